From an optimization exercise on the open Yosys and OpenROAD flow, aimed at small area, a short achievable clock period and few clock cycles per item; shortcuts taken in it are not production practice.
Function was checked by simulation only, so behaviour that the tests miss may differ from the original.
Order is by start time. A run may have started before the one above it ended, and the first run may already hold edits.
The series may have gaps, and a smaller design here may also do less where the tests do not look.

==> flow/design.v <==
package cau_pkg;
   localparam int WORD_BITS_DEF = 32;
   localparam int FRAC_BITS_DEF = 16;
   localparam int FIELD_BITS    = 32;
   localparam int OP_BITS       = 3;
   localparam int STATUS_BITS   = 2;
   localparam int ANG_FRAC      = 24;
   localparam int CORDIC_STEPS  = 28;
   localparam int NORM_EXP      = 40;
   localparam longint DEG90     = 64'd90 << ANG_FRAC;
   localparam logic [OP_BITS-1:0] OP_ADD   = 3'd0;
   localparam logic [OP_BITS-1:0] OP_SUB   = 3'd1;
   localparam logic [OP_BITS-1:0] OP_MUL   = 3'd2;
   localparam logic [OP_BITS-1:0] OP_DIV   = 3'd3;
   localparam logic [OP_BITS-1:0] OP_POLAR = 3'd4;
   localparam logic [STATUS_BITS-1:0] ST_OK   = 2'd0;
   localparam logic [STATUS_BITS-1:0] ST_DIV0 = 2'd1;
   localparam logic [STATUS_BITS-1:0] ST_SAT  = 2'd2;
   typedef enum logic [3:0] {
      S_IDLE,
      S_LOAD,
      S_MULT,
      S_POST,
      S_DIVIDE,
      S_DFIN,
      S_SQRT,
      S_SFIN,
      S_NORM,
      S_ROTATE,
      S_AFIN,
      S_DONE
   } state_type;
   function automatic logic [29:0] atan_deg(input logic [4:0] idx);
      case (idx)
         5'd0:  atan_deg = 30'd754974720;
         5'd1:  atan_deg = 30'd445687602;
         5'd2:  atan_deg = 30'd235489088;
         5'd3:  atan_deg = 30'd119537938;
         5'd4:  atan_deg = 30'd60000934;
         5'd5:  atan_deg = 30'd30029717;
         5'd6:  atan_deg = 30'd15018523;
         5'd7:  atan_deg = 30'd7509720;
         5'd8:  atan_deg = 30'd3754917;
         5'd9:  atan_deg = 30'd1877466;
         5'd10: atan_deg = 30'd938734;
         5'd11: atan_deg = 30'd469367;
         5'd12: atan_deg = 30'd234684;
         5'd13: atan_deg = 30'd117342;
         5'd14: atan_deg = 30'd58671;
         5'd15: atan_deg = 30'd29335;
         5'd16: atan_deg = 30'd14668;
         5'd17: atan_deg = 30'd7334;
         5'd18: atan_deg = 30'd3667;
         5'd19: atan_deg = 30'd1833;
         5'd20: atan_deg = 30'd917;
         5'd21: atan_deg = 30'd458;
         5'd22: atan_deg = 30'd229;
         5'd23: atan_deg = 30'd115;
         5'd24: atan_deg = 30'd57;
         5'd25: atan_deg = 30'd29;
         5'd26: atan_deg = 30'd14;
         5'd27: atan_deg = 30'd7;
         default: atan_deg = 30'd0;
      endcase
   endfunction
endpackage
module complex_arithmetic_unit #(
   parameter int WORD_BITS = cau_pkg::WORD_BITS_DEF,
   parameter int FRAC_BITS = cau_pkg::FRAC_BITS_DEF
) (
   input logic       clock,
   input logic       reset,
   input  logic                                  req_valid,
   output logic                                  req_ready,
   input  logic [cau_pkg::OP_BITS-1:0]           req_op,
   input  logic                                  req_use_acc,
   input  logic signed [cau_pkg::FIELD_BITS-1:0] req_a_re,
   input  logic signed [cau_pkg::FIELD_BITS-1:0] req_a_im,
   input  logic signed [cau_pkg::FIELD_BITS-1:0] req_b_re,
   input  logic signed [cau_pkg::FIELD_BITS-1:0] req_b_im,
   output logic                                  rsp_valid,
   input  logic                                  rsp_ready,
   output logic signed [cau_pkg::FIELD_BITS-1:0] rsp_res_re,
   output logic signed [cau_pkg::FIELD_BITS-1:0] rsp_res_im,
   output logic [cau_pkg::STATUS_BITS-1:0]       rsp_status
);
   localparam int W    = WORD_BITS;
   localparam int F    = FRAC_BITS;
   localparam int PW   = 2 * W + 2;
   localparam int DW   = 3 * W;
   localparam int RW   = 2 * W + 1;
   localparam int SRW  = W + 3;
   localparam int CW   = 46;
   localparam int ZW   = 34;
   localparam int AW   = ZW + 8;
   localparam int CNTW = ($clog2(W) > 5) ? $clog2(W) : 5;
   localparam int ANG_SHR = (F <= cau_pkg::ANG_FRAC) ? cau_pkg::ANG_FRAC - F : 0;
   localparam int ANG_SHL = (F > cau_pkg::ANG_FRAC) ? F - cau_pkg::ANG_FRAC : 0;
   localparam logic signed [CW-1:0] LIMP = CW'(64'd1 << cau_pkg::NORM_EXP);
   localparam logic signed [ZW-1:0] Z90  = ZW'(cau_pkg::DEG90);
   function automatic logic [W:0] sat_w(input logic neg, input logic [DW-1:0] mag);
      logic [DW-1:0] lim;
      logic [W-1:0]  low;
      lim = DW'(1) << (W - 1);
      low = mag[W-1:0];
      if (neg) begin
         if (mag > lim) sat_w = {1'b1, 1'b1, {(W - 1){1'b0}}};
         else sat_w = {1'b0, W'(-low)};
      end else begin
         if (mag > lim - DW'(1)) sat_w = {1'b1, 1'b0, {(W - 1){1'b1}}};
         else sat_w = {1'b0, low};
      end
   endfunction
   function automatic logic [W:0] sat_sv(input logic signed [DW-1:0] v);
      logic [DW-1:0] m;
      m = v[DW-1] ? unsigned'(-v) : unsigned'(v);
      sat_sv = sat_w(v[DW-1], m);
   endfunction
   function automatic logic [W-1:0] mag_w(input logic signed [W-1:0] v);
      mag_w = v[W-1] ? unsigned'(-v) : unsigned'(v);
   endfunction
   cau_pkg::state_type state_ff, state_in;
   logic [cau_pkg::OP_BITS-1:0] op_ff;
   logic [1:0]                  pass_ff;
   logic signed [W-1:0]         ar_ff, ai_ff, br_ff, bi_ff;
   logic signed [W-1:0]         acc_re_ff, acc_im_ff;
   logic signed [W-1:0]         res_re_ff, res_im_ff;
   logic                        sat_ff, dz_ff;
   logic [2*W-1:0]              mc1_ff, mc2_ff;
   logic [W-1:0]                mp1_ff, mp2_ff;
   logic                        sg1_ff, sg2_ff;
   logic signed [PW-1:0]        macc_ff;
   logic [CNTW-1:0]             cnt_ff;
   logic [2*W-1:0]              den_ff;
   logic [RW-1:0]               rem_ff;
   logic [W-1:0]                dl_ff;
   logic                        nneg_ff;
   logic [2*W-1:0]              sq_ff;
   logic [W-1:0]                root_ff;
   logic [SRW-1:0]              srem_ff;
   logic signed [CW-1:0]        x_ff, y_ff;
   logic signed [ZW-1:0]        z_ff;
   logic                        rsp_valid_ff;
   logic signed [cau_pkg::FIELD_BITS-1:0] rsp_re_ff, rsp_im_ff;
   logic [cau_pkg::STATUS_BITS-1:0]       rsp_status_ff;
   logic signed [W-1:0] x1, y1, x2, y2;
   logic                n1, n2;
   logic signed [PW-1:0] t1, t2;
   logic                macc_neg;
   logic [PW-1:0]       macc_mag, mul_rnd;
   logic [W:0]          mul_res;
   logic signed [W:0]   sum_re, sum_im;
   logic [W:0]          as_re, as_im;
   logic [DW-1:0]       divd, div_hi;
   logic                div_ovf;
   logic [W:0]          div_ovf_res;
   logic [RW-1:0]       r2;
   logic                r2_ge;
   logic [W:0]          q_rnd, dfin_res;
   logic [SRW+1:0]      sq_t, sq_trial;
   logic                sq_ge;
   logic [W:0]          smag, sfin_res;
   logic                pt_zero, norm_more;
   logic signed [CW-1:0] xa, ya, dx, dy;
   logic signed [ZW-1:0] atan_v;
   logic [ZW-1:0]       zmag;
   logic [AW-1:0]       aconv;
   logic [W:0]          afin_res;
   logic                last_bit, last_rot;
   logic                req_fire, done_fire;
   logic                req_long;
   always_comb begin
      x1 = ar_ff;
      y1 = ar_ff;
      n1 = 1'b0;
      x2 = ai_ff;
      y2 = ai_ff;
      n2 = 1'b0;
      case (op_ff)
         cau_pkg::OP_MUL: begin
            if (pass_ff == 2'd0) begin
               y1 = br_ff;
               y2 = bi_ff;
               n2 = 1'b1;
            end else begin
               y1 = bi_ff;
               y2 = br_ff;
            end
         end
         cau_pkg::OP_DIV: begin
            if (pass_ff == 2'd0) begin
               x1 = br_ff;
               y1 = br_ff;
               x2 = bi_ff;
               y2 = bi_ff;
            end else if (pass_ff == 2'd1) begin
               y1 = br_ff;
               y2 = bi_ff;
            end else begin
               x1 = ai_ff;
               y1 = br_ff;
               x2 = ar_ff;
               y2 = bi_ff;
               n2 = 1'b1;
            end
         end
         default: begin
         end
      endcase
   end
   always_comb begin
      t1 = '0;
      t2 = '0;
      if (mp1_ff[0]) t1 = sg1_ff ? -$signed({2'b00, mc1_ff}) : $signed({2'b00, mc1_ff});
      if (mp2_ff[0]) t2 = sg2_ff ? -$signed({2'b00, mc2_ff}) : $signed({2'b00, mc2_ff});
      macc_neg = macc_ff[PW-1];
      macc_mag = macc_neg ? unsigned'(-macc_ff) : unsigned'(macc_ff);
      mul_rnd  = ((macc_mag >> (F - 1)) + PW'(1)) >> 1;
      mul_res  = sat_w(macc_neg, DW'(mul_rnd));
      if (op_ff == cau_pkg::OP_SUB) begin
         sum_re = (W + 1)'(ar_ff) - (W + 1)'(br_ff);
         sum_im = (W + 1)'(ai_ff) - (W + 1)'(bi_ff);
      end else begin
         sum_re = (W + 1)'(ar_ff) + (W + 1)'(br_ff);
         sum_im = (W + 1)'(ai_ff) + (W + 1)'(bi_ff);
      end
      as_re = sat_sv(DW'(sum_re));
      as_im = sat_sv(DW'(sum_im));
      divd        = DW'(macc_mag) << F;
      div_hi      = divd >> W;
      div_ovf     = div_hi >= DW'(den_ff);
      div_ovf_res = sat_w(macc_neg, '1);
      r2       = {rem_ff[RW-2:0], dl_ff[W-1]};
      r2_ge    = r2 >= RW'(den_ff);
      q_rnd    = (W + 1)'(dl_ff) + (W + 1)'({rem_ff, 1'b0} >= (RW + 1)'(den_ff));
      dfin_res = sat_w(nneg_ff, DW'(q_rnd));
      sq_t     = {srem_ff, sq_ff[2*W-1 -: 2]};
      sq_trial = (SRW + 2)'({root_ff, 2'b01});
      sq_ge    = sq_t >= sq_trial;
      smag     = (W + 1)'(root_ff) + (W + 1)'(srem_ff > SRW'(root_ff));
      sfin_res = sat_w(1'b0, DW'(smag));
      pt_zero   = (ar_ff == '0) && (ai_ff == '0);
      xa        = CW'(ar_ff);
      ya        = CW'(ai_ff);
      norm_more = (x_ff < LIMP) && (x_ff > -LIMP) && (y_ff < LIMP) && (y_ff > -LIMP);
      dx        = y_ff >>> cnt_ff;
      dy        = x_ff >>> cnt_ff;
      atan_v    = signed'(ZW'(cau_pkg::atan_deg(cnt_ff[4:0])));
      zmag     = z_ff[ZW-1] ? unsigned'(-z_ff) : unsigned'(z_ff);
      aconv    = ((((AW'(zmag) << 1) >> ANG_SHR) + AW'(1)) >> 1) << ANG_SHL;
      afin_res = sat_w(z_ff[ZW-1], DW'(aconv));
      last_bit = cnt_ff == CNTW'(W - 1);
      last_rot = cnt_ff == CNTW'(cau_pkg::CORDIC_STEPS - 1);
      req_long = (req_op == cau_pkg::OP_MUL) || (req_op == cau_pkg::OP_DIV) ||
                 (req_op == cau_pkg::OP_POLAR);
   end
   always_comb begin
      state_in = state_ff;
      case (state_ff)
         cau_pkg::S_IDLE: begin
            if (req_fire) state_in = req_long ? cau_pkg::S_LOAD : cau_pkg::S_POST;
         end
         cau_pkg::S_LOAD: state_in = cau_pkg::S_MULT;
         cau_pkg::S_MULT: begin
            if (last_bit) state_in = cau_pkg::S_POST;
         end
         cau_pkg::S_POST: begin
            case (op_ff)
               cau_pkg::OP_MUL: begin
                  state_in = (pass_ff == 2'd0) ? cau_pkg::S_LOAD : cau_pkg::S_DONE;
               end
               cau_pkg::OP_DIV: begin
                  if (pass_ff == 2'd0) begin
                     state_in = (macc_ff == '0) ? cau_pkg::S_DONE : cau_pkg::S_LOAD;
                  end else if (div_ovf) begin
                     state_in = (pass_ff == 2'd1) ? cau_pkg::S_LOAD : cau_pkg::S_DONE;
                  end else begin
                     state_in = cau_pkg::S_DIVIDE;
                  end
               end
               cau_pkg::OP_POLAR: state_in = cau_pkg::S_SQRT;
               default: state_in = cau_pkg::S_DONE;
            endcase
         end
         cau_pkg::S_DIVIDE: begin
            if (last_bit) state_in = cau_pkg::S_DFIN;
         end
         cau_pkg::S_DFIN: begin
            state_in = (pass_ff == 2'd1) ? cau_pkg::S_LOAD : cau_pkg::S_DONE;
         end
         cau_pkg::S_SQRT: begin
            if (last_bit) state_in = cau_pkg::S_SFIN;
         end
         cau_pkg::S_SFIN: state_in = pt_zero ? cau_pkg::S_DONE : cau_pkg::S_NORM;
         cau_pkg::S_NORM: begin
            if (!norm_more) state_in = cau_pkg::S_ROTATE;
         end
         cau_pkg::S_ROTATE: begin
            if (last_rot) state_in = cau_pkg::S_AFIN;
         end
         cau_pkg::S_AFIN: state_in = cau_pkg::S_DONE;
         cau_pkg::S_DONE: begin
            if (done_fire) state_in = cau_pkg::S_IDLE;
         end
         default: state_in = cau_pkg::S_IDLE;
      endcase
   end
   always_comb begin
      req_ready = state_ff == cau_pkg::S_IDLE;
      req_fire  = req_ready && req_valid;
      done_fire = (state_ff == cau_pkg::S_DONE) && (!rsp_valid_ff || rsp_ready);
   end
   assign rsp_valid  = rsp_valid_ff;
   assign rsp_res_re = rsp_re_ff;
   assign rsp_res_im = rsp_im_ff;
   assign rsp_status = rsp_status_ff;
   always_ff @(posedge clock) begin
      if (reset) begin
         state_ff     <= cau_pkg::S_IDLE;
         rsp_valid_ff <= 1'b0;
         acc_re_ff    <= '0;
         acc_im_ff    <= '0;
      end else begin
         state_ff <= state_in;
         if (done_fire) begin
            rsp_valid_ff <= 1'b1;
            case (op_ff)
               cau_pkg::OP_ADD, cau_pkg::OP_SUB, cau_pkg::OP_MUL, cau_pkg::OP_DIV: begin
                  if (!dz_ff) begin
                     acc_re_ff <= res_re_ff;
                     acc_im_ff <= res_im_ff;
                  end
               end
               cau_pkg::OP_POLAR: begin
                  acc_re_ff <= ar_ff;
                  acc_im_ff <= ai_ff;
               end
               default: begin
               end
            endcase
         end else if (rsp_ready) begin
            rsp_valid_ff <= 1'b0;
         end
      end
   end
   always_ff @(posedge clock) begin
      if (done_fire) begin
         rsp_re_ff     <= cau_pkg::FIELD_BITS'(res_re_ff);
         rsp_im_ff     <= cau_pkg::FIELD_BITS'(res_im_ff);
         rsp_status_ff <= dz_ff ? cau_pkg::ST_DIV0 : (sat_ff ? cau_pkg::ST_SAT : cau_pkg::ST_OK);
      end
   end
   always_ff @(posedge clock) begin
      case (state_ff)
         cau_pkg::S_IDLE: begin
            if (req_fire) begin
               op_ff   <= req_op;
               ar_ff   <= req_use_acc ? acc_re_ff : signed'(req_a_re[W-1:0]);
               ai_ff   <= req_use_acc ? acc_im_ff : signed'(req_a_im[W-1:0]);
               br_ff   <= signed'(req_b_re[W-1:0]);
               bi_ff   <= signed'(req_b_im[W-1:0]);
               sat_ff  <= 1'b0;
               dz_ff   <= 1'b0;
               pass_ff <= 2'd0;
            end
         end
         cau_pkg::S_LOAD: begin
            mc1_ff  <= (2 * W)'(mag_w(x1));
            mc2_ff  <= (2 * W)'(mag_w(x2));
            mp1_ff  <= mag_w(y1);
            mp2_ff  <= mag_w(y2);
            sg1_ff  <= n1 ^ x1[W-1] ^ y1[W-1];
            sg2_ff  <= n2 ^ x2[W-1] ^ y2[W-1];
            macc_ff <= '0;
            cnt_ff  <= '0;
         end
         cau_pkg::S_MULT: begin
            macc_ff <= macc_ff + t1 + t2;
            mc1_ff  <= mc1_ff << 1;
            mc2_ff  <= mc2_ff << 1;
            mp1_ff  <= mp1_ff >> 1;
            mp2_ff  <= mp2_ff >> 1;
            cnt_ff  <= cnt_ff + CNTW'(1);
         end
         cau_pkg::S_POST: begin
            case (op_ff)
               cau_pkg::OP_ADD, cau_pkg::OP_SUB: begin
                  res_re_ff <= signed'(as_re[W-1:0]);
                  res_im_ff <= signed'(as_im[W-1:0]);
                  sat_ff    <= as_re[W] | as_im[W];
               end
               cau_pkg::OP_MUL: begin
                  if (pass_ff == 2'd0) begin
                     res_re_ff <= signed'(mul_res[W-1:0]);
                     pass_ff   <= 2'd1;
                  end else begin
                     res_im_ff <= signed'(mul_res[W-1:0]);
                  end
                  sat_ff <= sat_ff | mul_res[W];
               end
               cau_pkg::OP_DIV: begin
                  if (pass_ff == 2'd0) begin
                     den_ff <= macc_ff[2*W-1:0];
                     if (macc_ff == '0) begin
                        dz_ff     <= 1'b1;
                        res_re_ff <= '0;
                        res_im_ff <= '0;
                     end else begin
                        pass_ff <= 2'd1;
                     end
                  end else if (div_ovf) begin
                     if (pass_ff == 2'd1) begin
                        res_re_ff <= signed'(div_ovf_res[W-1:0]);
                        pass_ff   <= 2'd2;
                     end else begin
                        res_im_ff <= signed'(div_ovf_res[W-1:0]);
                     end
                     sat_ff <= 1'b1;
                  end else begin
                     rem_ff  <= div_hi[RW-1:0];
                     dl_ff   <= divd[W-1:0];
                     nneg_ff <= macc_neg;
                     cnt_ff  <= '0;
                  end
               end
               cau_pkg::OP_POLAR: begin
                  sq_ff   <= macc_ff[2*W-1:0];
                  root_ff <= '0;
                  srem_ff <= '0;
                  cnt_ff  <= '0;
               end
               default: begin
                  res_re_ff <= acc_re_ff;
                  res_im_ff <= acc_im_ff;
               end
            endcase
         end
         cau_pkg::S_DIVIDE: begin
            rem_ff <= r2_ge ? r2 - RW'(den_ff) : r2;
            dl_ff  <= {dl_ff[W-2:0], r2_ge};
            cnt_ff <= cnt_ff + CNTW'(1);
         end
         cau_pkg::S_DFIN: begin
            if (pass_ff == 2'd1) begin
               res_re_ff <= signed'(dfin_res[W-1:0]);
               pass_ff   <= 2'd2;
            end else begin
               res_im_ff <= signed'(dfin_res[W-1:0]);
            end
            sat_ff <= sat_ff | dfin_res[W];
         end
         cau_pkg::S_SQRT: begin
            srem_ff <= SRW'(sq_ge ? sq_t - sq_trial : sq_t);
            root_ff <= {root_ff[W-2:0], sq_ge};
            sq_ff   <= sq_ff << 2;
            cnt_ff  <= cnt_ff + CNTW'(1);
         end
         cau_pkg::S_SFIN: begin
            res_re_ff <= signed'(sfin_res[W-1:0]);
            sat_ff    <= sat_ff | sfin_res[W];
            if (pt_zero) res_im_ff <= '0;
            if (ar_ff < 0) begin
               if (ai_ff >= 0) begin
                  x_ff <= ya;
                  y_ff <= -xa;
                  z_ff <= Z90;
               end else begin
                  x_ff <= -ya;
                  y_ff <= xa;
                  z_ff <= -Z90;
               end
            end else begin
               x_ff <= xa;
               y_ff <= ya;
               z_ff <= '0;
            end
         end
         cau_pkg::S_NORM: begin
            if (norm_more) begin
               x_ff <= x_ff <<< 1;
               y_ff <= y_ff <<< 1;
            end else begin
               cnt_ff <= '0;
            end
         end
         cau_pkg::S_ROTATE: begin
            if (y_ff > 0) begin
               x_ff <= x_ff + dx;
               y_ff <= y_ff - dy;
               z_ff <= z_ff + atan_v;
            end else if (y_ff < 0) begin
               x_ff <= x_ff - dx;
               y_ff <= y_ff + dy;
               z_ff <= z_ff - atan_v;
            end
            cnt_ff <= cnt_ff + CNTW'(1);
         end
         cau_pkg::S_AFIN: begin
            res_im_ff <= signed'(afin_res[W-1:0]);
            sat_ff    <= sat_ff | afin_res[W];
         end
         default: begin
         end
      endcase
   end
endmodule
==> flow/run.sh <==
#!/bin/bash
# synth_recipe.tcl (not shown) runs the flow's synth.tcl, then flattens the netlist and writes it again
# the make line also repeats each setting of config.mk as NAME=value (left out here)
make -C /OpenROAD-flow-scripts/flow DESIGN_CONFIG=/design/flow/config.mk WORK_HOME=/design/flow/orfs CLKGATE_MAP_FILE= SYNTH_SCRIPT=/design/flow/synth_recipe.tcl finish
==> flow/config.mk <==
export PLATFORM = sky130hd
export DESIGN_NAME = complex_arithmetic_unit
export DESIGN_NICKNAME = complex_arithmetic_unit
export VERILOG_FILES = /design/flow/design.v
export SDC_FILE = /design/flow/constraint.sdc
export NUM_CORES = 4
export LEC_CHECK = 0
export CAP_MARGIN = 20
export CORE_MARGIN = 2
export CORE_UTILIZATION = 40
export SLEW_MARGIN = 20
==> flow/constraint.sdc <==
create_clock -name core_clock -period 10.0 [get_ports {clock}]
set_input_delay 2.0000 -clock core_clock [delete_from_list [all_inputs] [get_ports {clock}]]
set_output_delay 2.0000 -clock core_clock [all_outputs]
set_load 0.01 [all_outputs]
==> summary.txt, run 1 <==
starting density of the core 0.402; antenna-violating nets left 0; Avg Cell Area, Syn 8.52 um2; Rel. slew slack 0.211; final hold vios 0; hold buffers post-CTS 0; postcts setup bufs 0; core area 243000 um2; Final Hold Slack 0.489 ns; outcome no timing/DRC/antenna violations; slowest CP cell nor4_1; I/O pin count 204; chip width 499 um; Worst R2R Setup Slack 0.73 ns; total negative slack 0 ns; Hold Crit Class reg2reg; CTS tree done; Worst Max-Slew Pin Slew 1.16 ns; remaining global-route overflow 0; WP data arrival 9.87 ns; footprint of the multi-input gates 63800 um2; Port Buffers 203; 1st-pass router iterations 9; Post-Route WL 427 mm; Final HPWL DP 334 mm; share of post-route cells with drive strength above 1 0.0758; Max clock buf depth 3; worst skew pair latency 0.85 ns; drt drc 0; syn_nets 12200; most common cell after layout, fill and taps aside nand2_1; clk_skew 0.0664 ns; yosys synthesis warning count 1; post-route minimum period 9.27 ns; placed cell count 14500; H-tree depth 4; Post-synth EDFFs 949; most frequent cells in the layout nand2_1 (1118), nor2_1 (1027), edfxtp_1 (949), o21ai_0 (865), a21oi_1 (818); DRT iter0 DRCs 11300; CP required 10.60 ns; Seq. cell area 30500 um2; crit path cell chain inv_1 > ha_1 > or4b_1 > nor4_2 > nand4b_1 > o41ai_1 > xor2_1 > nor4_1 > nand4_1 > nor4_2 > a41oi_1 > a2111oi_0 > nand4_1 > a211o_1 > or3_1 > a31oi_1 > a21oi_1 > a211o_1; CTS buffer count 136; sequential share of the synthesized area 0.311; Yosys cell types 106; DIE AREA 249000 um2; initial antenna violation count 43; RSZ-0062 raised after global routing false; WL/cell 28.9 um; setup violators final 0; crit end category flip-flop; vias in the first global route 86900; synthesized instance count 11500; post-CTS sizing 0; Placer Congestion 1.05; period utilization 0.927; largest net degree at the start of global routing 250; root buffer cell clkbuf_16; Main synth FF type edfxtp_1; MaxCap Viol Count 0; Crit Path Max Fanout 24; Fmax 108 MHz; Pins Over Slew Limit 0; DIE HEIGHT 499 um; Clk pin slew, worst setup/hold paths 0.06 ns; vias after detailed routing 93200; TritonCTS Sinks 1048; Worst setup SP type flip-flop; Synth-to-Final Area Change 10.7%; Crit path largest cell delay 0.81 ns; NumNets Final 12100; fin cells 14700; Fillers 23700; Yosys reg bits 1048; DR vias/cell 6.32; Post-synth ARST share 0; critical path class reg2reg; GRT Total Usage 0.329; global-route wire length before repair 610 mm; Synth Cell Area 98000 um2; FP Rows 181
-- final timing paths --
path | cells past startpoint | endpoint | startpoint
setup / recovery | 18 | res_im_ff[4] | macc_ff[0]
setup reg to reg | 18 | res_im_ff[4] | macc_ff[0]
hold / removal | 0 | rsp_im_ff[25] | res_im_ff[25]
hold reg to reg | 0 | rsp_im_ff[25] | res_im_ff[25]
-- metal layers --
metal	global-route usage	share of wire	vias to the layer above
met3	0.0607	0.081	997
met4	0.197	0.072	14
met2	0.508	0.44	4468
met1	0.428	0.41	45400
li1	-	-	42300
met5	0	0.00024	-
-- flip-flops by register name, indices dropped and copies added (netlist names), 34 cells and up --
signal,cells
z_ff,34
rem_ff,65
x_ff,46
mc1_ff,64
den_ff,64
mc2_ff,64
sq_ff,64
macc_ff,66
srem_ff,35
y_ff,46
-- critical path: cells and delay by family (launching register included) --
kind | cells | cell delay (ns)
AOI/OAI and AO/OA | 7 | 3.53
xor gates and xnor gates | 1 | 0.32
adders and majority gates | 1 | 0.39
buffers and inverters | 1 | 0.32
DFF | 1 | 0.42
and+or+nand+nor | 8 | 4.06
-- cell usage after synthesis, types with 63 or more instances --
| master | instances | share of area |
|---|---|---|
| nand2_1 | 1124 | 0.043 |
| nor2_1 | 1035 | 0.040 |
| edfxtp_1 | 949 | 0.29 |
| o21ai_0 | 869 | 0.044 |
| a21oi_1 | 820 | 0.042 |
| xnor2_1 | 713 | 0.064 |
| clkbuf_1 | 608 | 0.023 |
| ha_1 | 449 | 0.057 |
| xor2_1 | 390 | 0.035 |
| inv_1 | 345 | 0.013 |
| nor3_1 | 304 | 0.016 |
| and2_1 | 281 | 0.018 |
| mux2i_1 | 275 | 0.028 |
| nand3_1 | 237 | 0.012 |
| a21o_1 | 230 | 0.018 |
| a211oi_1 | 184 | 0.014 |
| o31ai_1 | 141 | 0.011 |
| a22oi_1 | 138 | 0.011 |
| nor4_1 | 137 | 0.0087 |
| or3_1 | 128 | 0.0082 |
| nand2b_1 | 119 | 0.0076 |
| mux2_2 | 117 | 0.013 |
| nand4_1 | 117 | 0.0075 |
| o21a_1 | 116 | 0.0089 |
| nor2b_1 | 115 | 0.0073 |
| o211ai_1 | 114 | 0.0087 |
| and3_1 | 109 | 0.0070 |
| mux4_2 | 109 | 0.025 |
| a31oi_1 | 103 | 0.0066 |
| dfxtp_1 | 99 | 0.020 |
| buf_1 | 84 | 0.0032 |
| fa_1 | 72 | 0.015 |
| or4_1 | 66 | 0.0051 |
| o41ai_1 | 63 | 0.0056 |
-- cell type report --
type                            instances  share of cell area
Sequential cell                      1048               0.281
Inverter                              351              0.0121
Clock buffer                          167              0.0336
Timing Repair Buffer                  467              0.0377
Multi-Input combinational cell       9395               0.588
Clock inverter                         82             0.00959
Antenna cell                           23            0.000531
Tap cell                             3202              0.0369
-- stage by stage --
| step | setup slack (ns) | util | area (um2) |
|---|---|---|---|
| 4_1_cts | 1.10 | 0.445 | 108000 |
| 5_1_grt | 0.657 | 0.445 | 108000 |
| 2_1_floorplan | 1.55 | - | 98000 |
| 3_5_place_dp | 1.11 | 0.426 | 104000 |
| 6_report | 0.729 | 0.445 | 108000 |
| 3_3_place_gp | 1.16 | 0.426 | 104000 |
-- logic make-up after synthesis --
group | Yosys count | share of synthesized area
buffers and inverters | 1059 | 0.0411
AO/OA/AOI/OAI | 3295 | 0.214
XOR/XNOR | 1104 | 0.0989
multiplexers | 502 | 0.0667
AND/OR/NAND/NOR | 3972 | 0.196
adder cells (fa/ha/maj) | 522 | 0.0722
flip-flops | 1048 | 0.311
Testbench counts, summed over its fixed seeds: cycles 210,397, items 3,200.
Power of run 1 is not shown: the default activity estimate is doubtful for this run.
==> run 2, diff against run 1 <==
==> flow/design.v (replaced) <==
package cau_pkg;
   localparam int WORD_BITS_DEF = 32;
   localparam int FRAC_BITS_DEF = 16;
   localparam int FIELD_BITS    = 32;
   localparam int OP_BITS       = 3;
   localparam int STATUS_BITS   = 2;
   localparam int ANG_FRAC      = 24;
   localparam int CORDIC_STEPS  = 28;
   localparam int NORM_EXP      = 40;
   localparam longint DEG90     = 64'd90 << ANG_FRAC;
   localparam logic [OP_BITS-1:0] OP_ADD   = 3'd0;
   localparam logic [OP_BITS-1:0] OP_SUB   = 3'd1;
   localparam logic [OP_BITS-1:0] OP_MUL   = 3'd2;
   localparam logic [OP_BITS-1:0] OP_DIV   = 3'd3;
   localparam logic [OP_BITS-1:0] OP_POLAR = 3'd4;
   localparam logic [STATUS_BITS-1:0] ST_OK   = 2'd0;
   localparam logic [STATUS_BITS-1:0] ST_DIV0 = 2'd1;
   localparam logic [STATUS_BITS-1:0] ST_SAT  = 2'd2;
   typedef enum logic [3:0] {
      S_IDLE,
      S_LOAD,
      S_MULT,
      S_POST,
      S_DIVIDE,
      S_DFIN,
      S_SQRT,
      S_SFIN,
      S_NORM,
      S_ROTATE,
      S_AFIN,
      S_DONE
   } state_type;
   function automatic logic [29:0] atan_deg(input logic [4:0] idx);
      case (idx)
         5'd0:  atan_deg = 30'd754974720;
         5'd1:  atan_deg = 30'd445687602;
         5'd2:  atan_deg = 30'd235489088;
         5'd3:  atan_deg = 30'd119537938;
         5'd4:  atan_deg = 30'd60000934;
         5'd5:  atan_deg = 30'd30029717;
         5'd6:  atan_deg = 30'd15018523;
         5'd7:  atan_deg = 30'd7509720;
         5'd8:  atan_deg = 30'd3754917;
         5'd9:  atan_deg = 30'd1877466;
         5'd10: atan_deg = 30'd938734;
         5'd11: atan_deg = 30'd469367;
         5'd12: atan_deg = 30'd234684;
         5'd13: atan_deg = 30'd117342;
         5'd14: atan_deg = 30'd58671;
         5'd15: atan_deg = 30'd29335;
         5'd16: atan_deg = 30'd14668;
         5'd17: atan_deg = 30'd7334;
         5'd18: atan_deg = 30'd3667;
         5'd19: atan_deg = 30'd1833;
         5'd20: atan_deg = 30'd917;
         5'd21: atan_deg = 30'd458;
         5'd22: atan_deg = 30'd229;
         5'd23: atan_deg = 30'd115;
         5'd24: atan_deg = 30'd57;
         5'd25: atan_deg = 30'd29;
         5'd26: atan_deg = 30'd14;
         5'd27: atan_deg = 30'd7;
         default: atan_deg = 30'd0;
      endcase
   endfunction
endpackage
module complex_arithmetic_unit #(
   parameter int WORD_BITS = cau_pkg::WORD_BITS_DEF,
   parameter int FRAC_BITS = cau_pkg::FRAC_BITS_DEF
) (
   input logic       clock,
   input logic       reset,
   input  logic                                  req_valid,
   output logic                                  req_ready,
   input  logic [cau_pkg::OP_BITS-1:0]           req_op,
   input  logic                                  req_use_acc,
   input  logic signed [cau_pkg::FIELD_BITS-1:0] req_a_re,
   input  logic signed [cau_pkg::FIELD_BITS-1:0] req_a_im,
   input  logic signed [cau_pkg::FIELD_BITS-1:0] req_b_re,
   input  logic signed [cau_pkg::FIELD_BITS-1:0] req_b_im,
   output logic                                  rsp_valid,
   input  logic                                  rsp_ready,
   output logic signed [cau_pkg::FIELD_BITS-1:0] rsp_res_re,
   output logic signed [cau_pkg::FIELD_BITS-1:0] rsp_res_im,
   output logic [cau_pkg::STATUS_BITS-1:0]       rsp_status
);
   localparam int HW = 40;
   localparam int CW = 46;
   localparam int ZW = 34;
   localparam logic signed [CW-1:0] LIM40 = CW'(64'd1 << 40);
   localparam logic signed [CW-1:0] LIM33 = CW'(64'd1 << 33);
   localparam logic signed [ZW-1:0] Z90   = ZW'(cau_pkg::DEG90);
   localparam logic [2:0] S_IDLE = 3'd0;
   localparam logic [2:0] S_M1   = 3'd1;
   localparam logic [2:0] S_M2   = 3'd2;
   localparam logic [2:0] S_TR   = 3'd3;
   localparam logic [2:0] S_IT   = 3'd4;
   localparam logic [2:0] S_FIN  = 3'd5;
   localparam logic [1:0] I_IDLE = 2'd0;
   localparam logic [1:0] I_F1   = 2'd1;
   localparam logic [1:0] I_IT   = 2'd2;
   localparam logic [1:0] C_IDLE = 2'd0;
   localparam logic [1:0] C_INIT = 2'd1;
   localparam logic [1:0] C_NORM = 2'd2;
   localparam logic [1:0] C_ROT  = 2'd3;
   function automatic logic [2:0] benc(input logic [2:0] w);
      benc[0] = w[1] ^ w[0];
      benc[1] = (w[2] & ~w[1] & ~w[0]) | (~w[2] & w[1] & w[0]);
      benc[2] = w[2];
   endfunction
   function automatic logic [5:0] bchunk(input logic [31:0] b, input logic [2:0] j);
      logic [4:0] c;
      case (j)
         3'd0: c = {b[3:0], 1'b0};
         3'd1: c = b[7:3];
         3'd2: c = b[11:7];
         3'd3: c = b[15:11];
         3'd4: c = b[19:15];
         3'd5: c = b[23:19];
         3'd6: c = b[27:23];
         default: c = b[31:27];
      endcase
      bchunk = {benc(c[4:2]), benc(c[2:0])};
   endfunction
   function automatic logic [HW-1:0] brow(input logic [31:0] m, input logic [2:0] ctl,
                                          input logic sub);
      logic [HW-1:0] me, sel;
      me  = {{(HW - 32){m[31]}}, m};
      sel = ctl[0] ? me : (ctl[1] ? (me << 1) : '0);
      brow = (ctl[2] ^ sub) ? ~sel : sel;
   endfunction
   function automatic logic [HW-1:0] mstep(input logic [HW-1:0] h, input logic [31:0] m1,
                                           input logic [31:0] m2, input logic [5:0] c1,
                                           input logic [5:0] c2, input logic sub);
      logic [HW-1:0] r1, r2, r3, r4, cr;
      logic [HW-1:0] s1, k1, s2, k2, s3, k3, s4, k4;
      logic          n1, n2, n3, n4;
      n1 = c1[2];
      n2 = c1[5];
      n3 = c2[2] ^ sub;
      n4 = c2[5] ^ sub;
      r1 = brow(m1, c1[2:0], 1'b0);
      r2 = {brow(m1, c1[5:3], 1'b0), 2'b00} | HW'(n1);
      r3 = brow(m2, c2[2:0], sub);
      r4 = {brow(m2, c2[5:3], sub), 2'b00} | HW'(n3);
      cr = HW'({n2 & n4, n2 ^ n4, 2'b00});
      s1 = h ^ r1 ^ r2;
      k1 = ((h & r1) | (h & r2) | (r1 & r2)) << 1;
      s2 = r3 ^ r4 ^ cr;
      k2 = ((r3 & r4) | (r3 & cr) | (r4 & cr)) << 1;
      s3 = s1 ^ k1 ^ s2;
      k3 = ((s1 & k1) | (s1 & s2) | (k1 & s2)) << 1;
      s4 = s3 ^ k3 ^ k2;
      k4 = ((s3 & k3) | (s3 & k2) | (k3 & k2)) << 1;
      mstep = s4 + k4;
   endfunction
   function automatic logic [32:0] mfin(input logic [HW-1:0] h, input logic [31:0] l);
      logic [HW+15:0] u;
      logic           c, sp, sn;
      u  = {h, l[31:16]};
      c  = (l[15:0] == 16'hffff) & ~h[HW-1];
      sp = ~h[HW-1] & ((u[HW+15:31] != '0) | ((u[30:0] == '1) & c));
      sn = h[HW-1] & (u[HW+15:31] != '1);
      if (sp) mfin = {1'b1, 32'h7fffffff};
      else if (sn) mfin = {1'b1, 32'h80000000};
      else mfin = {1'b0, u[31:0] + 32'(c)};
   endfunction
   function automatic logic [32:0] dfin(input logic [32:0] y, input logic neg,
                                        input logic ovf);
      logic [31:0] q;
      logic        r, sp, sn;
      q  = y[32:1];
      r  = y[0];
      sp = ~neg & (q[31] | ((q == 32'h7fffffff) & r));
      sn = neg & ((q[31] & (q[30:0] != '0)) | ((q == 32'h80000000) & r));
      if (ovf | sp | sn) dfin = {1'b1, neg ? 32'h80000000 : 32'h7fffffff};
      else dfin = {1'b0, (q ^ {32{neg}}) + 32'(r ^ neg)};
   endfunction
   function automatic logic [32:0] sat_add(input logic signed [32:0] v);
      if (v[32] != v[31]) sat_add = {1'b1, v[32] ? 32'h80000000 : 32'h7fffffff};
      else sat_add = {1'b0, v[31:0]};
   endfunction
   logic [2:0]  st_ff, st_in;
   logic [5:0]  cnt_ff;
   logic [2:0]  op_ff;
   logic        dz_ff;
   logic [31:0] ar_ff, ai_ff, br_ff, bi_ff;
   logic [31:0] acc_re_ff, acc_im_ff;
   logic        rsp_valid_ff;
   logic [31:0] rsp_re_ff, rsp_im_ff;
   logic [1:0]  rsp_st_ff;
   logic [5:0]  bc1_ff, bc2_ff;
   logic [63:0] xr_ff, xi_ff, d_ff;
   logic [32:0] yr_ff, yi_ff;
   logic        negr_ff, negi_ff, ovfr_ff, ovfi_ff;
   logic [1:0]  ist_ff;
   logic [5:0]  icnt_ff;
   logic [1:0]  cst_ff;
   logic [4:0]  ccnt_ff;
   logic signed [CW-1:0] cx_ff, cy_ff;
   logic signed [ZW-1:0] cz_ff;
   logic        is_mul, is_div, is_pol, is_add, is_sub;
   logic        c_done, fin, done_fire, req_fire, upd_acc;
   logic [31:0] new_acc_re, new_acc_im, accf_re, accf_im, asrc_re, asrc_im, bld_re, bld_im;
   logic        in_pol, in_div, in_long, in_dz;
   logic [32:0] res_re, res_im;
   logic [1:0]  res_st;
   logic [32:0] as_re, as_im, mf_re, mf_im, df_re, df_im, sq_fin;
   logic [31:0] ang;
   assign is_mul = op_ff == cau_pkg::OP_MUL;
   assign is_div = op_ff == cau_pkg::OP_DIV;
   assign is_pol = op_ff == cau_pkg::OP_POLAR;
   assign is_add = op_ff == cau_pkg::OP_ADD;
   assign is_sub = op_ff == cau_pkg::OP_SUB;
   assign c_done    = cst_ff == C_IDLE;
   assign fin       = (st_ff == S_FIN) && c_done;
   assign req_ready = (st_ff == S_IDLE) || (fin && !rsp_valid_ff);
   assign req_fire  = req_valid && req_ready;
   assign done_fire = fin && (!rsp_valid_ff || rsp_ready);
   assign rsp_valid  = rsp_valid_ff;
   assign rsp_res_re = rsp_re_ff;
   assign rsp_res_im = rsp_im_ff;
   assign rsp_status = rsp_st_ff;
   logic signed [32:0] sum_re, sum_im;
   logic [36:0] zr;
   logic [32:0] smag;
   always_comb begin
      if (is_sub) begin
         sum_re = $signed({ar_ff[31], ar_ff}) - $signed({br_ff[31], br_ff});
         sum_im = $signed({ai_ff[31], ai_ff}) - $signed({bi_ff[31], bi_ff});
      end else begin
         sum_re = $signed({ar_ff[31], ar_ff}) + $signed({br_ff[31], br_ff});
         sum_im = $signed({ai_ff[31], ai_ff}) + $signed({bi_ff[31], bi_ff});
      end
      as_re = sat_add(sum_re);
      as_im = sat_add(sum_im);
      mf_re = mfin(xr_ff[HW-1:0], yr_ff[31:0]);
      mf_im = mfin(xi_ff[HW-1:0], yi_ff[31:0]);
      df_re = dfin(yr_ff, negr_ff, ovfr_ff);
      df_im = dfin(yi_ff, negi_ff, ovfi_ff);
      smag  = {1'b0, yr_ff[31:0]} + 33'(d_ff[34:0] > {3'b000, yr_ff[31:0]});
      sq_fin = (smag[32] | smag[31]) ? {1'b1, 32'h7fffffff} : {1'b0, smag[31:0]};
      zr    = $signed({{3{cz_ff[ZW-1]}}, cz_ff} + 37'd127 + (cz_ff[ZW-1] ? 37'd0 : 37'd1)) >>> 8;
      ang   = zr[31:0];
      res_re = '0;
      res_im = '0;
      res_st = cau_pkg::ST_OK;
      upd_acc = 1'b0;
      new_acc_re = res_re[31:0];
      new_acc_im = res_im[31:0];
      case (op_ff)
         cau_pkg::OP_ADD, cau_pkg::OP_SUB: begin
            res_re = as_re;
            res_im = as_im;
            upd_acc = 1'b1;
         end
         cau_pkg::OP_MUL: begin
            res_re = mf_re;
            res_im = mf_im;
            upd_acc = 1'b1;
         end
         cau_pkg::OP_DIV: begin
            if (!dz_ff) begin
               res_re = df_re;
               res_im = df_im;
               upd_acc = 1'b1;
            end
         end
         cau_pkg::OP_POLAR: begin
            res_re = sq_fin;
            res_im = {1'b0, ang};
            upd_acc = 1'b1;
         end
         default: begin
            res_re = {1'b0, acc_re_ff};
            res_im = {1'b0, acc_im_ff};
         end
      endcase
      if (is_div && dz_ff) res_st = cau_pkg::ST_DIV0;
      else if (res_re[32] | res_im[32]) res_st = cau_pkg::ST_SAT;
      new_acc_re = is_pol ? ar_ff : res_re[31:0];
      new_acc_im = is_pol ? ai_ff : res_im[31:0];
   end
   always_comb begin
      accf_re = (st_ff == S_FIN && upd_acc) ? new_acc_re : acc_re_ff;
      accf_im = (st_ff == S_FIN && upd_acc) ? new_acc_im : acc_im_ff;
      asrc_re = req_use_acc ? accf_re : req_a_re;
      asrc_im = req_use_acc ? accf_im : req_a_im;
      in_pol  = req_op == cau_pkg::OP_POLAR;
      in_div  = req_op == cau_pkg::OP_DIV;
      in_dz   = (req_b_re == '0) && (req_b_im == '0);
      in_long = (req_op == cau_pkg::OP_MUL) || in_pol || (in_div && !in_dz);
      bld_re  = in_pol ? asrc_re : req_b_re;
      bld_im  = in_pol ? asrc_im : req_b_im;
   end
   always_comb begin
      st_in = st_ff;
      case (st_ff)
         S_M1: if (cnt_ff[2:0] == 3'd7) st_in = is_mul ? S_FIN : (is_div ? S_M2 : S_TR);
         S_M2: if (cnt_ff[2:0] == 3'd7) st_in = S_TR;
         S_TR: st_in = S_IT;
         S_IT: if (cnt_ff == (is_div ? 6'd33 : 6'd31)) st_in = S_FIN;
         S_FIN: if (done_fire) st_in = S_IDLE;
         default: st_in = S_IDLE;
      endcase
      if (req_fire) st_in = in_long ? S_M1 : S_FIN;
   end
   always_ff @(posedge clock) begin
      if (reset) begin
         st_ff        <= S_IDLE;
         rsp_valid_ff <= 1'b0;
         acc_re_ff    <= '0;
         acc_im_ff    <= '0;
      end else begin
         st_ff <= st_in;
         if (done_fire) begin
            rsp_valid_ff <= 1'b1;
            if (upd_acc) begin
               acc_re_ff <= new_acc_re;
               acc_im_ff <= new_acc_im;
            end
         end else if (rsp_ready) begin
            rsp_valid_ff <= 1'b0;
         end
      end
   end
   always_ff @(posedge clock) begin
      if (done_fire) begin
         rsp_re_ff <= res_re[31:0];
         rsp_im_ff <= res_im[31:0];
         rsp_st_ff <= res_st;
      end
   end
   always_ff @(posedge clock) begin
      if (req_fire) begin
         op_ff  <= req_op;
         dz_ff  <= in_dz;
         ar_ff  <= asrc_re;
         ai_ff  <= asrc_im;
         br_ff  <= bld_re;
         bi_ff  <= bld_im;
         cnt_ff <= '0;
         bc1_ff <= bchunk(bld_re, 3'd0);
         bc2_ff <= bchunk(bld_im, 3'd0);
      end else begin
         bc1_ff <= bchunk(br_ff, cnt_ff[2:0] + 3'd1);
         bc2_ff <= bchunk(bi_ff, cnt_ff[2:0] + 3'd1);
         if (st_ff == S_M1 || st_ff == S_M2 || st_ff == S_IT) cnt_ff <= cnt_ff + 6'd1;
         if (st_ff == S_TR || (st_ff == S_M1 && cnt_ff[2:0] == 3'd7)) cnt_ff <= '0;
      end
   end
   logic [HW-1:0] hr_n, hi_n;
   logic [31:0]   lr_n, li_n;
   logic [31:0]   m1r, m2r;
   logic [71:0]   vr, vi, vr_neg, vi_neg;
   logic [63:0]   magr, magi;
   logic [63:0]   r2r, r2i;
   logic [64:0]   dfr, dfi;
   logic [36:0]   sq_t, sq_d;
   logic [33:0]   sq_trial;
   logic          sq_ge;
   always_comb begin
      m1r  = (is_div && st_ff == S_M1) ? br_ff : ar_ff;
      m2r  = (is_div && st_ff == S_M1) ? bi_ff : ai_ff;
      hr_n = mstep(xr_ff[HW-1:0], m1r, m2r, bc1_ff, bc2_ff, is_mul);
      hi_n = mstep(xi_ff[HW-1:0], ai_ff, ar_ff, bc1_ff, bc2_ff, is_div);
      lr_n = {hr_n[3:0], yr_ff[31:4]};
      li_n = {hi_n[3:0], yi_ff[31:4]};
      vr   = {xr_ff[HW-1:0], yr_ff[31:0]};
      vi   = {xi_ff[HW-1:0], yi_ff[31:0]};
      vr_neg = -vr;
      vi_neg = -vi;
      magr = vr[71] ? vr_neg[63:0] : vr[63:0];
      magi = vi[71] ? vi_neg[63:0] : vi[63:0];
      r2r  = {xr_ff[62:0], yr_ff[32]};
      r2i  = {xi_ff[62:0], yi_ff[32]};
      dfr  = {1'b0, r2r} - {1'b0, d_ff};
      dfi  = {1'b0, r2i} - {1'b0, d_ff};
      sq_t = {d_ff[34:0], xr_ff[63:62]};
      sq_trial = {yr_ff[31:0], 2'b01};
      sq_d = sq_t - {3'b000, sq_trial};
      sq_ge = !sq_d[36];
   end
   always_ff @(posedge clock) begin
      if (req_fire) begin
         xr_ff[HW-1:0] <= (req_op == cau_pkg::OP_MUL) ? HW'(16'h7fff) : '0;
      end else begin
         case (st_ff)
            S_M1, S_M2: begin
               xr_ff[HW-1:0] <= (is_div && st_ff == S_M1 && cnt_ff[2:0] == 3'd7) ?
                                '0 : {{4{hr_n[HW-1]}}, hr_n[HW-1:4]};
               yr_ff[31:0]   <= lr_n;
            end
            S_TR: begin
               if (is_div) begin
                  xr_ff   <= {17'b0, magr[63:17]};
                  yr_ff   <= {magr[16:0], 16'b0};
                  negr_ff <= vr[71];
               end else begin
                  xr_ff <= vr[63:0];
                  yr_ff <= '0;
               end
            end
            S_IT: begin
               if (is_div) begin
                  xr_ff <= dfr[64] ? r2r : dfr[63:0];
                  yr_ff <= {yr_ff[31:0], !dfr[64]};
                  if (cnt_ff == '0) ovfr_ff <= !dfr[64];
               end else begin
                  xr_ff <= xr_ff << 2;
                  yr_ff <= {yr_ff[31:0], sq_ge};
               end
            end
            default: begin
            end
         endcase
      end
   end
   always_ff @(posedge clock) begin
      if (!req_fire) begin
         if (st_ff == S_M1 && is_div && cnt_ff[2:0] == 3'd7) d_ff <= {hr_n[35:0], yr_ff[31:4]};
         if (st_ff == S_TR && is_pol) d_ff <= '0;
         if (st_ff == S_IT && is_pol) d_ff <= {29'b0, sq_ge ? sq_d[34:0] : sq_t[34:0]};
      end
   end
   always_ff @(posedge clock) begin
      if (reset) begin
         ist_ff <= I_IDLE;
      end else begin
         if (req_fire) ist_ff <= I_IDLE;
         else if (st_ff == S_M1 && is_div && cnt_ff[2:0] == 3'd7) ist_ff <= I_F1;
         else if (ist_ff == I_F1) ist_ff <= I_IT;
         else if (ist_ff == I_IT && icnt_ff == 6'd33) ist_ff <= I_IDLE;
      end
   end
   always_ff @(posedge clock) begin
      if (req_fire) begin
         xi_ff[HW-1:0] <= (req_op == cau_pkg::OP_MUL) ? HW'(16'h7fff) : '0;
      end else if (st_ff == S_M1) begin
         xi_ff[HW-1:0] <= {{4{hi_n[HW-1]}}, hi_n[HW-1:4]};
         yi_ff[31:0]   <= li_n;
      end else if (ist_ff == I_F1) begin
         xi_ff   <= {17'b0, magi[63:17]};
         yi_ff   <= {magi[16:0], 16'b0};
         negi_ff <= vi[71];
         icnt_ff <= '0;
      end else if (ist_ff == I_IT) begin
         xi_ff   <= dfi[64] ? r2i : dfi[63:0];
         yi_ff   <= {yi_ff[31:0], !dfi[64]};
         if (icnt_ff == '0) ovfi_ff <= !dfi[64];
         icnt_ff <= icnt_ff + 6'd1;
      end
   end
   logic signed [CW-1:0] xa, ya, cdx, cdy;
   logic signed [ZW-1:0] atv;
   logic                 pt_zero, more, big8, ypos, yneg;
   always_comb begin
      xa      = CW'($signed(ar_ff));
      ya      = CW'($signed(ai_ff));
      pt_zero = (ar_ff == '0) && (ai_ff == '0);
      more    = (cx_ff < LIM40) && (cx_ff > -LIM40) && (cy_ff < LIM40) && (cy_ff > -LIM40);
      big8    = (cx_ff < LIM33) && (cx_ff > -LIM33) && (cy_ff < LIM33) && (cy_ff > -LIM33);
      cdx     = cy_ff >>> ccnt_ff;
      cdy     = cx_ff >>> ccnt_ff;
      atv     = signed'(ZW'(cau_pkg::atan_deg(ccnt_ff)));
      ypos    = !cy_ff[CW-1] && (cy_ff != '0);
      yneg    = cy_ff[CW-1];
   end
   always_ff @(posedge clock) begin
      if (reset) begin
         cst_ff <= C_IDLE;
      end else if (req_fire) begin
         cst_ff <= (req_op == cau_pkg::OP_POLAR) ? C_INIT : C_IDLE;
      end else begin
         case (cst_ff)
            C_INIT: cst_ff <= pt_zero ? C_IDLE : C_NORM;
            C_NORM: if (!more) cst_ff <= C_ROT;
            C_ROT: if (ccnt_ff == 5'd27) cst_ff <= C_IDLE;
            default: begin
            end
         endcase
      end
   end
   always_ff @(posedge clock) begin
      case (cst_ff)
         C_INIT: begin
            if (pt_zero) begin
               cz_ff <= '0;
            end else if (ar_ff[31]) begin
               if (!ai_ff[31]) begin
                  cx_ff <= ya;
                  cy_ff <= -xa;
                  cz_ff <= Z90;
               end else begin
                  cx_ff <= -ya;
                  cy_ff <= xa;
                  cz_ff <= -Z90;
               end
            end else begin
               cx_ff <= xa;
               cy_ff <= ya;
               cz_ff <= '0;
            end
         end
         C_NORM: begin
            if (big8) begin
               cx_ff <= cx_ff <<< 8;
               cy_ff <= cy_ff <<< 8;
            end else if (more) begin
               cx_ff <= cx_ff <<< 1;
               cy_ff <= cy_ff <<< 1;
            end
            ccnt_ff <= '0;
         end
         C_ROT: begin
            if (ypos) begin
               cx_ff <= cx_ff + cdx;
               cy_ff <= cy_ff - cdy;
               cz_ff <= cz_ff + atv;
            end else if (yneg) begin
               cx_ff <= cx_ff - cdx;
               cy_ff <= cy_ff + cdy;
               cz_ff <= cz_ff - atv;
            end
            ccnt_ff <= ccnt_ff + 5'd1;
         end
         default: begin
         end
      endcase
   end
endmodule
==> run 2 against run 1 <==
Effect of this change:
- sequential share of layout area shrank 8.1 points
- register-to-register slack lost 0.14 ns
- sequential cell count shrank 332
- clock-buffer cell count shrank 39
- synthesized cell count grew 3.2%
- cell count is essentially flat
- core utilization shrank 0.79 points
==> summary.txt, run 2 <==
post-synth top area share 0.191 (was 0.291); root buffer cell clkbuf_16 (unchanged); TritonCTS Sinks 716 (was 1048); Fillers 23400 (was 23700); R2R Path Start st_ff[0] (was macc_ff[0]); hold buffers post-CTS 0 (unchanged); Port Buffers 203 (unchanged); final hold vios 0 (unchanged); syn_nets 12800 (was 12200); DIE HEIGHT 487 um (was 499 um); instance count on the critical path 23 (was 18); CP delay by family, top compound AO/OA/AOI/OAI gates (was simple AND/OR/NAND/NOR gates); FP Rows 177 (was 181); I/O pin count 204 (unchanged); CTS buffer count 96 (was 136); synthesized instance count 11900 (was 11500); CP bufs+invs 2 (was 1); period utilization 0.941 (was 0.927); Pins Over Slew Limit 0 (unchanged); postcts setup bufs 0 (unchanged); top post-synthesis cells by area edfxtp_1 (19%), ha_1 (7.8%), xnor2_1 (7.5%), nand2_1 (5.3%), a21oi_1 (5.2%) (was edfxtp_1 (29%), xnor2_1 (6.4%), ha_1 (5.7%), o21ai_0 (4.4%), nand2_1 (4.3%)); Main synth FF type edfxtp_1 (unchanged); 1st-pass router iterations 9 (unchanged); most frequent cells in the layout nand2_1 (1308), a21oi_1 (961), o21ai_0 (946), nor2_1 (922), xnor2_1 (800) (was nand2_1 (1118), nor2_1 (1027), edfxtp_1 (949), o21ai_0 (865), a21oi_1 (818)); Final HPWL DP 338 mm (was 334 mm); WP data arrival 10.02 ns (was 9.87 ns); setup violators final 0 (unchanged); Worst R2R Path Depth 23 (was 18); remaining global-route overflow 0 (unchanged); CP startpoint st_ff[0] (was macc_ff[0]); most used cell, CP fa_1; share of post-route cells with drive strength above 1 0.0656 (was 0.0758); Max Used Layer met5 (unchanged); Post-Route WL 445 mm (was 427 mm); CP required 10.61 ns (was 10.60 ns); M1 WL 170 mm (was 175 mm); clk_skew 0.0949 ns (was 0.0664 ns); Post-synth EDFFs 596 (was 949); most common cell after layout, fill and taps aside nand2_1 (unchanged); global-route wire length before repair 634 mm (was 610 mm); worst skew pair latency 0.83 ns (was 0.85 ns); slowest CP cell a221oi_1 (was nor4_1); Rel. slew slack 0.129 (was 0.211); DIE AREA 238000 um2 (was 249000 um2); Commonest cells post-synth nand2_1 (1313), a21oi_1 (967), o21ai_0 (950), nor2_1 (939), xnor2_1 (804) (was nand2_1 (1124), nor2_1 (1035), edfxtp_1 (949), o21ai_0 (869), a21oi_1 (820)); largest net degree at the start of global routing 136 (was 250); met2 wire len 188 mm (was 186 mm); critical path class reg2reg (unchanged); Worst setup SP type flip-flop (unchanged); Synth Cell Area 93500 um2 (was 98000 um2); Placer Congestion 1.06 (was 1.05); Avg Cell Area, Syn 7.88 um2 (was 8.52 um2); WL/cell 30.2 um (was 28.9 um); total negative slack 0 ns (unchanged); DRT iter0 DRCs 13400 (was 11300); Post-synth ARST share 0 (unchanged); NumNets Final 12600 (was 12100); GRT Total Usage 0.359 (was 0.329); wire length on met3 48.0 mm (was 34.7 mm); Clk pin slew, worst setup/hold paths 0.07 ns (was 0.06 ns); vias after detailed routing 96800 (was 93200); post-CTS sizing 0 (unchanged); count leader, synth nand2_1 (unchanged); outcome no timing/DRC/antenna violations (unchanged); Synth-to-Final Area Change 8.83% (was 10.7%); post-route minimum period 9.41 ns (was 9.27 ns); initial antenna violation count 34 (was 43); crit path to xr_ff[34] (was res_im_ff[4]); crit end category flip-flop (unchanged); H-tree depth 3 (was 4); Worst R2R Setup Slack 0.59 ns (was 0.73 ns); crit path cell chain nor2b_1 > nand2b_1 > nor2_4 > buf_4 > mux2_2 > a22oi_1 > xor2_1 > fa_1 > fa_1 > fa_1 > inv_1 > ha_1 > a21oi_1 > o21ai_0 > a221oi_1 > a2111oi_0 > o211ai_1 > a31oi_1 > o41ai_1 > o21ai_0 > o41ai_1 > xnor2_1 > o31ai_1 (was inv_1 > ha_1 > or4b_1 > nor4_2 > nand4b_1 > o41ai_1 > xor2_1 > nor4_1 > nand4_1 > nor4_2 > a41oi_1 > a2111oi_0 > nand4_1 > a211o_1 > or3_1 > a31oi_1 > a21oi_1 > a211o_1); sequential share of the synthesized area 0.217 (was 0.311); DR vias/cell 6.56 (was 6.32); Yosys reg bits 716 (was 1048); chip width 487 um (was 499 um); MaxCap Viol Count 0 (unchanged); Hold Crit Class reg2reg (unchanged); Max clock buf depth 3 (unchanged); core area 233000 um2 (was 243000 um2); Fmax 106 MHz (was 108 MHz); vias in the first global route 89900 (was 86900); Crit path largest cell delay 0.84 ns (was 0.81 ns); Worst Max-Slew Pin Slew 1.31 ns (was 1.16 ns); starting density of the core 0.402 (about the same); drt drc 0 (unchanged); yosys synthesis warning count 1 (unchanged); Crit Path Max Fanout 48 (was 24); Synth area leader edfxtp_1 (unchanged); worst reg2reg path endpoint xr_ff[34] (was res_im_ff[4]); Yosys cell types 113 (was 106); CTS tree done (unchanged); antenna-violating nets left 0 (unchanged); RSZ-0062 raised after global routing false (unchanged)
-- run 2: cell types whose count changed after synthesis, moves of 147 or more --
cell      delta
and2_1     -218
a21oi_1    +147
fa_1       +166
inv_1      +373
edfxtp_1   -353
nand2_1    +189
-- run 2: through the flow --
stage	hold WS (ns)	utilization	cell area, um2	cells	setup WS, ns
floorplan	0.445	-	93500	11900	0.634
global placement	0.456	0.423	98300	14600	1.09
detailed placement	0.464	0.423	98300	14600	0.871
CTS	0.473	0.437	102000	14700	0.826
global route	0.492	0.437	102000	14700	0.180
finish	0.475	0.438	102000	14700	0.588
-- run 2: area by class of cell --
cell class,instances,area (um2),share of cell area
clock buffer,128,2630,0.0259
timing repair buffer,434,3780,0.0372
antenna,20,50.0,0.000492
multi-input combinational,9615,67600,0.665
inverter,743,2790,0.0275
clock inverter,49,723,0.00711
tap,3043,3810,0.0374
sequential,716,20300,0.200
-- run 2: worst min path at each step --
stage,from,end,slack [ns],cells past startpoint
global route,acc_re_ff[15],acc_re_ff[15],0.49,2
detailed placement,acc_re_ff[25],acc_re_ff[25],0.46,2
CTS,acc_re_ff[25],acc_re_ff[25],0.47,2
global placement,acc_re_ff[25],acc_re_ff[25],0.46,2
finish,acc_re_ff[25],acc_re_ff[25],0.48,2
floorplan,acc_im_ff[27],acc_im_ff[27],0.45,2
-- run 2: tightest hold or removal path: stages, from the launching register on --
cell,delay (ns)
dfxtp_1,0.32
nand2_1,0.05
a21oi_1,0.05
-- run 2: metal layers --
| metal | vias to the layer above | global-route usage |
|---|---|---|
| met3 | 1359 | 0.0845 |
| met2 | 6234 | 0.535 |
| met1 | 46700 | 0.453 |
| met4 | 14 | 0.263 |
| li1 | 42400 | - |
| met5 | - | 0 |
-- run 2: logic make-up (layout without fill, tap and decap cells) --
group | count (synthesis) | after routing | share of synthesized area
AO/OA/AOI/OAI | 3748 | 3748 | 0.254
XOR/XNOR | 1154 | 1154 | 0.108
adder cells (fa/ha/maj) | 834 | 834 | 0.130
buffers and inverters | 1538 | 1354 | 0.0631
flip-flops | 716 | 716 | 0.217
multiplexers | 408 | 408 | 0.0568
other | 0 | 20 | 0
AND/OR/NAND/NOR | 3471 | 3471 | 0.170
Testbench counts for the RTL of run 2, summed over its fixed seeds: cycles 59,812, items 3,200.
Power of run 2 is left out: the tool's default activity adds up to more than one toggle a clock period on the data nets, which glitch-free logic cannot reach.
==> run 3, diff against run 2 <==
==> flow/design.v (replaced) <==
package cau_pkg;
   localparam int WORD_BITS_DEF = 32;
   localparam int FRAC_BITS_DEF = 16;
   localparam int FIELD_BITS    = 32;
   localparam int OP_BITS       = 3;
   localparam int STATUS_BITS   = 2;
   localparam int ANG_FRAC      = 24;
   localparam int CORDIC_STEPS  = 28;
   localparam int NORM_EXP      = 40;
   localparam longint DEG90     = 64'd90 << ANG_FRAC;
   localparam logic [OP_BITS-1:0] OP_ADD   = 3'd0;
   localparam logic [OP_BITS-1:0] OP_SUB   = 3'd1;
   localparam logic [OP_BITS-1:0] OP_MUL   = 3'd2;
   localparam logic [OP_BITS-1:0] OP_DIV   = 3'd3;
   localparam logic [OP_BITS-1:0] OP_POLAR = 3'd4;
   localparam logic [STATUS_BITS-1:0] ST_OK   = 2'd0;
   localparam logic [STATUS_BITS-1:0] ST_DIV0 = 2'd1;
   localparam logic [STATUS_BITS-1:0] ST_SAT  = 2'd2;
   typedef enum logic [3:0] {
      S_IDLE,
      S_LOAD,
      S_MULT,
      S_POST,
      S_DIVIDE,
      S_DFIN,
      S_SQRT,
      S_SFIN,
      S_NORM,
      S_ROTATE,
      S_AFIN,
      S_DONE
   } state_type;
   function automatic logic [29:0] atan_deg(input logic [4:0] idx);
      case (idx)
         5'd0:  atan_deg = 30'd754974720;
         5'd1:  atan_deg = 30'd445687602;
         5'd2:  atan_deg = 30'd235489088;
         5'd3:  atan_deg = 30'd119537938;
         5'd4:  atan_deg = 30'd60000934;
         5'd5:  atan_deg = 30'd30029717;
         5'd6:  atan_deg = 30'd15018523;
         5'd7:  atan_deg = 30'd7509720;
         5'd8:  atan_deg = 30'd3754917;
         5'd9:  atan_deg = 30'd1877466;
         5'd10: atan_deg = 30'd938734;
         5'd11: atan_deg = 30'd469367;
         5'd12: atan_deg = 30'd234684;
         5'd13: atan_deg = 30'd117342;
         5'd14: atan_deg = 30'd58671;
         5'd15: atan_deg = 30'd29335;
         5'd16: atan_deg = 30'd14668;
         5'd17: atan_deg = 30'd7334;
         5'd18: atan_deg = 30'd3667;
         5'd19: atan_deg = 30'd1833;
         5'd20: atan_deg = 30'd917;
         5'd21: atan_deg = 30'd458;
         5'd22: atan_deg = 30'd229;
         5'd23: atan_deg = 30'd115;
         5'd24: atan_deg = 30'd57;
         5'd25: atan_deg = 30'd29;
         5'd26: atan_deg = 30'd14;
         5'd27: atan_deg = 30'd7;
         default: atan_deg = 30'd0;
      endcase
   endfunction
endpackage
module complex_arithmetic_unit #(
   parameter int WORD_BITS = cau_pkg::WORD_BITS_DEF,
   parameter int FRAC_BITS = cau_pkg::FRAC_BITS_DEF
) (
   input logic       clock,
   input logic       reset,
   input  logic                                  req_valid,
   output logic                                  req_ready,
   input  logic [cau_pkg::OP_BITS-1:0]           req_op,
   input  logic                                  req_use_acc,
   input  logic signed [cau_pkg::FIELD_BITS-1:0] req_a_re,
   input  logic signed [cau_pkg::FIELD_BITS-1:0] req_a_im,
   input  logic signed [cau_pkg::FIELD_BITS-1:0] req_b_re,
   input  logic signed [cau_pkg::FIELD_BITS-1:0] req_b_im,
   output logic                                  rsp_valid,
   input  logic                                  rsp_ready,
   output logic signed [cau_pkg::FIELD_BITS-1:0] rsp_res_re,
   output logic signed [cau_pkg::FIELD_BITS-1:0] rsp_res_im,
   output logic [cau_pkg::STATUS_BITS-1:0]       rsp_status
);
   localparam int HW = 40;
   localparam int CW = 46;
   localparam int ZW = 34;
   localparam logic signed [ZW-1:0] Z90   = ZW'(cau_pkg::DEG90);
   localparam logic [1:0] C_IDLE = 2'd0;
   localparam logic [1:0] C_INIT = 2'd1;
   localparam logic [1:0] C_NORM = 2'd2;
   localparam logic [1:0] C_ROT  = 2'd3;
   function automatic logic [2:0] benc(input logic [2:0] w);
      benc[0] = w[1] ^ w[0];
      benc[1] = (w[2] & ~w[1] & ~w[0]) | (~w[2] & w[1] & w[0]);
      benc[2] = w[2];
   endfunction
   function automatic logic [5:0] bchunk(input logic [31:0] b, input logic [2:0] j);
      logic [4:0] c;
      case (j)
         3'd0: c = {b[3:0], 1'b0};
         3'd1: c = b[7:3];
         3'd2: c = b[11:7];
         3'd3: c = b[15:11];
         3'd4: c = b[19:15];
         3'd5: c = b[23:19];
         3'd6: c = b[27:23];
         default: c = b[31:27];
      endcase
      bchunk = {benc(c[4:2]), benc(c[2:0])};
   endfunction
   function automatic logic [HW-1:0] brow(input logic [31:0] m, input logic [2:0] ctl,
                                          input logic sub);
      logic [HW-1:0] me, sel;
      me  = {{(HW - 32){m[31]}}, m};
      sel = ctl[0] ? me : (ctl[1] ? (me << 1) : '0);
      brow = (ctl[2] ^ sub) ? ~sel : sel;
   endfunction
   function automatic logic [HW-1:0] mstep(input logic [HW-1:0] h, input logic [31:0] m1,
                                           input logic [31:0] m2, input logic [5:0] c1,
                                           input logic [5:0] c2, input logic sub);
      logic [HW-1:0] r1, r2, r3, r4, cr;
      logic [HW-1:0] s1, k1, s2, k2, s3, k3, s4, k4;
      logic          n1, n2, n3, n4;
      n1 = c1[2];
      n2 = c1[5];
      n3 = c2[2] ^ sub;
      n4 = c2[5] ^ sub;
      r1 = brow(m1, c1[2:0], 1'b0);
      r2 = {brow(m1, c1[5:3], 1'b0), 2'b00} | HW'(n1);
      r3 = brow(m2, c2[2:0], sub);
      r4 = {brow(m2, c2[5:3], sub), 2'b00} | HW'(n3);
      cr = HW'({n2 & n4, n2 ^ n4, 2'b00});
      s1 = h ^ r1 ^ r2;
      k1 = ((h & r1) | (h & r2) | (r1 & r2)) << 1;
      s2 = r3 ^ r4 ^ cr;
      k2 = ((r3 & r4) | (r3 & cr) | (r4 & cr)) << 1;
      s3 = s1 ^ k1 ^ s2;
      k3 = ((s1 & k1) | (s1 & s2) | (k1 & s2)) << 1;
      s4 = s3 ^ k3 ^ k2;
      k4 = ((s3 & k3) | (s3 & k2) | (k3 & k2)) << 1;
      mstep = s4 + k4;
   endfunction
   function automatic logic mag_lt(input logic [CW-1:0] v, input int k);
      logic [CW-1:0] hi_z, hi_o, lo_nz;
      hi_z  = v >> k;
      hi_o  = ~v >> k;
      lo_nz = v << (CW - k);
      mag_lt = (hi_z == '0) || ((hi_o == '0) && (lo_nz != '0));
   endfunction
   function automatic logic [98:0] dstep(input logic [63:0] x, input logic [32:0] y,
                                         input logic [63:0] d, input logic [64:0] d3);
      logic [63:0] r2;
      logic [64:0] s1, t;
      logic [65:0] s2a, s2b;
      logic        ge1, ge2;
      logic [63:0] xn;
      r2  = {x[62:0], y[32]};
      t   = {r2, y[31]};
      s1  = {1'b0, r2} - {1'b0, d};
      s2a = {1'b0, t} - {2'b0, d};
      s2b = {1'b0, t} - {1'b0, d3};
      ge1 = !s1[64];
      ge2 = ge1 ? !s2b[65] : !s2a[65];
      if (ge1) xn = ge2 ? s2b[63:0] : {s1[62:0], y[31]};
      else xn = ge2 ? s2a[63:0] : t[63:0];
      dstep = {ge1, ge2, xn, y[30:0], ge1, ge2};
   endfunction
   logic        s_idle, s_m1, s_m2, s_tr, s_it, s_fin;
   logic [5:0]  cnt_ff;
   logic        o_add, o_sub, o_mul, o_div, o_pol, o_rd, dz_ff;
   logic        mdiv1_ff;
   logic [31:0] ar_ff, ai_ff, br_ff, bi_ff;
   logic [31:0] acc_re_ff, acc_im_ff;
   logic        rsp_valid_ff;
   logic [31:0] rsp_re_ff, rsp_im_ff;
   logic [1:0]  rsp_st_ff;
   logic [5:0]  bc1_ff, bc2_ff;
   logic [63:0] xr_ff, xi_ff, d_ff;
   logic [64:0] d3_ff;
   logic        s_rl, fin2_ff, sqc_ff, nsubr_ff, nsubi_ff;
   logic [32:0] yr_ff, yi_ff;
   logic        negr_ff, negi_ff, ovfr_ff, ovfi_ff;
   logic        i_f1, i_it;
   logic [5:0]  icnt_ff;
   logic [1:0]  cst_ff;
   logic [4:0]  ccnt_ff, ccnx_ff;
   logic signed [CW-1:0] cx_ff, cy_ff;
   logic signed [ZW-1:0] cz_ff;
   logic        c_done, fin, done_fire, req_fire, upd_acc;
   logic [31:0] new_acc_re, new_acc_im, asrc_re, asrc_im, bld_re, bld_im;
   logic        in_pol, in_div, in_mul, in_long, in_dz, in_rl, o_long;
   logic [31:0] res_re, res_im;
   logic        sat_re, sat_im;
   logic [1:0]  res_st;
   logic [31:0] ang;
   assign c_done    = cst_ff == C_IDLE;
   assign fin       = s_fin && c_done && !i_f1 && !i_it && (!o_pol || fin2_ff);
   assign req_ready = s_idle || (fin && !rsp_valid_ff);
   assign req_fire  = req_valid && req_ready;
   assign done_fire = fin && (!rsp_valid_ff || rsp_ready);
   assign rsp_valid  = rsp_valid_ff;
   assign rsp_res_re = rsp_re_ff;
   assign rsp_res_im = rsp_im_ff;
   assign rsp_status = rsp_st_ff;
   logic [31:0] tr, ur, ti, ui, valr, vali, qr, qi;
   logic        cir, cii, rr, ri, sgr, sgi;
   logic [HW+15:0] uhr, uhi;
   logic        cmr, cmi, sq_cmp;
   logic [36:0] zr;
   always_comb begin
      uhr = {xr_ff[HW-1:0], yr_ff[31:16]};
      uhi = {xi_ff[HW-1:0], yi_ff[31:16]};
      cmr = (yr_ff[15:0] == 16'hffff) & ~xr_ff[HW-1];
      cmi = (yi_ff[15:0] == 16'hffff) & ~xi_ff[HW-1];
      qr  = yr_ff[32:1];
      qi  = yi_ff[32:1];
      rr  = yr_ff[0];
      ri  = yi_ff[0];
      sq_cmp = sqc_ff;
      tr  = ar_ff;
      ur  = o_sub ? ~br_ff : br_ff;
      cir = o_sub;
      if (o_mul) begin
         tr  = uhr[31:0];
         ur  = '0;
         cir = cmr;
      end else if (o_div) begin
         tr  = qr ^ {32{negr_ff}};
         ur  = '0;
         cir = rr ^ negr_ff;
      end else if (o_pol) begin
         tr  = yr_ff[31:0];
         ur  = '0;
         cir = sq_cmp;
      end
      valr = tr + ur + 32'(cir);
      ti  = ai_ff;
      ui  = o_sub ? ~bi_ff : bi_ff;
      cii = o_sub;
      if (o_mul) begin
         ti  = uhi[31:0];
         ui  = '0;
         cii = cmi;
      end else if (o_div) begin
         ti  = qi ^ {32{negi_ff}};
         ui  = '0;
         cii = ri ^ negi_ff;
      end
      vali = ti + ui + 32'(cii);
      sgr = tr[31];
      sgi = ti[31];
      sat_re = (tr[31] == ur[31]) && (valr[31] != tr[31]);
      sat_im = (ti[31] == ui[31]) && (vali[31] != ti[31]);
      if (o_mul) begin
         sgr = xr_ff[HW-1];
         sgi = xi_ff[HW-1];
         sat_re = (uhr[HW+15:31] != '0 && uhr[HW+15:31] != '1) || (!tr[31] && valr[31]);
         sat_im = (uhi[HW+15:31] != '0 && uhi[HW+15:31] != '1) || (!ti[31] && vali[31]);
      end else if (o_div) begin
         sgr = negr_ff;
         sgi = negi_ff;
         sat_re = ovfr_ff || (negr_ff ? (!valr[31] && (qr != '0 || rr)) : (qr[31] || valr[31]));
         sat_im = ovfi_ff || (negi_ff ? (!vali[31] && (qi != '0 || ri)) : (qi[31] || vali[31]));
      end else if (o_pol) begin
         sgr = 1'b0;
         sat_re = tr[31] || valr[31];
      end
      zr  = $signed({{3{cz_ff[ZW-1]}}, cz_ff} + 37'd127 + (cz_ff[ZW-1] ? 37'd0 : 37'd1)) >>> 8;
      ang = zr[31:0];
      res_re = sat_re ? (sgr ? 32'h80000000 : 32'h7fffffff) : valr;
      res_im = sat_im ? (sgi ? 32'h80000000 : 32'h7fffffff) : vali;
      if (o_pol) begin
         res_im = ang;
         sat_im = 1'b0;
      end
      upd_acc = !o_rd && !dz_ff;
      if (o_rd) begin
         res_re = acc_re_ff;
         res_im = acc_im_ff;
         sat_re = 1'b0;
         sat_im = 1'b0;
      end else if (dz_ff) begin
         res_re = '0;
         res_im = '0;
         sat_re = 1'b0;
         sat_im = 1'b0;
      end
      res_st = dz_ff ? cau_pkg::ST_DIV0 : ((sat_re || sat_im) ? cau_pkg::ST_SAT : cau_pkg::ST_OK);
      new_acc_re = o_pol ? ar_ff : res_re;
      new_acc_im = o_pol ? ai_ff : res_im;
   end
   always_comb begin
      in_rl   = s_fin && upd_acc && req_use_acc && !(req_op[2] & (req_op[1] | req_op[0]));
      asrc_re = req_use_acc ? acc_re_ff : req_a_re;
      asrc_im = req_use_acc ? acc_im_ff : req_a_im;
      in_pol  = req_op == cau_pkg::OP_POLAR;
      in_div  = req_op == cau_pkg::OP_DIV;
      in_mul  = req_op == cau_pkg::OP_MUL;
      in_dz   = in_div && (req_b_re == '0) && (req_b_im == '0);
      in_long = in_mul || in_pol || (in_div && !in_dz);
      bld_re  = in_pol ? asrc_re : req_b_re;
      bld_im  = in_pol ? asrc_im : req_b_im;
   end
   logic m1_end, it_end, ovf_out_r;
   logic [98:0] dsr, dsi;
   always_comb begin
      m1_end = s_m1 && cnt_ff[2:0] == 3'd7;
      ovf_out_r = s_it && o_div && cnt_ff == '0 && dsr[98];
      it_end = s_it && ((cnt_ff == (o_div ? 6'd16 : 6'd15)) || ovf_out_r);
      o_long = o_mul || o_pol || (o_div && !dz_ff);
   end
   always_ff @(posedge clock) begin
      if (reset) begin
         s_idle <= 1'b1;
         s_rl   <= 1'b0;
         s_m1   <= 1'b0;
         s_m2   <= 1'b0;
         s_tr   <= 1'b0;
         s_it   <= 1'b0;
         s_fin  <= 1'b0;
      end else if (req_fire) begin
         s_idle <= 1'b0;
         s_rl   <= in_rl;
         s_m1   <= in_long && !in_rl;
         s_m2   <= 1'b0;
         s_tr   <= 1'b0;
         s_it   <= 1'b0;
         s_fin  <= !in_long && !in_rl;
      end else begin
         if (s_rl) begin
            s_rl  <= 1'b0;
            s_m1  <= o_long;
            s_fin <= !o_long;
         end
         if (m1_end) begin
            s_m1  <= 1'b0;
            s_m2  <= o_div;
            s_tr  <= o_pol;
            s_fin <= o_mul;
         end
         if (s_m2 && cnt_ff[2:0] == 3'd7) begin
            s_m2 <= 1'b0;
            s_tr <= 1'b1;
         end
         if (s_tr) begin
            s_tr <= 1'b0;
            s_it <= 1'b1;
         end
         if (it_end) begin
            s_it  <= 1'b0;
            s_fin <= 1'b1;
         end
         if (done_fire) begin
            s_fin  <= 1'b0;
            s_idle <= 1'b1;
         end
      end
   end
   always_ff @(posedge clock) begin
      if (reset) begin
         rsp_valid_ff <= 1'b0;
         acc_re_ff    <= '0;
         acc_im_ff    <= '0;
      end else begin
         if (done_fire) begin
            rsp_valid_ff <= 1'b1;
            if (upd_acc) begin
               acc_re_ff <= new_acc_re;
               acc_im_ff <= new_acc_im;
            end
         end else if (rsp_ready) begin
            rsp_valid_ff <= 1'b0;
         end
      end
   end
   always_ff @(posedge clock) begin
      fin2_ff <= s_fin && !done_fire;
      sqc_ff  <= d_ff[34:0] > {3'b000, yr_ff[31:0]};
   end
   always_ff @(posedge clock) begin
      if (done_fire) begin
         rsp_re_ff <= res_re;
         rsp_im_ff <= res_im;
         rsp_st_ff <= res_st;
      end
   end
   always_ff @(posedge clock) begin
      if (req_fire) begin
         o_add    <= req_op == cau_pkg::OP_ADD;
         o_sub    <= req_op == cau_pkg::OP_SUB;
         o_mul    <= in_mul;
         nsubr_ff <= !in_mul;
         nsubi_ff <= !in_div;
         o_div    <= in_div;
         o_pol    <= in_pol;
         o_rd     <= req_op[2] & (req_op[1] | req_op[0]);
         dz_ff    <= in_dz;
         mdiv1_ff <= in_div;
         ar_ff    <= asrc_re;
         ai_ff    <= asrc_im;
         br_ff    <= bld_re;
         bi_ff    <= bld_im;
         cnt_ff   <= '0;
         bc1_ff   <= bchunk(bld_re, 3'd0);
         bc2_ff   <= bchunk(bld_im, 3'd0);
      end else if (s_rl) begin
         ar_ff  <= acc_re_ff;
         ai_ff  <= acc_im_ff;
         if (o_pol) begin
            br_ff <= acc_re_ff;
            bi_ff <= acc_im_ff;
         end
         bc1_ff <= bchunk(o_pol ? acc_re_ff : br_ff, 3'd0);
         bc2_ff <= bchunk(o_pol ? acc_im_ff : bi_ff, 3'd0);
      end else begin
         bc1_ff <= bchunk(br_ff, cnt_ff[2:0] + 3'd1);
         bc2_ff <= bchunk(bi_ff, cnt_ff[2:0] + 3'd1);
         if (s_m1 || s_m2 || s_it) cnt_ff <= cnt_ff + 6'd1;
         if (s_tr || m1_end) cnt_ff <= '0;
         if (m1_end) mdiv1_ff <= 1'b0;
      end
   end
   logic [HW-1:0] hr_n, hi_n;
   logic [31:0]   lr_n, li_n;
   logic [31:0]   m1r, m2r;
   logic [71:0]   vr, vi, vr_neg, vi_neg;
   logic [63:0]   magr, magi;
   logic [36:0]   sq_t, sq_t2;
   logic [37:0]   sq_d1, sq_d2;
   logic [34:0]   srem1, srem2;
   logic          sq_g1, sq_g2;
   always_comb begin
      m1r  = mdiv1_ff ? br_ff : ar_ff;
      m2r  = mdiv1_ff ? bi_ff : ai_ff;
      hr_n = mstep(xr_ff[HW-1:0], m1r, m2r, bc1_ff, bc2_ff, !nsubr_ff);
      hi_n = mstep(xi_ff[HW-1:0], ai_ff, ar_ff, bc1_ff, bc2_ff, !nsubi_ff);
      lr_n = {hr_n[3:0], yr_ff[31:4]};
      li_n = {hi_n[3:0], yi_ff[31:4]};
      vr   = {xr_ff[HW-1:0], yr_ff[31:0]};
      vi   = {xi_ff[HW-1:0], yi_ff[31:0]};
      vr_neg = -vr;
      vi_neg = -vi;
      magr = vr[71] ? vr_neg[63:0] : vr[63:0];
      magi = vi[71] ? vi_neg[63:0] : vi[63:0];
      dsr  = dstep(xr_ff, yr_ff, d_ff, d3_ff);
      dsi  = dstep(xi_ff, yi_ff, d_ff, d3_ff);
      sq_t   = {d_ff[34:0], xr_ff[63:62]};
      sq_d1  = {1'b0, sq_t} - {4'b0, yr_ff[31:0], 2'b01};
      sq_g1  = !sq_d1[37];
      srem1  = sq_g1 ? sq_d1[34:0] : sq_t[34:0];
      sq_t2  = {srem1, xr_ff[61:60]};
      sq_d2  = {1'b0, sq_t2} - {3'b0, yr_ff[31:0], sq_g1, 2'b01};
      sq_g2  = !sq_d2[37];
      srem2  = sq_g2 ? sq_d2[34:0] : sq_t2[34:0];
   end
   always_ff @(posedge clock) begin
      if (req_fire) begin
         xr_ff[HW-1:0] <= in_mul ? HW'(16'h7fff) : '0;
      end else begin
         if (s_m1 || s_m2) begin
            xr_ff[HW-1:0] <= (mdiv1_ff && cnt_ff[2:0] == 3'd7) ?
                             '0 : {{4{hr_n[HW-1]}}, hr_n[HW-1:4]};
            yr_ff[31:0]   <= lr_n;
         end
         if (s_tr) begin
            if (o_div) begin
               xr_ff   <= {17'b0, magr[63:17]};
               yr_ff   <= {magr[16:0], 16'b0};
               negr_ff <= vr[71];
            end else begin
               xr_ff <= vr[63:0];
               yr_ff <= '0;
            end
         end
         if (s_it) begin
            if (o_div) begin
               xr_ff <= dsr[96:33];
               yr_ff <= dsr[32:0];
               if (cnt_ff == '0) ovfr_ff <= dsr[98];
            end else begin
               xr_ff <= xr_ff << 4;
               yr_ff <= {yr_ff[30:0], sq_g1, sq_g2};
            end
         end
      end
   end
   always_ff @(posedge clock) begin
      if (!req_fire) begin
         if (m1_end && o_div) d_ff <= {hr_n[35:0], yr_ff[31:4]};
         if (s_tr && o_pol) d_ff <= '0;
         if (s_it && o_pol) d_ff <= {29'b0, srem2};
      end
      if (s_m2) d3_ff <= {d_ff, 1'b0} + {1'b0, d_ff};
   end
   always_ff @(posedge clock) begin
      if (reset) begin
         i_f1 <= 1'b0;
         i_it <= 1'b0;
      end else if (req_fire) begin
         i_f1 <= 1'b0;
         i_it <= 1'b0;
      end else begin
         if (m1_end && o_div) i_f1 <= 1'b1;
         if (i_f1) begin
            i_f1 <= 1'b0;
            i_it <= 1'b1;
         end
         if (i_it && (icnt_ff == 6'd16 || (icnt_ff == '0 && dsi[98]))) i_it <= 1'b0;
      end
   end
   always_ff @(posedge clock) begin
      if (req_fire) begin
         xi_ff[HW-1:0] <= in_mul ? HW'(16'h7fff) : '0;
      end else if (s_m1) begin
         xi_ff[HW-1:0] <= {{4{hi_n[HW-1]}}, hi_n[HW-1:4]};
         yi_ff[31:0]   <= li_n;
      end else if (i_f1) begin
         xi_ff   <= {17'b0, magi[63:17]};
         yi_ff   <= {magi[16:0], 16'b0};
         negi_ff <= vi[71];
         icnt_ff <= '0;
      end else if (i_it) begin
         xi_ff   <= dsi[96:33];
         yi_ff   <= dsi[32:0];
         if (icnt_ff == '0) ovfi_ff <= dsi[98];
         icnt_ff <= icnt_ff + 6'd1;
      end
   end
   logic signed [CW-1:0] xa, ya, cdx, cdy;
   logic signed [ZW-1:0] atv;
   logic                 pt_zero, more, big8, big4, big2, ypos, yneg;
   always_comb begin
      xa      = CW'($signed(ar_ff));
      ya      = CW'($signed(ai_ff));
      pt_zero = (ar_ff == '0) && (ai_ff == '0);
      more    = mag_lt(cx_ff, 40) && mag_lt(cy_ff, 40);
      big8    = mag_lt(cx_ff, 33) && mag_lt(cy_ff, 33);
      big4    = mag_lt(cx_ff, 37) && mag_lt(cy_ff, 37);
      big2    = mag_lt(cx_ff, 39) && mag_lt(cy_ff, 39);
      cdx     = cy_ff >>> ccnt_ff;
      cdy     = cx_ff >>> (~ccnx_ff);
      atv     = signed'(ZW'(cau_pkg::atan_deg(ccnt_ff)));
      ypos    = !cy_ff[CW-1] && (cy_ff != '0);
      yneg    = cy_ff[CW-1];
   end
   always_ff @(posedge clock) begin
      if (reset) begin
         cst_ff <= C_IDLE;
      end else if (req_fire) begin
         cst_ff <= (in_pol && !in_rl) ? C_INIT : C_IDLE;
      end else if (s_rl) begin
         cst_ff <= o_pol ? C_INIT : C_IDLE;
      end else begin
         case (cst_ff)
            C_INIT: cst_ff <= pt_zero ? C_IDLE : C_NORM;
            C_NORM: if (!more) cst_ff <= C_ROT;
            C_ROT: if (ccnt_ff == 5'd27) cst_ff <= C_IDLE;
            default: begin
            end
         endcase
      end
   end
   always_ff @(posedge clock) begin
      case (cst_ff)
         C_INIT: begin
            if (pt_zero) begin
               cz_ff <= '0;
            end else if (ar_ff[31]) begin
               if (!ai_ff[31]) begin
                  cx_ff <= ya;
                  cy_ff <= -xa;
                  cz_ff <= Z90;
               end else begin
                  cx_ff <= -ya;
                  cy_ff <= xa;
                  cz_ff <= -Z90;
               end
            end else begin
               cx_ff <= xa;
               cy_ff <= ya;
               cz_ff <= '0;
            end
            ccnt_ff <= '0;
            ccnx_ff <= '1;
         end
         C_NORM, C_ROT: begin
            if (cst_ff == C_NORM && more) begin
               if (big8) begin
                  cx_ff <= cx_ff <<< 8;
                  cy_ff <= cy_ff <<< 8;
               end else if (big4) begin
                  cx_ff <= cx_ff <<< 4;
                  cy_ff <= cy_ff <<< 4;
               end else if (big2) begin
                  cx_ff <= cx_ff <<< 2;
                  cy_ff <= cy_ff <<< 2;
               end else begin
                  cx_ff <= cx_ff <<< 1;
                  cy_ff <= cy_ff <<< 1;
               end
            end else begin
            if (ypos || yneg) begin
               cx_ff <= cx_ff + (cdx ^ {CW{yneg}}) + CW'(yneg);
               cy_ff <= cy_ff + (cdy ^ {CW{ypos}}) + CW'(ypos);
               cz_ff <= cz_ff + (atv ^ {ZW{yneg}}) + ZW'(yneg);
            end
            ccnt_ff <= ccnt_ff + 5'd1;
            ccnx_ff <= ~(ccnt_ff + 5'd1);
            end
         end
         default: begin
         end
      endcase
   end
endmodule
--- a/flow/config.mk
+++ b/flow/config.mk
@@ -8,4 +8,6 @@
 export CAP_MARGIN = 20
 export CORE_MARGIN = 2
-export CORE_UTILIZATION = 40
+export CORE_UTILIZATION = 50
+export SETUP_SLACK_MARGIN = 5
 export SLEW_MARGIN = 20
+export TNS_END_PERCENT = 5
==> run 3 against run 2 <==
Effect of this change:
- now fails the layout checks on capacitance limit, slew limit
- synthesized cell count increased by 20%
- clock skew grew 0.0042 ns
- first-iteration DRC count rose by 45%
- critical endpoint is now xr_ff[63]
- highest routed layer unchanged
==> summary.txt, run 3 <==
Main synth FF type edfxtp_1 (unchanged); global-route wire length before repair 779 mm (was 634 mm); FP Rows 173 (was 177); drt drc 0 (unchanged); Yosys reg bits 797 (was 716); vias after detailed routing 121000 (was 96800); sequential share of the synthesized area 0.203 (was 0.217); Worst setup SP type flip-flop (unchanged); outcome complete, but fails checks (was no timing/DRC/antenna violations); post-route minimum period 6.42 ns (was 9.41 ns); Synth-to-Final Area Change 12.6% (was 8.83%); R2R Path Start d3_ff[1] (was st_ff[0]); CTS tree done (unchanged); Crit path largest cell delay 0.64 ns (was 0.84 ns); WP data arrival 6.86 ns (was 10.02 ns); Placer Congestion 1.10 (was 1.06); Synth area leader edfxtp_1 (unchanged); initial antenna violation count 97 (was 34); period utilization 0.642 (was 0.941); remaining global-route overflow 0 (unchanged); Crit Path Max Fanout 47 (was 48); clk_skew 0.0990 ns (was 0.0949 ns); GRT Total Usage 0.461 (was 0.359); DIE AREA 227000 um2 (was 238000 um2); slowest CP cell edfxtp_1 (was a221oi_1); core area 222000 um2 (was 233000 um2); Pins Over Slew Limit 10 (was 0); Rel. slew slack -0.127 (was 0.129); critical path class reg2reg (unchanged); SO Faults capacitance limit, slew limit; Port Buffers 203 (unchanged); starting density of the core 0.503 (was 0.402); DRT iter0 DRCs 19400 (was 13400); top post-synthesis cells by area edfxtp_1 (18%), ha_1 (9.8%), xnor2_1 (6.7%), a21oi_1 (5.7%), o21ai_0 (5.1%) (was edfxtp_1 (19%), ha_1 (7.8%), xnor2_1 (7.5%), nand2_1 (5.3%), a21oi_1 (5.2%)); DR vias/cell 7.02 (was 6.56); max reg flops 65; H-tree depth 3 (unchanged); final hold vios 0 (unchanged); worst reg2reg path endpoint xr_ff[63] (was xr_ff[34]); Synth Cell Area 112000 um2 (was 93500 um2); Yosys cell types 95 (was 113); Util after Layout 0.566 (was 0.438); Post-synth EDFFs 671 (was 596); crit end category flip-flop (unchanged); Worst R2R Setup Slack 3.58 ns (was 0.59 ns); 1st-pass router iterations 8 (was 9); crit path cell chain inv_1 > ha_1 > nor2b_1 > o31ai_1 > o221ai_1 > o211ai_1 > nand2_1 > a21oi_2 > o31a_1 > o21a_1 > buf_4 > or3_1 > mux2i_1 > nor4_2 > o221ai_2 (was nor2b_1 > nand2b_1 > nor2_4 > buf_4 > mux2_2 > a22oi_1 > xor2_1 > fa_1 > fa_1 > fa_1 > inv_1 > ha_1 > a21oi_1 > o21ai_0 > a221oi_1 > a2111oi_0 > o211ai_1 > a31oi_1 > o41ai_1 > o21ai_0 > o41ai_1 > xnor2_1 > o31ai_1); vias in the first global route 111000 (was 89900); Avg Cell Area, Syn 7.86 um2 (was 7.88 um2); Final HPWL DP 415 mm (was 338 mm); Fmax 156 MHz (was 106 MHz); TritonCTS Sinks 797 (was 716); Post-synth ARST share 0 (unchanged); I/O pin count 204 (unchanged); chip width 477 um (was 487 um); yosys synthesis warning count 1 (unchanged); MaxCap Viol Count 1 (was 0); CP required 10.44 ns (was 10.61 ns); syn_nets 15500 (was 12800); antenna-violating nets left 0 (unchanged); hold path depth 2 (unchanged); worst skew pair latency 0.85 ns (was 0.83 ns); Clk pin slew, worst setup/hold paths 0.06 ns (was 0.07 ns); setup violators final 0 (unchanged); Seq. cell area 22700 um2 (was 20300 um2); Fillers 20600 (was 23400); largest net degree at the start of global routing 169 (was 136); most common cell after layout, fill and taps aside nand2_1 (unchanged); count leader, synth nand2_1 (unchanged); share of post-route cells with drive strength above 1 0.0980 (was 0.0656); Worst Max-Slew Pin Slew 1.68 ns (was 1.31 ns); Commonest cells post-synth nand2_1 (1305), a21oi_1 (1277), o21ai_0 (1131), nor2_1 (1043), ha_1 (876) (was nand2_1 (1313), a21oi_1 (967), o21ai_0 (950), nor2_1 (939), xnor2_1 (804)); RSZ-0062 raised after global routing true (was false); Biggest register d3_ff; DIE HEIGHT 477 um (was 487 um); most frequent cells in the layout nand2_1 (1296), a21oi_1 (1254), o21ai_0 (1066), nor2_1 (1024), xnor2_1 (845) (was nand2_1 (1308), a21oi_1 (961), o21ai_0 (946), nor2_1 (922), xnor2_1 (800)); hold buffers post-CTS 0 (unchanged); Post-Route WL 557 mm (was 445 mm); Max clock buf depth 3 (unchanged); NumNets Final 15500 (was 12600); root buffer cell clkbuf_16 (unchanged); footprint of the multi-input gates 84600 um2 (was 67600 um2); hold_sp acc_im_ff[25] (was acc_re_ff[25]); WL/cell 32.2 um (was 30.2 um); synthesized instance count 14200 (was 11900); post-synth top area share 0.180 (was 0.191); CTS buffer count 105 (was 96); Worst R2R Path Depth 15 (was 23); total negative slack 0 ns (unchanged); WHS Endpoint acc_im_ff[25] (was acc_re_ff[25]); Hold Crit Class reg2reg (unchanged)
## run 3: changes by cell type after synthesis, sizes merged, moves of 105 or more
| cell | change |
|---|---|
| a21oi | +309 |
| ha | +292 |
| xor2 | +198 |
| a21o | +182 |
| o21ai | +173 |
| clkbuf | +151 |
| mux2i | +151 |
| a22oi | +115 |
| a221oi | +108 |
| nor2 | +105 |
## run 3: layer usage
layer  GRT usage  vias up  wire length (um)
li1            -    52200                 -
met1       0.592    58000            209000
met2       0.649     9076            223000
met3       0.165     2109             80100
met4       0.300       78             44400
met5    0.000210        -               722
## run 3: area by class of cell
class,instances,share of cell area
Clock buffer,135,0.0232
Clock inverter,65,0.00634
Timing Repair inverter,1,0.0000597
Timing Repair Buffer,826,0.0624
Multi-Input combinational cell,11700,0.672
Inverter,803,0.0245
Antenna cell,50,0.000994
Sequential cell,797,0.181
Tap cell,2975,0.0296
## run 3: what timing repair did
| action | CTS | global route |
|---|---|---|
| setup buffers | 210 | 99 |
| pin swaps | 101 | 60 |
| resized for setup | 320 | 215 |
| endpoints found under the hold margin | 0 | 0 |
| cloned | 18 | 17 |
| endpoints found under the setup margin | 488 | 519 |
## run 3: kinds of logic (layout without fill, tap and decap cells)
kind of cell / count (synthesis) / in the layout / share of synthesized area
AO/OA/AOI/OAI: 4834 / 4835 / 0.277
XOR/XNOR: 1406 / 1406 / 0.110
adder cells (fa/ha/maj): 1120 / 1120 / 0.142
buffers and inverters: 1768 / 1830 / 0.0596
flip-flops: 797 / 797 / 0.203
multiplexers: 514 / 514 / 0.0529
other: 0 / 50 / 0
AND/OR/NAND/NOR: 3778 / 3786 / 0.156
## run 3: worst max path at each step
stage,slack (ns),start,to
after floorplan,3.25,nsubi_ff,uhi[52]
after global placement,2.12,bc1_ff[0],uhi[52]
after detailed placement,2.00,bc1_ff[0],uhi[52]
after CTS,3.79,mdiv1_ff,xr_ff[39]
after global routing,3.56,ccnt_ff[3],cx_ff[42]
final,3.58,d3_ff[1],xr_ff[63]
## run 3: worst max-delay path: cells and delay by family, from the launching register on
kind / cells / cell delay, ns
multiplexers: 1 / 0.10
buffers and inverters: 2 / 0.91
AND/OR/NAND/NOR: 4 / 1.05
AO/OA/AOI/OAI: 7 / 2.94
flip-flops: 1 / 0.64
adder cells (fa/ha/maj): 1 / 0.39
## run 3: stage by stage
stage | hold slack (ns) | instances | area (um2) | worst slack [ns]
3_3_place_gp | 0.492 | 16700 | 116000 | 2.12
3_5_place_dp | 0.501 | 16700 | 116000 | 2.00
4_1_cts | 0.511 | 17100 | 124000 | 3.79
2_1_floorplan | 0.468 | 14200 | 112000 | 3.25
6_report | 0.514 | 17300 | 126000 | 3.58
5_1_grt | 0.540 | 17300 | 126000 | 3.56
Testbench counts for the RTL of run 3, summed over its fixed seeds: cycles 45,778, items 3,200.
Power of run 3 is not shown: the default activity estimate is doubtful for this run.
==> run 4, diff against run 3 <==
--- a/flow/design.v
+++ b/flow/design.v
@@ -169,8 +169,7 @@
       dstep = {ge1, ge2, xn, y[30:0], ge1, ge2};
    endfunction
-   logic        s_idle, s_m1, s_m2, s_tr, s_it, s_fin;
+   logic        s_idle, s_m1, s_tr, s_it, s_fin;
    logic [5:0]  cnt_ff;
    logic        o_add, o_sub, o_mul, o_div, o_pol, o_rd, dz_ff;
-   logic        mdiv1_ff;
    logic [31:0] ar_ff, ai_ff, br_ff, bi_ff;
    logic [31:0] acc_re_ff, acc_im_ff;
@@ -318,5 +317,4 @@
          s_rl   <= 1'b0;
          s_m1   <= 1'b0;
-         s_m2   <= 1'b0;
          s_tr   <= 1'b0;
          s_it   <= 1'b0;
@@ -326,5 +324,4 @@
          s_rl   <= in_rl;
          s_m1   <= in_long && !in_rl;
-         s_m2   <= 1'b0;
          s_tr   <= 1'b0;
          s_it   <= 1'b0;
@@ -338,12 +335,7 @@
          if (m1_end) begin
             s_m1  <= 1'b0;
-            s_m2  <= o_div;
-            s_tr  <= o_pol;
+            s_tr  <= o_pol || o_div;
             s_fin <= o_mul;
          end
-         if (s_m2 && cnt_ff[2:0] == 3'd7) begin
-            s_m2 <= 1'b0;
-            s_tr <= 1'b1;
-         end
          if (s_tr) begin
             s_tr <= 1'b0;
@@ -399,5 +391,4 @@
          o_rd     <= req_op[2] & (req_op[1] | req_op[0]);
          dz_ff    <= in_dz;
-         mdiv1_ff <= in_div;
          ar_ff    <= asrc_re;
          ai_ff    <= asrc_im;
@@ -419,12 +410,11 @@
          bc1_ff <= bchunk(br_ff, cnt_ff[2:0] + 3'd1);
          bc2_ff <= bchunk(bi_ff, cnt_ff[2:0] + 3'd1);
-         if (s_m1 || s_m2 || s_it) cnt_ff <= cnt_ff + 6'd1;
+         if (s_m1 || s_it) cnt_ff <= cnt_ff + 6'd1;
          if (s_tr || m1_end) cnt_ff <= '0;
-         if (m1_end) mdiv1_ff <= 1'b0;
       end
    end
    logic [HW-1:0] hr_n, hi_n;
    logic [31:0]   lr_n, li_n;
-   logic [31:0]   m1r, m2r;
+   logic [HW-1:0] hd_n;
    logic [71:0]   vr, vi, vr_neg, vi_neg;
    logic [63:0]   magr, magi;
@@ -434,7 +424,6 @@
    logic          sq_g1, sq_g2;
    always_comb begin
-      m1r  = mdiv1_ff ? br_ff : ar_ff;
-      m2r  = mdiv1_ff ? bi_ff : ai_ff;
-      hr_n = mstep(xr_ff[HW-1:0], m1r, m2r, bc1_ff, bc2_ff, !nsubr_ff);
+      hr_n = mstep(xr_ff[HW-1:0], ar_ff, ai_ff, bc1_ff, bc2_ff, !nsubr_ff);
+      hd_n = mstep(d3_ff[HW-1:0], br_ff, bi_ff, bc1_ff, bc2_ff, 1'b0);
       hi_n = mstep(xi_ff[HW-1:0], ai_ff, ar_ff, bc1_ff, bc2_ff, !nsubi_ff);
       lr_n = {hr_n[3:0], yr_ff[31:4]};
@@ -461,7 +450,6 @@
          xr_ff[HW-1:0] <= in_mul ? HW'(16'h7fff) : '0;
       end else begin
-         if (s_m1 || s_m2) begin
-            xr_ff[HW-1:0] <= (mdiv1_ff && cnt_ff[2:0] == 3'd7) ?
-                             '0 : {{4{hr_n[HW-1]}}, hr_n[HW-1:4]};
+         if (s_m1) begin
+            xr_ff[HW-1:0] <= {{4{hr_n[HW-1]}}, hr_n[HW-1:4]};
             yr_ff[31:0]   <= lr_n;
          end
@@ -489,10 +477,16 @@
    end
    always_ff @(posedge clock) begin
-      if (!req_fire) begin
-         if (m1_end && o_div) d_ff <= {hr_n[35:0], yr_ff[31:4]};
+      if (req_fire) begin
+         d3_ff[HW-1:0] <= '0;
+      end else begin
+         if (s_m1 && o_div) begin
+            d3_ff[HW-1:0] <= {{4{hd_n[HW-1]}}, hd_n[HW-1:4]};
+            d_ff[31:0]    <= {hd_n[3:0], d_ff[31:4]};
+         end
+         if (m1_end && o_div) d_ff <= {hd_n[35:0], d_ff[31:4]};
+         if (s_tr && o_div) d3_ff <= {d_ff, 1'b0} + {1'b0, d_ff};
          if (s_tr && o_pol) d_ff <= '0;
          if (s_it && o_pol) d_ff <= {29'b0, srem2};
       end
-      if (s_m2) d3_ff <= {d_ff, 1'b0} + {1'b0, d_ff};
    end
    always_ff @(posedge clock) begin
==> run 4 against run 3 <==
Effect of this change:
- the run now finishes clean
- clock-buffer cell count shrank 5
- fmax grew 1.7%
- largest cell class unchanged
- die area grew 6.3%
==> summary.txt, run 4 <==
outcome no timing/DRC/antenna violations (was complete, but fails checks); Final HPWL DP 446 mm (was 415 mm); DRT iter0 DRCs 21500 (was 19400); crit path cell chain inv_1 > buf_4 > ha_1 > nand4_1 > nor4_1 > o211ai_1 > a21oi_2 > a221oi_4 > o21ai_1 > a31oi_4 > buf_4 > buf_4 > nor2_2 > nor2_2 > buf_4 > o211ai_1 > o221ai_1 (was inv_1 > ha_1 > nor2b_1 > o31ai_1 > o221ai_1 > o211ai_1 > nand2_1 > a21oi_2 > o31a_1 > o21a_1 > buf_4 > or3_1 > mux2i_1 > nor4_2 > o221ai_2); CTS buffer count 105 (unchanged); critical path class reg2reg (unchanged); GRT Total Usage 0.486 (was 0.461); clk_skew 0.106 ns (was 0.0990 ns); Max clock buf depth 3 (unchanged); hold buffers post-CTS 0 (unchanged); starting density of the core 0.504 (was 0.503); CP bufs+invs 5 (was 2); most common cell after layout, fill and taps aside nand2_1 (unchanged); post-route minimum period 6.31 ns (was 6.42 ns); max reg flops 65 (unchanged); global-route wire length before repair 863 mm (was 779 mm); Max Used Layer met5 (unchanged); synthesized instance count 15300 (was 14200); CP delay by family, top compound AO/OA/AOI/OAI gates (unchanged); post-synth top area share 0.159 (was 0.180); WP data arrival 6.80 ns (was 6.86 ns); most used cell, CP buf_4; Crit Path Max Fanout 17 (was 47); antenna-violating nets left 0 (unchanged); NumNets Final 16800 (was 15500); Commonest cells post-synth nand2_1 (1527), a21oi_1 (1261), o21ai_0 (1251), nor2_1 (1126) (was nand2_1 (1305), a21oi_1 (1277), o21ai_0 (1131), nor2_1 (1043), ha_1 (876)); Post-synth EDFFs 630 (was 671); WL/cell 33.3 um (was 32.2 um); Worst setup SP type flip-flop (unchanged); Yosys cell types 122 (was 95); Synth Cell Area 119000 um2 (was 112000 um2); total negative slack 0 ns (unchanged); H-tree depth 3 (unchanged); TritonCTS Sinks 795 (was 797); Hold Crit Class reg2reg (unchanged); Port Buffers 203 (unchanged); Synth-to-Final Area Change 15.3% (was 12.6%); DIE HEIGHT 491 um (was 477 um); vias in the first global route 120000 (was 111000); core area 236000 um2 (was 222000 um2); worst skew pair latency 0.87 ns (was 0.85 ns); period utilization 0.631 (was 0.642); largest net degree at the start of global routing 112 (was 169); Clk pin slew, worst setup/hold paths 0.07 ns (was 0.06 ns); slowest CP cell nor4_1 (was edfxtp_1); DR vias/cell 7.05 (was 7.02); Pins Over Slew Limit 0 (was 10); initial antenna violation count 62 (was 97); sequential share of the synthesized area 0.187 (was 0.203); wire length on met3 99.3 mm (was 80.1 mm); Rel. slew slack 0.110 (was -0.127); Placer Congestion 1.09 (was 1.10); 1st-pass router iterations 15 (was 8); CP required 10.49 ns (was 10.44 ns); Crit path largest cell delay 0.63 ns (was 0.64 ns); Worst Max-Slew Pin Slew 1.32 ns (was 1.68 ns); MaxCap Viol Count 0 (was 1); Post-synth ARST share 0 (unchanged); FP Rows 178 (was 173); root buffer cell clkbuf_16 (unchanged); I/O pin count 204 (unchanged); vias after detailed routing 131000 (was 121000); crit end category flip-flop (unchanged); RSZ-0062 raised after global routing true (unchanged); share of post-route cells with drive strength above 1 0.116 (was 0.0980); final hold vios 0 (unchanged); Post-Route WL 620 mm (was 557 mm); DIE AREA 242000 um2 (was 227000 um2); most frequent cells in the layout nand2_1 (1502), a21oi_1 (1209), o21ai_0 (1126), nor2_1 (1090), xnor2_1 (923) (was nand2_1 (1296), a21oi_1 (1254), o21ai_0 (1066), nor2_1 (1024), xnor2_1 (845)); Util after Layout 0.581 (was 0.566); Yosys reg bits 795 (was 797); Avg Cell Area, Syn 7.79 um2 (was 7.86 um2); chip width 491 um (was 477 um); setup violators final 0 (unchanged); top post-synthesis cells by area edfxtp_1 (16%), ha_1 (10%), xnor2_1 (7.0%), fa_1 (6.0%), a21oi_1 (5.3%) (was edfxtp_1 (18%), ha_1 (9.8%), xnor2_1 (6.7%), a21oi_1 (5.7%), o21ai_0 (5.1%)); drt drc 0 (unchanged); Fmax 158 MHz (was 156 MHz); count leader, synth nand2_1 (unchanged); yosys synthesis warning count 1 (unchanged); met2 wire len 242 mm (was 223 mm); CTS tree done (unchanged); Biggest register d3_ff (unchanged); M1 WL 225 mm (was 209 mm); remaining global-route overflow 0 (unchanged); syn_nets 16700 (was 15500); Synth area leader edfxtp_1 (unchanged); Final Hold Slack 0.511 ns (was 0.514 ns); Main synth FF type edfxtp_1 (unchanged)
run 4: path summary, 6_finish.rpt:
| path | startpoint | endpoint | slack, ns | cells after the start |
|---|---|---|---|---|
| min reg2reg | d3_ff[26] | d3_ff[26] | 0.51 | 2 |
| max reg2reg | d_ff[12] | uhi[43] | 3.69 | 17 |
| max | d_ff[12] | uhi[43] | 3.69 | 17 |
| min | d3_ff[26] | d3_ff[26] | 0.51 | 2 |
run 4: worst reg2reg max path: cells and delay by family (launching register included):
| family | cells | cell delay (ns) |
|---|---|---|
| compound gates | 7 | 2.46 |
| simple gates | 4 | 1.43 |
| buf+inv | 5 | 1.28 |
| flops | 1 | 0.48 |
| fa+ha+maj | 1 | 0.32 |
run 4: layer usage:
layer  global-route usage  vias to the layer above
li1                     -                    55400
met1                0.614                    62600
met2                0.670                    10700
met3                0.208                     2520
met4                0.316                       70
met5              0.00536                        -
run 4: area by class of cell:
class	count	area [um2]
fillers	21100	98900
well taps	3150	3940
clock inverters	70	1010
multi-input cells	12500	92400
repair inverters	3	26.3
inverters	963	3750
diodes	50	125
repair buffers	1014	10700
flip-flops and latches	795	22300
clock buffers	130	2830
run 4: logic make-up (layout without fill, tap and decap cells):
| group | after synthesis | in the layout | synth area share |
|---|---|---|---|
| simple gates | 4161 | 4166 | 0.161 |
| mux | 396 | 397 | 0.0409 |
| buf+inv | 2019 | 2180 | 0.0648 |
| fa+ha+maj | 1304 | 1304 | 0.160 |
| other cells | 0 | 50 | 0 |
| xor+xnor | 1551 | 1551 | 0.114 |
| flops | 795 | 795 | 0.187 |
| compound gates | 5033 | 5033 | 0.272 |
run 4: metrics by stage:
step	worst slack, ns	cells	cell area, um2
3_3_place_gp	2.65	17900	124000
5_1_grt	3.87	18600	137000
6_report	3.69	18600	137000
3_5_place_dp	2.64	17900	124000
4_1_cts	4.16	18400	134000
2_1_floorplan	4.48	15300	119000
run 4: what timing repair did:
item,CTS,global route
setup buffers,293,157
cloned,49,10
pin swaps,187,138
setup endpoints to repair,932,864
resized for setup,534,345
Testbench counts for the RTL of run 4, summed over its fixed seeds: cycles 41,010, items 3,200.
Power of run 4 is left out: the tool's default activity adds up to more than one toggle a clock period on the data nets, which glitch-free logic cannot reach.
==> run 5, diff against run 4 <==
--- a/flow/design.v
+++ b/flow/design.v
@@ -381,5 +381,5 @@
    end
    always_ff @(posedge clock) begin
-      if (req_fire) begin
+      if (req_ready) begin
          o_add    <= req_op == cau_pkg::OP_ADD;
          o_sub    <= req_op == cau_pkg::OP_SUB;
@@ -447,5 +447,5 @@
    end
    always_ff @(posedge clock) begin
-      if (req_fire) begin
+      if (req_ready) begin
          xr_ff[HW-1:0] <= in_mul ? HW'(16'h7fff) : '0;
       end else begin
@@ -477,5 +477,5 @@
    end
    always_ff @(posedge clock) begin
-      if (req_fire) begin
+      if (req_ready) begin
          d3_ff[HW-1:0] <= '0;
       end else begin
@@ -507,5 +507,5 @@
    end
    always_ff @(posedge clock) begin
-      if (req_fire) begin
+      if (req_ready) begin
          xi_ff[HW-1:0] <= in_mul ? HW'(16'h7fff) : '0;
       end else if (s_m1) begin
@@ -528,6 +528,6 @@
    logic                 pt_zero, more, big8, big4, big2, ypos, yneg;
    always_comb begin
-      xa      = CW'($signed(ar_ff));
-      ya      = CW'($signed(ai_ff));
+      xa      = CW'($signed(ar_ff)) <<< 9;
+      ya      = CW'($signed(ai_ff)) <<< 9;
       pt_zero = (ar_ff == '0) && (ai_ff == '0);
       more    = mag_lt(cx_ff, 40) && mag_lt(cy_ff, 40);
==> run 5 against run 4 <==
Effect of this change:
- sequential cell count unchanged
- clock-buffer cell count decreased by 2
- synthesized cell count increased by 0.45%
- cell count decreased by 0.17%
- register-to-register slack improved by 0.14 ns
- via count about the same
- global-route usage about the same
- critical path depth increased by 3
- core utilization decreased by 1.3 points
==> summary.txt, run 5 <==
vias after detailed routing 131000 (about the same); CTS tree done (unchanged); root buffer cell clkbuf_16 (unchanged); Final Hold Slack 0.525 ns (was 0.511 ns); setup violators final 0 (unchanged); total negative slack 0 ns (unchanged); crit path to xr_ff[27] (was uhi[43]); Post-synth EDFFs 630 (unchanged); Synth Cell Area 120000 um2 (was 119000 um2); footprint of the multi-input gates 92800 um2 (was 92400 um2); Main synth FF type edfxtp_1 (unchanged); antenna-violating nets left 0 (unchanged); Clk pin slew, worst setup/hold paths 0.06 ns (was 0.07 ns); remaining global-route overflow 0 (unchanged); vias in the first global route 121000 (was 120000); Pins Over Slew Limit 0 (unchanged); TritonCTS Sinks 795 (unchanged); Crit Path Max Fanout 8 (was 17); max reg flops 65 (unchanged); starting density of the core 0.503 (was 0.504); Worst R2R Path Depth 20 (was 17); Synth-to-Final Area Change 12.8% (was 15.3%); DIE HEIGHT 493 um (was 491 um); yosys synthesis warning count 1 (unchanged); most common cell after layout, fill and taps aside a21oi_1 (was nand2_1); NumNets Final 16700 (was 16800); Seq. cell area 22300 um2 (about the same); chip width 493 um (was 491 um); Worst R2R Setup Slack 3.83 ns (was 3.69 ns); core area 238000 um2 (was 236000 um2); WP data arrival 6.65 ns (was 6.80 ns); worst reg2reg path endpoint xr_ff[27] (was uhi[43]); Final HPWL DP 466 mm (was 446 mm); R2R Path Start xr_ff[5] (was d_ff[12]); 1st-pass router iterations 13 (was 15); initial antenna violation count 71 (was 62); Worst Max-Slew Pin Slew 1.30 ns (was 1.32 ns); clk_skew 0.127 ns (was 0.106 ns); post-synth top area share 0.158 (was 0.159); global-route wire length before repair 869 mm (was 863 mm); final hold vios 0 (unchanged); Post-synth ARST share 0 (unchanged); Placer Congestion 1.08 (was 1.09); Yosys cell types 105 (was 122); MaxCap Viol Count 0 (unchanged); I/O pin count 204 (unchanged); outcome no timing/DRC/antenna violations (unchanged); count leader, synth a21oi_1 (was nand2_1); Fillers 21700 (was 21100); DR vias/cell 7.06 (was 7.05); crit end category flip-flop (unchanged); Port Buffers 203 (unchanged); RSZ-0062 raised after global routing true (unchanged); syn_nets 16800 (was 16700); largest net degree at the start of global routing 161 (was 112); post-route minimum period 6.17 ns (was 6.31 ns); most frequent cells in the layout a21oi_1 (1326), nand2_1 (1298), nor2_1 (1143), o21ai_0 (1088), xnor2_1 (987) (was nand2_1 (1502), a21oi_1 (1209), o21ai_0 (1126), nor2_1 (1090), xnor2_1 (923)); sequential share of the synthesized area 0.186 (was 0.187); DRT iter0 DRCs 22000 (was 21500); Post-Route WL 625 mm (was 620 mm); Max clock buf depth 3 (unchanged); FP Rows 179 (was 178); WL/cell 33.6 um (was 33.3 um); hold buffers post-CTS 0 (unchanged); Yosys reg bits 795 (unchanged); CP startpoint xr_ff[5] (was d_ff[12]); Avg Cell Area, Syn 7.81 um2 (was 7.79 um2); synthesized instance count 15300 (about the same); Synth area leader edfxtp_1 (unchanged); CTS buffer count 104 (was 105); DIE AREA 243000 um2 (was 242000 um2); Rel. slew slack 0.121 (was 0.110); GRT Total Usage 0.487 (was 0.486); share of post-route cells with drive strength above 1 0.0999 (was 0.116); Biggest register d3_ff (unchanged); Worst setup SP type flip-flop (unchanged); critical path class reg2reg (unchanged); CP required 10.48 ns (was 10.49 ns); Fmax 162 MHz (was 158 MHz); H-tree depth 3 (unchanged); Hold Crit Class reg2reg (unchanged); Commonest cells post-synth a21oi_1 (1368), nand2_1 (1316), o21ai_0 (1173), nor2_1 (1165), xnor2_1 (998) (was nand2_1 (1527), a21oi_1 (1261), o21ai_0 (1251), nor2_1 (1126)); top post-synthesis cells by area edfxtp_1 (16%), ha_1 (9.9%), xnor2_1 (7.3%), fa_1 (6.0%), a21oi_1 (5.7%) (was edfxtp_1 (16%), ha_1 (10%), xnor2_1 (7.0%), fa_1 (6.0%), a21oi_1 (5.3%)); period utilization 0.617 (was 0.631); worst skew pair latency 0.87 ns (about the same); drt drc 0 (unchanged)
-- run 5: cell count changes in the layout (fill, tap and decap cells not counted), moves of 36 or more --
cell,delta
a22oi_1,+36
mux2i_1,+93
xnor2_1,+64
nand2_1,-204
a21oi_1,+117
o21a_1,+48
a21o_1,+68
nor2_1,+53
buf_4,-87
o21ai_0,-38
-- run 5: stage by stage --
step,setup slack (ns),cells,area (um2),utilization
3_5_place_dp,1.96,18000,125000,0.524
2_1_floorplan,4.00,15300,120000,-
5_1_grt,3.82,18500,135000,0.567
4_1_cts,4.08,18400,133000,0.557
6_report,3.83,18600,135000,0.568
3_3_place_gp,1.98,18000,125000,0.524
-- run 5: routing by layer --
layer,share of wire,global-route usage,vias up
met5,0.0020,0.0104,-
met4,0.083,0.317,52
met3,0.16,0.223,2450
li1,-,-,55600
met2,0.39,0.661,10500
met1,0.37,0.613,62800
-- run 5: logic make-up after synthesis --
logic type,count (synthesis),synth area share
AO/OA/AOI/OAI,5164,0.276
XOR/XNOR,1571,0.115
adder cells (fa/ha/maj),1305,0.159
buffers and inverters,1992,0.0633
flip-flops,795,0.186
multiplexers,486,0.0461
AND/OR/NAND/NOR,4015,0.155
-- run 5: worst min-delay path by stage --
stage | startpoint | to | slack (ns) | cells after the start
final | acc_im_ff[26] | acc_im_ff[26] | 0.53 | 2
after global routing | acc_im_ff[29] | acc_im_ff[29] | 0.53 | 2
after CTS | acc_im_ff[29] | acc_im_ff[29] | 0.51 | 2
after detailed placement | acc_im_ff[29] | acc_im_ff[29] | 0.50 | 2
after global placement | acc_im_ff[26] | acc_im_ff[26] | 0.49 | 2
after floorplan | acc_im_ff[26] | acc_im_ff[26] | 0.47 | 2
-- run 5: worst max-delay path, stage by stage, from the launching register on --
cell and delay (ns):
edfxtp_1 0.82, inv_1 0.44, fa_1 0.55, fa_1 0.52
inv_1 0.06, fa_1 0.45, ha_1 0.29, a211o_1 0.31
a211oi_2 0.29, o211ai_1 0.12, buf_4 0.17, o211ai_1 0.20
buf_4 0.18, a31oi_4 0.10, a41oi_2 0.26, buf_4 0.15
buf_4 0.11, xor2_2 0.20, o21ai_0 0.20, a21oi_1 0.26
o21ai_0 0.13
-- run 5: repair_timing --
item / 4_1_cts / 5_1_grt
gates resized for setup: 423 / 289
cloned: 26 / 13
pin swaps: 112 / 124
setup buffers: 216 / 92
setup endpoints to repair: 565 / 524
-- run 5: final cells by class --
cell class	count	share of cell area
clock inverters	69	0.00620
flip-flops and latches	795	0.165
diodes	52	0.000963
multi-input cells	12600	0.687
inverters	966	0.0276
repair buffers	866	0.0632
repair inverters	2	0.000111
clock buffers	128	0.0209
well taps	3167	0.0293
Testbench counts for the RTL of run 5, summed over its fixed seeds: cycles 40,453, items 3,200.
Power of run 5 is not shown: the default activity estimate is doubtful for this run.

==> what the ideal ports hide <==
How much do the figures lean on ideal ports? The routed layouts below were timed once more, with nothing changed but the port constraints. Step 1 (the two cells are an assumption about what drives the block):
set clk [get_ports {clock}]
set_driving_cell -lib_cell sky130_fd_sc_hd__clkbuf_16 $clk
set_driving_cell -lib_cell sky130_fd_sc_hd__buf_2 [delete_from_list [all_inputs] $clk]
Step 2 moves the port delays by t, midway between the first and last clock arrival at a register: inputs arrive t later, outputs are due t later. That takes back most of the time a late clock gives input paths. Three values: ideal, step 1, step 2; two values: the first two.
run | t (ns) | slack for setup (ns) | worst setup path at the end | pins driven straight from the clock port
run 1 | 0.914 | 0.729 / 0.729 / 0.729 | register to register | 1
run 2 | 0.895 | 0.588 / 0.588 / 0.588 | register to register | 1
run 3 | 0.908 | 3.581 / 3.581 / 3.581 | register to register | 1
run 4 | 0.928 | 3.690 / 3.690 / 3.690 | register to register | 1
run 5 | 0.917 | 3.834 / 3.834 / 3.834 | register to register | 1
